What follows belongs to an exercise in optimizing a design on an open flow for small area; a production flow would make more cautious choices. Only simulation tests tie the RTL to the original design; equivalence was not proved. The runs stand in the order in which they began. Some may have run side by side, so a run need not build on the results above it, and the first need not be the original design. Not every run is shown, and edits may drop behaviour that the tests do not exercise. The clock cells of run 10 come from the design's own scripts or RTL, not from TritonCTS. The clock port is modelled as an ideal driver, which makes a skipped or thinned clock tree look cheaper than it is; a real chip needs a root buffer or a tree. Power is estimated from default activity; no workload was simulated.

==> design.v <==
`default_nettype none
package loader_pkg;
   typedef logic [7:0] byte_t;
   typedef logic [31:0] word_t;
   typedef logic [7:0] word_addr_t;
   localparam int MEM_DEPTH = 256;
   localparam int CLKS_PER_BIT = 8;
   localparam int CLK_CNT_W = $clog2(CLKS_PER_BIT);
   localparam word_t TOGGLE_WORD = 32'hffff_ffff;
   typedef enum logic [1:0] {
      FETCH_IDLE,
      FETCH_RUN,
      FETCH_DONE
   } fetch_state_t;
endpackage
`default_nettype wire
`timescale 1ns/1ps
`default_nettype none
import loader_pkg::*;
module uart_rx (
   input  logic              clk,
   input  logic              reset,
   input  logic              rx,
   output logic              byte_valid,
   output loader_pkg::byte_t rx_byte
);
   typedef enum logic [1:0] {
      RX_IDLE,
      RX_START,
      RX_DATA,
      RX_STOP
   } rx_state_t;
   rx_state_t            state;
   logic                 rx_meta;
   logic                 rx_sync;
   logic [CLK_CNT_W-1:0] clk_count;
   logic [2:0]           bit_index;
   loader_pkg::byte_t                data_shift;
   always_ff @(posedge clk) begin
      if (reset) begin
         rx_meta <= 1'b1;
         rx_sync <= 1'b1;
      end else begin
         rx_meta <= rx;
         rx_sync <= rx_meta;
      end
   end
   always_ff @(posedge clk) begin
      if (reset) begin
         state      <= RX_IDLE;
         clk_count  <= '0;
         bit_index  <= '0;
         byte_valid <= 1'b0;
      end else begin
         byte_valid <= 1'b0;
         clk_count  <= clk_count + 1'b1;
         case (state)
            RX_IDLE: begin
               clk_count <= '0;
               if (!rx_sync) state <= RX_START;
            end
            RX_START: begin
               if (clk_count == CLK_CNT_W'(CLKS_PER_BIT / 2 - 1)) begin
                  clk_count <= '0;
                  bit_index <= '0;
                  state     <= rx_sync ? RX_IDLE : RX_DATA;
               end
            end
            RX_DATA: begin
               if (clk_count == CLK_CNT_W'(CLKS_PER_BIT - 1)) begin
                  clk_count  <= '0;
                  bit_index  <= bit_index + 1'b1;
                  if (bit_index == 3'd7) state <= RX_STOP;
               end
            end
            RX_STOP: begin
               if (clk_count == CLK_CNT_W'(CLKS_PER_BIT - 1)) begin
                  byte_valid <= rx_sync;
                  state      <= RX_IDLE;
               end
            end
            default: state <= RX_IDLE;
         endcase
      end
   end
   always_ff @(posedge clk) begin
      if (state == RX_DATA && clk_count == CLK_CNT_W'(CLKS_PER_BIT - 1)) begin
         data_shift <= {rx_sync, data_shift[7:1]};
      end
   end
   assign rx_byte = data_shift;
endmodule
`default_nettype wire
`timescale 1ns/1ps
`default_nettype none
import loader_pkg::*;
module instruction_loader (
   input  logic                   clk,
   input  logic                   reset,
   input  logic                   byte_valid,
   input  loader_pkg::byte_t      rx_byte,
   output logic                   in_execution,
   output logic                   write_enable,
   output loader_pkg::word_addr_t write_address,
   output loader_pkg::word_addr_t word_count,
   output loader_pkg::word_t      write_data
);
   logic [1:0] byte_pos;
   loader_pkg::word_t      word_reg;
   loader_pkg::word_t      full_word;
   logic       word_done;
   assign full_word = {word_reg[31:8], rx_byte};
   assign word_done = byte_valid && (byte_pos == 2'd3);
   always_ff @(posedge clk) begin
      if (byte_valid) begin
         case (byte_pos)
            2'd0:    word_reg[31:24] <= rx_byte;
            2'd1:    word_reg[23:16] <= rx_byte;
            2'd2:    word_reg[15:8]  <= rx_byte;
            default: word_reg[7:0]   <= rx_byte;
         endcase
      end
   end
   always_ff @(posedge clk) begin
      if (reset) begin
         byte_pos      <= 2'd0;
         in_execution  <= 1'b0;
         write_enable  <= 1'b0;
         write_address <= '0;
      end else begin
         write_enable <= 1'b0;
         if (byte_valid) byte_pos <= byte_pos + 2'd1;
         if (write_enable) write_address <= write_address + 1'b1;
         if (word_done) begin
            if (full_word == TOGGLE_WORD) begin
               in_execution <= !in_execution;
               if (in_execution) write_address <= '0;
            end else if (!in_execution) begin
               write_enable <= 1'b1;
            end
         end
      end
   end
   assign write_data = word_reg;
   assign word_count = write_address;
endmodule
`default_nettype wire
`timescale 1ns/1ps
`default_nettype none
import loader_pkg::*;
module instruction_memory (
   input  logic                   clk,
   input  logic                   reset,
   input  logic                   write_enable,
   input  loader_pkg::word_addr_t write_address,
   input  loader_pkg::word_t      write_data,
   input  logic                   port_read_enable,
   input  loader_pkg::word_addr_t port_read_address,
   output loader_pkg::word_t      port_read_data,
   output logic                   port_read_valid
);
   loader_pkg::word_t mem [MEM_DEPTH];
   always_ff @(posedge clk) begin
      if (write_enable) begin
         mem[write_address] <= write_data;
      end
   end
   always_ff @(posedge clk) begin
      if (port_read_enable) begin
         port_read_data <= mem[port_read_address];
      end
   end
   always_ff @(posedge clk) begin
      if (reset) begin
         port_read_valid <= 1'b0;
      end else begin
         port_read_valid <= port_read_enable;
      end
   end
endmodule
`default_nettype wire
`timescale 1ns/1ps
`default_nettype none
import loader_pkg::*;
module instruction_fetch (
   input  logic                   clk,
   input  logic                   reset,
   input  logic                   in_execution,
   input  loader_pkg::word_addr_t word_count,
   output logic                   port_read_enable,
   output loader_pkg::word_addr_t port_read_address,
   input  loader_pkg::word_t      port_read_data,
   input  logic                   port_read_valid,
   output logic                   instr_valid,
   output logic                   program_done,
   output loader_pkg::word_addr_t instr_pc,
   output loader_pkg::word_t      instr_data
);
   loader_pkg::fetch_state_t state;
   logic         in_exec_q;
   loader_pkg::word_addr_t   last_address;
   loader_pkg::word_addr_t   pc_q;
   assign last_address = word_count - 1'b1;
   always_ff @(posedge clk) begin
      if (reset) begin
         state             <= FETCH_IDLE;
         in_exec_q         <= 1'b0;
         port_read_enable  <= 1'b0;
         port_read_address <= '0;
      end else begin
         in_exec_q <= in_execution;
         if (!in_execution) begin
            state            <= FETCH_IDLE;
            port_read_enable <= 1'b0;
         end else begin
            case (state)
               FETCH_IDLE: begin
                  if (!in_exec_q) begin
                     state             <= FETCH_RUN;
                     port_read_address <= '0;
                     port_read_enable  <= (word_count != '0);
                  end
               end
               FETCH_RUN: begin
                  if (port_read_enable) begin
                     if (port_read_address == last_address) begin
                        port_read_enable <= 1'b0;
                     end else begin
                        port_read_address <= port_read_address + 1'b1;
                     end
                  end else begin
                     state <= FETCH_DONE;
                  end
               end
               default: state <= FETCH_DONE;
            endcase
         end
      end
   end
   always_ff @(posedge clk) begin
      if (port_read_enable) pc_q <= port_read_address;
   end
   assign instr_valid  = port_read_valid;
   assign instr_data   = port_read_data;
   assign instr_pc     = pc_q;
   assign program_done = (state == FETCH_DONE) && in_execution;
endmodule
`default_nettype wire
`timescale 1ns/1ps
`default_nettype none
import loader_pkg::*;
module program_loader_top (
   input  logic        clk,
   input  logic        reset,
   input  logic        rx,
   output logic        in_execution,
   output logic        instr_valid,
   output logic        program_done,
   output logic [7:0]  instr_pc,
   output logic [31:0] instr_data
);
   logic       byte_valid;
   loader_pkg::byte_t      rx_byte;
   logic       write_enable;
   loader_pkg::word_addr_t write_address;
   loader_pkg::word_addr_t word_count;
   loader_pkg::word_t      write_data;
   logic       read_enable;
   loader_pkg::word_addr_t read_address;
   loader_pkg::word_t      read_data;
   logic       read_valid;
   uart_rx uart_rx_inst (
      .clk        (clk),
      .reset      (reset),
      .rx         (rx),
      .byte_valid (byte_valid),
      .rx_byte    (rx_byte)
   );
   instruction_loader instruction_loader_inst (
      .clk           (clk),
      .reset         (reset),
      .byte_valid    (byte_valid),
      .rx_byte       (rx_byte),
      .in_execution  (in_execution),
      .write_enable  (write_enable),
      .write_address (write_address),
      .word_count    (word_count),
      .write_data    (write_data)
   );
   instruction_memory instruction_memory_inst (
      .clk           (clk),
      .reset         (reset),
      .write_enable  (write_enable),
      .write_address (write_address),
      .write_data    (write_data),
      .port_read_enable  (read_enable),
      .port_read_address (read_address),
      .port_read_data    (read_data),
      .port_read_valid   (read_valid)
   );
   instruction_fetch instruction_fetch_inst (
      .clk          (clk),
      .reset        (reset),
      .in_execution (in_execution),
      .word_count   (word_count),
      .port_read_enable  (read_enable),
      .port_read_address (read_address),
      .port_read_data    (read_data),
      .port_read_valid   (read_valid),
      .instr_valid  (instr_valid),
      .program_done (program_done),
      .instr_pc     (instr_pc),
      .instr_data   (instr_data)
   );
endmodule
`default_nettype wire
==> run.sh <==
#!/bin/bash
# synth_recipe.tcl (not shown) runs the flow's synth.tcl, then flattens the netlist and writes it again
# the make line also repeats each setting of config.mk as NAME=value (left out here)
make -C /OpenROAD-flow-scripts/flow DESIGN_CONFIG=/design/flow/config.mk WORK_HOME=/design/flow/orfs CLKGATE_MAP_FILE= SYNTH_SCRIPT=/design/flow/synth_recipe.tcl finish
==> config.mk <==
export PLATFORM = sky130hd
export DESIGN_NAME = program_loader_top
export DESIGN_NICKNAME = program_loader_top
export VERILOG_FILES = /design/flow/design.v
export SDC_FILE = /design/flow/constraint.sdc
export NUM_CORES = 8
export LEC_CHECK = 0
export CAP_MARGIN = 20
export CORE_MARGIN = 2
export CORE_UTILIZATION = 40
export SLEW_MARGIN = 20
export SYNTH_MEMORY_MAX_BITS = 65536
==> constraint.sdc <==
create_clock -name core_clock -period 8.0 [get_ports {clk}]
set_input_delay 1.6000 -clock core_clock [delete_from_list [all_inputs] [get_ports {clk}]]
set_output_delay 1.6000 -clock core_clock [all_outputs]
set_load 0.01 [all_outputs]
==> reports/qor.yml, run 1 <==
dieArea_um2: 804500
seq_area_frac_synth_pct: 78.10
path_common_cell: "mux4_2"
hpwl_um: 546800
vias: 160285
multiInputGateArea_um2: 67290
register_area_um2: 249200
maxCapViolCount: 0
synth-simple-area-share_pct: 1.177
clkTransAtPathRegs_ns: 0.06
max_freq_mhz: 175.4
ant_nets: 0
placedInstanceArea_um2: 336500
die_w_um: 897.0
synthToLayoutAreaGrowth_pct: 13.67
synth_seq_cells: 8308
mostFrequentLayoutCells: "8272 x edfxtp_1, 1990 x mux4_2, 825 x clkbuf_16"
setup_tns_ns: 0
antenna_found_initial: 89
worstPathCellList: "buf_4 -> buf_12 -> mux4_2 -> mux4_2 -> a22oi_1 -> nand3_1 -> o211a_1"
synth-async-reset-ratio_pct: 0
cp.arrival_ns: 6.64
track_usage_pct: 23.98
cts_buffer_depth: 4
clkSinkCount: 8308
num_io_pins: 46
wire_per_inst_um: 37.89
path_class: "reg2reg"
die_h_um: 897.0
drc_errors: 0
hold_viol: 0
largest_register_ffs: 8192
cpPeakStageDelay_ns: 1.06
layout-drive-gt1-share_pct: 27.54
cts_tree: "done"
post_drt_via_cell_ratio: 6.160
synth_edf_count: 8272
worstPathRequired_ns: 8.94
rsz0062_at_grt: "false"
setup-violations-final: 0
gp_congestion: 0.8524
final_common_cell: "edfxtp_1"
hp-class: "reg2reg"
ctsHoldBuffers: 0
syn_nets: 13973
path_max_fanout: 89
cts_resized: 0
grt_pass1_vias: 154614
synth-compound-area-share_pct: 2.495
cts_buffers: 818
layout_worst_path_cycle_share_pct: 71.25
crit_path_start_kind: "flop"
synth_flop_cell: "edfxtp_1"
status: "timing/DRC/antenna clean"
yosys.cell_types.count: 91
clk_latency_ns: 1.20
grt_pass1_wl_um: 1333000
nets: 14727
start_util_pct: 40.06
synth.area.mux_share_pct: 16.40
relSlewSlack_pct: 8.605
core_area_um2: 796200
synth_xor_area_share_pct: 0.05727
fin_util_pct: 45.54
cts_setup_buffers: 0
num-fill-cells: 65465
synth.avg_cell_area_um2: 22.87
grt_max_degree: 190
fin_crit_ns: 5.700
cp_slowest_cell: "dfxtp_4"
worst_pin_slew_ns: 1.363
postSynthCellCount: 13949
rows: 328
routed_wl_um: 985800
synth_area_um2: 319000
finalInstanceArea_um2: 362600
grt-ovfl-total: 0
clockRootBuffer: "clkbuf_16"
ys_warn_count: 4
slew_viol_final: 0
post_synth_fa_ha_maj_area_fraction_pct: 0.08238
firstDrtPassIters: 6
synth_comb_area_leader: "multiplexers"
first_iter_violations: 28212
cts_max_level: 6
port_buffers: 45
fin_worst_skew_ns: 0.06377
endpoint_kind: "flop"
layer usage:
metal	up-vias	part of all wire [%]	track usage (%)
met1	87203	37	33.06
met4	30	4.6	9.622
met5	-	0.019	0
li1	61208	-	-
met2	10240	47	37.28
met3	1604	11	5.484
worst paths after layout:
| path | startpoint | depth (start not counted) | end | slack, ns |
|---|---|---|---|---|
| hold / removal | uart_rx_inst.rx_meta | 1 | uart_rx_inst.rx_sync | 0.41 |
| setup reg to reg | instruction_fetch_inst.port_read_address[1] | 7 | instruction_memory_inst.port_read_data[13] | 2.30 |
| hold reg to reg | uart_rx_inst.rx_meta | 1 | uart_rx_inst.rx_sync | 0.41 |
| setup / recovery | instruction_fetch_inst.port_read_address[1] | 7 | instruction_memory_inst.port_read_data[13] | 2.30 |
worst max-delay path, delay by kind of cell (launching register included):
| family | cells | cell delay, ns |
|---|---|---|
| DFF | 1 | 1.06 |
| buffers and inverters | 2 | 1.37 |
| AOI/OAI and AO/OA | 2 | 1.05 |
| muxes | 2 | 0.98 |
| and+or+nand+nor | 1 | 0.80 |
kinds of logic (layout without fill, tap and decap cells):
| family | count (synthesis) | in the layout |
|---|---|---|
| AO/OA/AOI/OAI | 1146 | 1146 |
| AND/OR/NAND/NOR | 885 | 885 |
| multiplexers | 2734 | 2734 |
| buffers and inverters | 835 | 2247 |
| adder cells (fa/ha/maj) | 21 | 21 |
| XOR/XNOR | 20 | 20 |
| flip-flops | 8308 | 8308 |
| other | 0 | 99 |
synth_stat cells (21+ instances only):
| cell type | n | area share [%] |
|---|---|---|
| o22ai_1 | 83 | 0.16 |
| buf_2 | 239 | 0.38 |
| nor2b_1 | 23 | 0.045 |
| buf_1 | 48 | 0.056 |
| a211oi_1 | 31 | 0.073 |
| edfxtp_1 | 8272 | 78 |
| ha_1 | 21 | 0.082 |
| o21ai_1 | 27 | 0.042 |
| buf_4 | 83 | 0.20 |
| buf_12 | 23 | 0.14 |
| nand3_1 | 54 | 0.085 |
| nor3_1 | 30 | 0.047 |
| buf_8 | 37 | 0.17 |
| clkbuf_1 | 273 | 0.32 |
| buf_6 | 109 | 0.38 |
| a31oi_1 | 33 | 0.065 |
| mux4_2 | 1990 | 14 |
| a2111oi_0 | 25 | 0.069 |
| a221oi_1 | 134 | 0.37 |
| a21oi_1 | 277 | 0.43 |
| o21ai_0 | 144 | 0.23 |
| mux2i_1 | 722 | 2.3 |
| dfxtp_1 | 36 | 0.23 |
| nor2_1 | 396 | 0.47 |
| o221ai_1 | 107 | 0.29 |
| nand2_1 | 290 | 0.34 |
| a22oi_1 | 97 | 0.23 |
cell type report:
cell class / instances / area share (%)
Clock inverter: 461 / 1.188
Antenna cell: 99 / 0.06833
Sequential cell: 8308 / 68.72
Tap cell: 10560 / 3.644
Multi-Input combinational cell: 4806 / 18.56
Timing Repair Buffer: 746 / 1.893
Clock buffer: 1017 / 5.896
Inverter: 23 / 0.03140
stage by stage:
step	setup slack, ns	hold slack (ns)	std cells
3_3_place_gp	1.808	0.3969	24420
5_1_grt	2.416	0.4331	25974
2_1_floorplan	3.465	0.3895	13949
3_5_place_dp	2.383	0.3973	24438
4_1_cts	2.358	0.4110	25916
6_report	2.300	0.4070	26020
Power of run 1 is not shown: the default activity estimate is doubtful for this run.
==> run 2, diff against run 1 <==
==> design.v (replaced) <==
`default_nettype none
package loader_pkg;
   typedef logic [7:0] byte_t;
   typedef logic [31:0] word_t;
   typedef logic [7:0] word_addr_t;
   localparam int MEM_DEPTH = 256;
   localparam int CLKS_PER_BIT = 8;
   localparam int CLK_CNT_W = $clog2(CLKS_PER_BIT);
   localparam word_t TOGGLE_WORD = 32'hffff_ffff;
   localparam int INS_POINTS = 4;
   localparam int INS_SPACING = MEM_DEPTH / INS_POINTS;
   localparam int TAP_POINTS = 32;
   localparam int TAP_SPACING = MEM_DEPTH / TAP_POINTS;
   localparam int TAP_OFFSET = 12;
endpackage
`default_nettype wire
`timescale 1ns/1ps
`default_nettype none
import loader_pkg::*;
module uart_rx (
   input  logic              clk,
   input  logic              reset,
   input  logic              rx,
   output logic              byte_valid,
   output loader_pkg::byte_t rx_byte,
   output logic              in_stop
);
   typedef enum logic [1:0] {
      RX_IDLE,
      RX_START,
      RX_DATA,
      RX_STOP
   } rx_state_t;
   rx_state_t            state;
   logic                 rx_meta;
   logic                 rx_sync;
   logic [CLK_CNT_W-1:0] clk_count;
   logic [2:0]           bit_index;
   loader_pkg::byte_t                data_shift;
   always_ff @(posedge clk) begin
      if (reset) begin
         rx_meta <= 1'b1;
         rx_sync <= 1'b1;
      end else begin
         rx_meta <= rx;
         rx_sync <= rx_meta;
      end
   end
   always_ff @(posedge clk) begin
      if (reset) begin
         state      <= RX_IDLE;
         clk_count  <= '0;
         bit_index  <= '0;
         byte_valid <= 1'b0;
      end else begin
         byte_valid <= 1'b0;
         clk_count  <= clk_count + 1'b1;
         case (state)
            RX_IDLE: begin
               clk_count <= '0;
               if (!rx_sync) state <= RX_START;
            end
            RX_START: begin
               if (clk_count == CLK_CNT_W'(CLKS_PER_BIT / 2 - 1)) begin
                  clk_count <= '0;
                  bit_index <= '0;
                  state     <= rx_sync ? RX_IDLE : RX_DATA;
               end
            end
            RX_DATA: begin
               if (clk_count == CLK_CNT_W'(CLKS_PER_BIT - 1)) begin
                  clk_count  <= '0;
                  bit_index  <= bit_index + 1'b1;
                  if (bit_index == 3'd7) state <= RX_STOP;
               end
            end
            RX_STOP: begin
               if (clk_count == CLK_CNT_W'(CLKS_PER_BIT - 1)) begin
                  byte_valid <= rx_sync;
                  state      <= RX_IDLE;
               end
            end
            default: state <= RX_IDLE;
         endcase
      end
   end
   always_ff @(posedge clk) begin
      if (state == RX_DATA && clk_count == CLK_CNT_W'(CLKS_PER_BIT - 1)) begin
         data_shift <= {rx_sync, data_shift[7:1]};
      end
   end
   assign rx_byte = data_shift;
   assign in_stop = (state == RX_STOP);
endmodule
`default_nettype wire
`timescale 1ns/1ps
`default_nettype none
import loader_pkg::*;
module instruction_loader (
   input  logic                   clk,
   input  logic                   reset,
   input  logic                   byte_valid,
   input  loader_pkg::byte_t      rx_byte,
   input  loader_pkg::word_addr_t phase,
   output logic                   in_execution,
   output loader_pkg::word_addr_t word_count,
   output logic [INS_POINTS*4-1:0] ins_enable,
   output loader_pkg::byte_t      ins_byte
);
   logic [1:0] byte_pos;
   logic       all_ones;      
   logic       pending;       
   logic       word_pending;  
   logic       hit;
   logic [1:0] lane;
   logic [1:0] point;
   wire byte_ones = &rx_byte;
   wire toggle    = all_ones && byte_ones;
   assign hit   = pending && (phase[5:0] == word_count[5:0]);
   assign point = phase[7:6] - word_count[7:6];
   assign lane  = byte_pos - 2'd1;
   always_comb begin
      ins_enable = '0;
      ins_enable[{point, lane}] = hit;
   end
   always_ff @(posedge clk) begin
      if (byte_valid) begin
         ins_byte <= rx_byte;
         all_ones <= (byte_pos == 2'd0 || all_ones) && byte_ones;
      end
   end
   always_ff @(posedge clk) begin
      if (reset) begin
         byte_pos     <= 2'd0;
         in_execution <= 1'b0;
         word_count   <= '0;
         pending      <= 1'b0;
         word_pending <= 1'b0;
      end else begin
         if (byte_valid) begin
            byte_pos <= byte_pos + 2'd1;
            pending  <= 1'b1;
            if (byte_pos == 2'd3) begin
               if (toggle) begin
                  in_execution <= !in_execution;
                  if (in_execution) word_count <= '0;
               end else if (!in_execution) begin
                  word_pending <= 1'b1;
               end
            end
         end else if (hit) begin
            pending <= 1'b0;
            if (word_pending) begin
               word_count   <= word_count + 1'b1;
               word_pending <= 1'b0;
            end
         end
      end
   end
endmodule
`default_nettype wire
`timescale 1ns/1ps
`default_nettype none
import loader_pkg::*;
module instruction_memory (
   input  logic                   clk,
   input  logic [INS_POINTS*4-1:0] ins_enable,
   input  loader_pkg::byte_t      ins_byte,
   input  loader_pkg::word_addr_t tap_sel,
   output loader_pkg::word_t      read_data
);
   localparam int W = 32;
   localparam int TSB = $clog2(TAP_SPACING);
   logic [MEM_DEPTH*W-1:0] ring;
   logic [MEM_DEPTH*W-1:0] ring_next;
   always_comb begin
      ring_next = {ring[(MEM_DEPTH-1)*W-1:0], ring[(MEM_DEPTH-1)*W +: W]};
      for (int j = 0; j < INS_POINTS; j++) begin
         for (int k = 0; k < 4; k++) begin
            if (ins_enable[j*4+k])
               ring_next[(j*INS_SPACING+1)*W + (3-k)*8 +: 8] = ins_byte;
         end
      end
   end
   always_ff @(posedge clk) begin
      ring <= ring_next;
   end
   logic [W-1:0] taps [TAP_POINTS];
   always_comb begin
      for (int i = 0; i < TAP_POINTS; i++)
         taps[i] = ring[((i*TAP_SPACING + TAP_OFFSET) % MEM_DEPTH)*W +: W];
   end
   logic [W-1:0] tap_word;
   logic [W-1:0] delay [TAP_SPACING-1];
   assign tap_word = taps[tap_sel[7:TSB]];
   always_ff @(posedge clk) begin
      delay[0] <= tap_word;
      for (int k = 1; k < TAP_SPACING-1; k++) delay[k] <= delay[k-1];
   end
   logic [TSB-1:0] fine;
   assign fine = tap_sel[TSB-1:0];
   assign read_data = (fine == '0) ? tap_word : delay[fine - 1'b1];
endmodule
`default_nettype wire
`timescale 1ns/1ps
`default_nettype none
import loader_pkg::*;
module instruction_fetch (
   input  logic                   clk,
   input  logic                   reset,
   input  logic                   in_execution,
   input  logic                   in_stop,
   input  logic                   byte_valid,
   input  loader_pkg::word_addr_t word_count,
   output loader_pkg::word_addr_t phase,
   output loader_pkg::word_addr_t tap_sel,
   output logic                   instr_valid,
   output logic                   program_done,
   output loader_pkg::word_addr_t instr_pc
);
   logic done;
   logic at_start;
   logic at_last;
   always_ff @(posedge clk) begin
      if (reset) phase <= '0;
      else       phase <= phase + 1'b1;
   end
   always_ff @(posedge clk) begin
      if (!(in_stop || byte_valid || in_execution)) tap_sel <= phase;
   end
   assign instr_pc = phase - tap_sel - 8'(TAP_OFFSET);
   assign at_start = (instr_pc == 8'hff);
   assign at_last  = (instr_pc == word_count - 1'b1);
   always_ff @(posedge clk) begin
      if (reset || !in_execution) begin
         instr_valid <= 1'b0;
         done        <= 1'b0;
      end else begin
         instr_valid <= !done && (at_start ? (word_count != '0)
                                           : (instr_valid && !at_last));
         done        <= done || (at_last && (instr_valid || word_count == '0));
      end
   end
   assign program_done = done && in_execution;
endmodule
`default_nettype wire
`timescale 1ns/1ps
`default_nettype none
import loader_pkg::*;
module program_loader_top (
   input  logic        clk,
   input  logic        reset,
   input  logic        rx,
   output logic        in_execution,
   output logic        instr_valid,
   output logic        program_done,
   output logic [7:0]  instr_pc,
   output logic [31:0] instr_data
);
   logic                   byte_valid;
   loader_pkg::byte_t      rx_byte;
   logic                   in_stop;
   loader_pkg::word_addr_t word_count;
   loader_pkg::word_addr_t phase;
   loader_pkg::word_addr_t tap_sel;
   logic [INS_POINTS*4-1:0] ins_enable;
   loader_pkg::byte_t      ins_byte;
   uart_rx uart_rx_inst (
      .clk        (clk),
      .reset      (reset),
      .rx         (rx),
      .byte_valid (byte_valid),
      .rx_byte    (rx_byte),
      .in_stop    (in_stop)
   );
   instruction_loader instruction_loader_inst (
      .clk          (clk),
      .reset        (reset),
      .byte_valid   (byte_valid),
      .rx_byte      (rx_byte),
      .phase        (phase),
      .in_execution (in_execution),
      .word_count   (word_count),
      .ins_enable   (ins_enable),
      .ins_byte     (ins_byte)
   );
   instruction_memory instruction_memory_inst (
      .clk        (clk),
      .ins_enable (ins_enable),
      .ins_byte   (ins_byte),
      .tap_sel    (tap_sel),
      .read_data  (instr_data)
   );
   instruction_fetch instruction_fetch_inst (
      .clk          (clk),
      .reset        (reset),
      .in_execution (in_execution),
      .in_stop      (in_stop),
      .byte_valid   (byte_valid),
      .word_count   (word_count),
      .phase        (phase),
      .tap_sel      (tap_sel),
      .instr_valid  (instr_valid),
      .program_done (program_done),
      .instr_pc     (instr_pc)
   );
endmodule
`default_nettype wire
==> reports/qor.yml, run 2 <==
synth-compound-area-share_pct: 2.262  # was 2.495%
synth_xor_area_share_pct: 0.2350  # was 0.05727%
synth.area.mux_share_pct: 1.195  # was 16.40%
path_max_fanout: 17  # was 89
path_class: "reg2out"  # was reg2reg
start_util_pct: 40.16  # was 40.06%
swShare_pct: 19.80
placedInstanceArea_um2: 191300  # was 336500 um2
grt_pass1_vias: 72901  # was 154.6k
p_total_w: 0.07806
largest-register: "instruction_memory_inst.ring"
dieArea_um2: 463400  # was 804500 um2
clk_latency_ns: 1.06  # was 1.20 ns
p_comb_share_pct: 0.5
max_freq_mhz: 133.6  # was 175.4 MHz
worstPathRequired_ns: 6.40  # was 8.94 ns
die_w_um: 680.7  # was 897.0 um
fin_util_pct: 47.45  # was 45.54%
final_common_cell: "dfxtp_1"  # was edfxtp_1
rsz0062_at_grt: "false"  # unchanged
grt_max_degree: 66  # was 190
grt-ovfl-total: 0  # unchanged
hold_viol: 0  # unchanged
endpoint_kind: "primary output"  # was flop
fin_crit_ns: 7.488  # was 5.700 ns
syn_nets: 10521  # was 13.97k
synth_flop_cell: "dfxtp_1"  # was edfxtp_1
drc_errors: 0  # unchanged
worst_pin_slew_ns: 1.277  # was 1.363 ns
ant_nets: 0  # unchanged
layout_worst_path_cycle_share_pct: 93.60  # was 71.25%
maxCapViolCount: 0  # unchanged
cts_buffer_depth: 4  # unchanged
antenna_found_initial: 98  # was 89
status: "timing/DRC/antenna clean"  # unchanged
mostFrequentLayoutCells: "8450 x dfxtp_1, 723 x clkbuf_16, 318 x nand3_1"  # was 8272 x edfxtp_1, 1990 x mux4_2, 825 x clkbuf_16
postSynthCellCount: 10487  # was 13.95k
power.switching_w: 0.01545
routed_wl_um: 390900  # was 985800 um
wire_per_inst_um: 22.00  # was 37.89 um
port_buffers: 45  # unchanged
synth_comb_area_leader: "simple AND/OR/NAND/NOR gates"  # was multiplexers
first_iter_violations: 7313  # was 28.21k
gp_congestion: 0.8819  # was 0.8524
grt_pass1_wl_um: 534600  # was 1333000 um
crit_path_start_kind: "flop"  # unchanged
ys_warn_count: 6  # was 4
synthToLayoutAreaGrowth_pct: 18.15  # was 13.67%
largest_register_ffs: 8192  # unchanged
core_area_um2: 456100  # was 796200 um2
clockPowerShare_pct: 45.4
fin_worst_skew_ns: 0.08735  # was 0.06377 ns
seq_area_frac_synth_pct: 92.76  # was 78.10%
reg2reg_slack_ns: 3.75  # was 2.30 ns
reg2reg_depth: 8  # was 7
internal_power_w: 0.06261
synth_top_area_share_pct: 92.35  # was 77.88%
p_seq_share_pct: 54.1
post_synth_fa_ha_maj_area_fraction_pct: 0.2158  # was 0.08238%
vias: 77553  # was 160.3k
synth-simple-area-share_pct: 2.746  # was 1.177%
clockRootBuffer: "clkbuf_16"  # unchanged
cp.arrival_ns: 5.89  # was 6.64 ns
yosys.cell_types.count: 76  # was 91
setup_tns_ns: 0  # unchanged
layout-drive-gt1-share_pct: 12.88  # was 27.54%
synth-async-reset-ratio_pct: 0  # unchanged
track_usage_pct: 16.40  # was 23.98%
post_drt_via_cell_ratio: 4.364  # was 6.160
power.density_nw_per_um2: 360.7
clkSinkCount: 8475  # was 8308
synth_seq_cells: 8475  # was 8308
stdcell_count: 17773  # was 26.02k
die_h_um: 680.7  # was 897.0 um
ctsHoldBuffers: 0  # unchanged
setup-violations-final: 0  # unchanged
cts_buffers: 722  # was 818
hold_start: "instruction_memory_inst.ring[3710]"  # was uart_rx_inst.rx_meta
dpl.cell_count: 16413  # was 24.44k
cts_tree: "done"  # unchanged
synth.largest_area_cell: "dfxtp_1"  # was edfxtp_1
synth_edf_count: 25  # was 8272
synth_area_leaders: "dfxtp_1 92%, nand3_1 0.88%, mux2_2 0.88%"  # was edfxtp_1 78%, mux4_2 14%, mux2i_1 2.3%
hp-class: "reg2reg"  # unchanged
r2r_end: "instruction_memory_inst.delay[0][2]"  # was instruction_memory_inst.port_read_data[13]
num_io_pins: 46  # unchanged
rows: 248  # was 328
cts_max_level: 6  # unchanged
yosysMostFrequentCell: "dfxtp_1"  # was edfxtp_1
finalInstanceArea_um2: 216400  # was 362600 um2
cts_setup_buffers: 0  # unchanged
synthTopCellsByCount: "8450 x dfxtp_1, 323 x nand3_1, 194 x a22oi_1"  # was 8272 x edfxtp_1, 1990 x mux4_2, 722 x mux2i_1
firstDrtPassIters: 11  # was 6
relSlewSlack_pct: 14.07  # was 8.605%
cp-endpoint: "instr_data[2]"  # was instruction_memory_inst.port_read_data[13]
synth_area_um2: 183200  # was 319000 um2
synth.avg_cell_area_um2: 17.47  # was 22.87 um2
reg2reg_from: "instruction_fetch_inst.tap_sel[7]"  # was instruction_fetch_inst.port_read_address[1]
cts_resized: 0  # unchanged
hpwl_um: 258800  # was 546800 um
leakagePower_nw: 85.79
slew_viol_final: 0  # unchanged
crit_start: "instruction_fetch_inst.tap_sel[7]"  # was instruction_fetch_inst.port_read_address[1]
nets: 11171  # was 14.73k
ir_drop_mv: 0.2714
clkTransAtPathRegs_ns: 0.06  # about the same
==> run 2: changes by cell type in the layout (fill, tap and decap cells not counted), moves of 288 or more <==
cell,previous run,this run
buf_4,603,99
dfxtp_1,26,8450
edfxtp_1,8272,25
mux2i_1,722,41
mux4_2,1990,7
nand3_1,30,318
==> run 2: how the worst min path moves through the flow <==
stage,to,slack (ns),depth (start not counted)
CTS,instruction_memory_inst.ring[5950],0.26,0
global route,instruction_memory_inst.ring[5950],0.27,0
global placement,instruction_memory_inst.ring[525],0.31,0
detailed placement,instruction_memory_inst.ring[1234],0.31,0
finish,instruction_memory_inst.ring[3742],0.26,0
floorplan,instruction_memory_inst.ring[0],0.31,0
==> run 2: metal layers <==
layer	GRT usage (%)	wire, um	vias up
met1	22.65	177800	37792
met5	0	39	-
met3	4.619	32490	1042
li1	-	-	35687
met2	23.69	159900	3026
met4	7.854	20670	6
==> run 2: metrics by stage <==
step	hold slack, ns	setup WS, ns
final	0.2607	0.5123
after global routing	0.2677	0.5109
after CTS	0.2589	0.5094
after detailed placement	0.3121	1.663
after global placement	0.3095	1.477
after floorplan	0.3096	4.017
==> run 2: critical path, cell delays in order, from the launching register on <==
cell	delay, ns
edfxtp_1	0.70
buf_4	0.33
nand2_1	0.35
nor3_4	0.82
buf_4	0.43
a2111oi_0	0.15
and4b_1	0.24
a31oi_1	0.80
buf_4	0.29
a21o_1	0.13
clkdlybuf4s50_1	0.54
==> run 2: power groups by stage <==
stage               registers, W  logic, W  clock network, W
global route              0.0422  0.000397            0.0378
global placement          0.0432  0.000379                 0
floorplan                 0.0432  0.000188                 0
CTS                       0.0422  0.000382            0.0360
detailed placement        0.0432  0.000379                 0
finish                    0.0422  0.000379            0.0354
==> run 2: final cells by class <==
| class | count | area (um2) |
|---|---|---|
| clock inverters | 279 | 3979 |
| flip-flops and latches | 8475 | 169900 |
| well taps | 6000 | 7507 |
| multi-input cells | 1753 | 12530 |
| diodes | 34 | 85.08 |
| clock buffers | 1047 | 21020 |
| inverters | 39 | 146.4 |
| repair buffers | 146 | 1234 |
| fillers | 38014 | 239700 |
==> run 2: logic make-up (layout without fill, tap and decap cells) <==
group / count (synthesis) / in the layout
buf+inv: 259 / 1511
other cells: 0 / 34
flops: 8475 / 8475
compound gates: 557 / 557
xor+xnor: 46 / 46
mux: 192 / 192
simple gates: 927 / 927
fa+ha+maj: 31 / 31
==> run 3, diff against run 2 <==
--- a/design.v
+++ b/design.v
@@ -166,7 +166,8 @@
    input  logic                   clk,
    input  logic [INS_POINTS*4-1:0] ins_enable,
    input  loader_pkg::byte_t      ins_byte,
-   input  loader_pkg::word_addr_t tap_sel,
+   input  logic [TAP_POINTS-1:0]  tap_hot,
+   input  logic [TAP_SPACING-1:0] fine_hot,
    output loader_pkg::word_t      read_data
 );
    localparam int W = 32;
@@ -192,14 +193,18 @@
    end
    logic [W-1:0] tap_word;
    logic [W-1:0] delay [TAP_SPACING-1];
-   assign tap_word = taps[tap_sel[7:TSB]];
+   always_comb begin
+      tap_word = '0;
+      for (int i = 0; i < TAP_POINTS; i++) tap_word |= taps[i] & {W{tap_hot[i]}};
+   end
    always_ff @(posedge clk) begin
       delay[0] <= tap_word;
       for (int k = 1; k < TAP_SPACING-1; k++) delay[k] <= delay[k-1];
    end
-   logic [TSB-1:0] fine;
-   assign fine = tap_sel[TSB-1:0];
-   assign read_data = (fine == '0) ? tap_word : delay[fine - 1'b1];
+   always_comb begin
+      read_data = tap_word & {W{fine_hot[0]}};
+      for (int k = 1; k < TAP_SPACING; k++) read_data |= delay[k-1] & {W{fine_hot[k]}};
+   end
 endmodule
 `default_nettype wire
 `timescale 1ns/1ps
@@ -213,12 +218,14 @@
    input  logic                   byte_valid,
    input  loader_pkg::word_addr_t word_count,
    output loader_pkg::word_addr_t phase,
-   output loader_pkg::word_addr_t tap_sel,
+   output logic [TAP_POINTS-1:0]  tap_hot,
+   output logic [TAP_SPACING-1:0] fine_hot,
    output logic                   instr_valid,
    output logic                   program_done,
    output loader_pkg::word_addr_t instr_pc
 );
    logic done;
+   loader_pkg::word_addr_t tap_sel;
    logic at_start;
    logic at_last;
    always_ff @(posedge clk) begin
@@ -228,6 +235,10 @@
    always_ff @(posedge clk) begin
       if (!(in_stop || byte_valid || in_execution)) tap_sel <= phase;
    end
+   always_comb begin
+      for (int i = 0; i < TAP_POINTS; i++)  tap_hot[i]  = (tap_sel[7:$clog2(TAP_SPACING)] == i);
+      for (int i = 0; i < TAP_SPACING; i++) fine_hot[i] = (tap_sel[$clog2(TAP_SPACING)-1:0] == i);
+   end
    assign instr_pc = phase - tap_sel - 8'(TAP_OFFSET);
    assign at_start = (instr_pc == 8'hff);
    assign at_last  = (instr_pc == word_count - 1'b1);
@@ -262,7 +273,8 @@
    logic                   in_stop;
    loader_pkg::word_addr_t word_count;
    loader_pkg::word_addr_t phase;
-   loader_pkg::word_addr_t tap_sel;
+   logic [TAP_POINTS-1:0]  tap_hot;
+   logic [TAP_SPACING-1:0] fine_hot;
    logic [INS_POINTS*4-1:0] ins_enable;
    loader_pkg::byte_t      ins_byte;
    uart_rx uart_rx_inst (
@@ -288,7 +300,8 @@
       .clk        (clk),
       .ins_enable (ins_enable),
       .ins_byte   (ins_byte),
-      .tap_sel    (tap_sel),
+      .tap_hot    (tap_hot),
+      .fine_hot   (fine_hot),
       .read_data  (instr_data)
    );
    instruction_fetch instruction_fetch_inst (
@@ -299,7 +312,8 @@
       .byte_valid   (byte_valid),
       .word_count   (word_count),
       .phase        (phase),
-      .tap_sel      (tap_sel),
+      .tap_hot      (tap_hot),
+      .fine_hot     (fine_hot),
       .instr_valid  (instr_valid),
       .program_done (program_done),
       .instr_pc     (instr_pc)
--- a/config.mk
+++ b/config.mk
@@ -7,6 +7,9 @@
 export LEC_CHECK = 0
 export CAP_MARGIN = 20
 export CORE_MARGIN = 2
-export CORE_UTILIZATION = 40
+export CORE_UTILIZATION = 60
+export CTS_CLUSTER_SIZE = 30
+export PLACE_DENSITY = 0.7
 export SLEW_MARGIN = 20
+export SYNTH_HIERARCHICAL = 1
 export SYNTH_MEMORY_MAX_BITS = 65536
==> reports/qor.yml, run 3 <==
layout_worst_path_cycle_share_pct: 85.06  # was 93.60%
num-fill-cells: 17357  # was 38.01k
grt_max_degree: 30  # was 66
grt_pass1_vias: 78946  # was 72.90k
synthTopCellsByCount: "8450 x dfxtp_1, 450 x a22oi_1, 128 x clkbuf_1, 128 x mux2_2, 110 x nand3_1"  # was 8450 x dfxtp_1, 323 x nand3_1, 194 x a22oi_1
num_io_pins: 46  # unchanged
rows: 201  # was 248
cts_setup_buffers: 0  # unchanged
max_freq_mhz: 147.0  # was 133.6 MHz
setup_tns_ns: 0  # unchanged
reg2reg_from: "instruction_fetch_inst.tap_sel[4]"  # was instruction_fetch_inst.tap_sel[7]
postSynthCellCount: 9924  # was 10.49k
crit_start: "instruction_fetch_inst.tap_sel[7]"  # unchanged
first_iter_violations: 7407  # was 7313
setup-violations-final: 0  # unchanged
path_class: "reg2out"  # unchanged
synth.largest_area_cell: "dfxtp_1"  # unchanged
cts_resized: 0  # unchanged
die_h_um: 553.0  # was 680.7 um
multiInputGateArea_um2: 10450  # was 12530 um2
vias: 74838  # was 77.55k
post_drt_via_cell_ratio: 4.952  # was 4.364
final_common_cell: "dfxtp_1"  # unchanged
hp-class: "reg2reg"  # unchanged
firstDrtPassIters: 15  # was 11
fin_crit_ns: 6.805  # was 7.488 ns
clockRootBuffer: "clkbuf_16"  # unchanged
syn_nets: 9954  # was 10.52k
synth_area_um2: 180900  # was 183200 um2
synth_area_leaders: "dfxtp_1 94%, a22oi_1 1.9%, mux2_2 0.80%"  # was dfxtp_1 92%, nand3_1 0.88%, mux2_2 0.88%
hold_start: "instruction_memory_inst.ring[473]"  # was instruction_memory_inst.ring[3710]
cts_buffer_depth: 4  # unchanged
ctsHoldBuffers: 0  # unchanged
cts_max_level: 6  # unchanged
worstPathRequired_ns: 6.40  # about the same
yosys.cell_types.count: 69  # was 76
status: "timing/DRC/antenna clean"  # unchanged
port_buffers: 45  # unchanged
synth_edf_count: 25  # unchanged
yosysMostFrequentCell: "dfxtp_1"  # unchanged
core_area_um2: 299800  # was 456100 um2
layout-drive-gt1-share_pct: 12.93  # was 12.88%
synth-async-reset-ratio_pct: 0  # unchanged
track_usage_pct: 24.83  # was 16.40%
cts_tree: "done"  # unchanged
fin_worst_skew_ns: 0.06205  # was 0.08735 ns
ant_nets: 0  # unchanged
start_util_pct: 60.33  # was 40.16%
cp.arrival_ns: 5.20  # was 5.89 ns
drc_errors: 0  # unchanged
path_max_fanout: 19  # was 17
endpoint_kind: "primary output"  # unchanged
routed_wl_um: 382600  # was 390900 um
register_area_um2: 169900  # unchanged
clk_latency_ns: 1.07  # was 1.06 ns
maxCapViolCount: 0  # unchanged
synth.avg_cell_area_um2: 18.22  # was 17.47 um2
cts_buffers: 690  # was 722
gp_congestion: 0.9202  # was 0.8819
synth_flop_cell: "dfxtp_1"  # unchanged
antenna_found_initial: 52  # was 98
mostFrequentLayoutCells: "8450 x dfxtp_1, 697 x clkbuf_16, 450 x a22oi_1"  # was 8450 x dfxtp_1, 723 x clkbuf_16, 318 x nand3_1
dieArea_um2: 305800  # was 463400 um2
grt-ovfl-total: 0  # unchanged
largest_register_ffs: 8192  # unchanged
relSlewSlack_pct: 19.02  # was 14.07%
ys_warn_count: 12  # was 6
rsz0062_at_grt: "false"  # unchanged
clkTransAtPathRegs_ns: 0.06  # about the same
clkSinkCount: 8475  # unchanged
grt_pass1_wl_um: 544900  # was 534600 um
wire_per_inst_um: 25.32  # was 22.00 um
hold_viol: 0  # unchanged
synth_seq_cells: 8475  # unchanged
synth_top_area_share_pct: 93.53  # was 92.35%
worst_pin_slew_ns: 1.212  # was 1.277 ns
synthToLayoutAreaGrowth_pct: 16.14  # was 18.15%
seq_area_frac_synth_pct: 93.95  # was 92.76%
die_w_um: 553.0  # was 680.7 um
nets: 10602  # was 11.17k
slew_viol_final: 0  # unchanged
largest-register: "instruction_memory_inst.ring"  # unchanged
hpwl_um: 219900  # was 258800 um
crit_path_start_kind: "flop"  # unchanged
==> run 3: cell count changes in the layout (fill, tap and decap cells not counted), moves of 40 or more <==
cell,change
mux2i_1,-40
nand3_1,-208
a22oi_1,+256
a21oi_1,-66
a221oi_2,+53
and3_1,-120
a22o_1,+43
nor2_1,-93
nand4_1,-50
==> run 3: metal layers <==
metal,GRT usage [%],vias to the layer above,wire length (um)
met4,11.63,4,19840
li1,-,33773,-
met2,38.94,3262,173800
met5,0.07814,-,34
met3,6.418,1098,30830
met1,32.41,36701,158100
==> run 3: final timing paths <==
check / to / slack [ns] / depth (start not counted)
worst max-delay path: instr_data[20] / 1.20 / 9
worst max register to register: instruction_memory_inst.delay[0][0] / 4.50 / 7
worst min-delay path: instruction_memory_inst.ring[505] / 0.28 / 0
worst min register to register: instruction_memory_inst.ring[505] / 0.28 / 0
==> run 3: worst max-delay path: stages (launching register included) <==
cell and delay (ns):
edfxtp_1 0.51, or3b_2 0.64, nor2_4 0.95, buf_4 0.47, a22o_1 0.22, a221oi_2 0.04
nand3_1 0.13, or4_4 0.16, a21o_1 0.38, clkdlybuf4s50_1 0.65
==> run 3: per-module statistics from Yosys, one instance, submodules excluded, a selection <==
module | copies in the design | flops+latches
instruction_memory | 1 | 8416
instruction_fetch | 1 | 18
instruction_loader | 1 | 22
uart_rx | 1 | 19
==> run 3: cell families after synthesis <==
group / share of synthesized area [%]
AOI/OAI and AO/OA: 3.166
xor gates and xnor gates: 0.2380
adders and majority gates: 0.1909
buffers and inverters: 0.4649
DFF: 93.95
muxes: 0.8025
and+or+nand+nor: 1.190
==> run 3: area by class of cell <==
type | count | area share, %
antenna | 28 | 0.03336
sequential | 8475 | 80.89
inverter | 32 | 0.05718
clock inverter | 223 | 1.561
tap | 3958 | 2.358
multi-input combinational | 1255 | 4.975
clock buffer | 1023 | 9.648
timing repair buffer | 118 | 0.4771
==> run 3: metrics by stage <==
| stage | util, % | hold WS (ns) | std cells | cell area, um2 | setup WS (ns) |
|---|---|---|---|---|---|
| floorplan | - | 0.3096 | 9924 | 180900 | 4.090 |
| global placement | 62.19 | 0.3095 | 13837 | 186400 | 2.496 |
| detailed placement | 62.19 | 0.3121 | 13838 | 186400 | 2.367 |
| CTS | 70.05 | 0.2812 | 15084 | 210000 | 1.202 |
| global route | 70.05 | 0.2871 | 15089 | 210000 | 1.237 |
| finish | 70.07 | 0.2829 | 15112 | 210100 | 1.195 |
Power of run 3 is not shown: the default activity estimate is doubtful for this run.
==> run 4, diff against run 3 <==
--- a/design.v
+++ b/design.v
@@ -7,6 +7,7 @@
    localparam int CLKS_PER_BIT = 8;
    localparam int CLK_CNT_W = $clog2(CLKS_PER_BIT);
    localparam word_t TOGGLE_WORD = 32'hffff_ffff;
+   localparam int RING_LEN = MEM_DEPTH - 1;
    localparam int INS_POINTS = 4;
    localparam int INS_SPACING = MEM_DEPTH / INS_POINTS;
    localparam int TAP_POINTS = 32;
@@ -116,12 +117,18 @@
    logic [1:0] point;
    wire byte_ones = &rx_byte;
    wire toggle    = all_ones && byte_ones;
-   assign hit   = pending && (phase[5:0] == word_count[5:0]);
-   assign point = phase[7:6] - word_count[7:6];
+   logic                   full;
+   logic                   behind;
+   loader_pkg::word_addr_t diff;
+   assign full   = (word_count == 8'hff);
+   assign behind = (phase < word_count);
+   assign diff   = phase - word_count;
+   assign hit   = pending && (full || diff[5:0] == {5'b0, behind});
+   assign point = diff[7:6];
    assign lane  = byte_pos - 2'd1;
    always_comb begin
       ins_enable = '0;
-      ins_enable[{point, lane}] = hit;
+      ins_enable[{point, lane}] = hit && !full;
    end
    always_ff @(posedge clk) begin
       if (byte_valid) begin
@@ -172,39 +179,100 @@
 );
    localparam int W = 32;
    localparam int TSB = $clog2(TAP_SPACING);
-   logic [MEM_DEPTH*W-1:0] ring;
-   logic [MEM_DEPTH*W-1:0] ring_next;
+   logic [RING_LEN*W-1:0] ring;
+   logic [RING_LEN*W-1:0] ring_next;
+   logic [W-1:0]           ring_in [INS_POINTS];
+   logic [INS_POINTS*4-1:0] ins_hold;
+   assign ins_hold = ~ins_enable;
    always_comb begin
-      ring_next = {ring[(MEM_DEPTH-1)*W-1:0], ring[(MEM_DEPTH-1)*W +: W]};
-      for (int j = 0; j < INS_POINTS; j++) begin
-         for (int k = 0; k < 4; k++) begin
-            if (ins_enable[j*4+k])
-               ring_next[(j*INS_SPACING+1)*W + (3-k)*8 +: 8] = ins_byte;
-         end
+      ring_next = {ring[(RING_LEN-1)*W-1:0], ring[(RING_LEN-1)*W +: W]};
+   end
+   for (genvar j = 0; j < INS_POINTS; j++) begin : g_ins
+      for (genvar b = 0; b < W; b++) begin : g_bit
+         localparam int SLOT = j*INS_SPACING + 1;
+         localparam int LANE = 3 - b/8;
+         lp_ao22 u_ins (
+            .a1 (ins_enable[j*4+LANE]), .a2 (ins_byte[b%8]),
+            .b1 (ins_hold[j*4+LANE]),   .b2 (ring[(SLOT-1)*W + b]),
+            .y  (ring_in[j][b])
+         );
       end
    end
    always_ff @(posedge clk) begin
-      ring <= ring_next;
+      for (int s = 0; s < RING_LEN; s++) begin
+         if (s % INS_SPACING == 1) ring[s*W +: W] <= ring_in[s/INS_SPACING];
+         else                      ring[s*W +: W] <= ring_next[s*W +: W];
+      end
    end
    logic [W-1:0] taps [TAP_POINTS];
    always_comb begin
       for (int i = 0; i < TAP_POINTS; i++)
-         taps[i] = ring[((i*TAP_SPACING + TAP_OFFSET) % MEM_DEPTH)*W +: W];
+         taps[i] = ring[((i*TAP_SPACING + TAP_OFFSET) % RING_LEN)*W +: W];
    end
    logic [W-1:0] tap_word;
    logic [W-1:0] delay [TAP_SPACING-1];
-   always_comb begin
-      tap_word = '0;
-      for (int i = 0; i < TAP_POINTS; i++) tap_word |= taps[i] & {W{tap_hot[i]}};
+   for (genvar b = 0; b < W; b++) begin : g_rd
+      logic [10:0] g;
+      logic [2:0]  n;
+      logic [2:0]  f;
+      for (genvar k = 0; k < 10; k++) begin : g_aoi
+         lp_aoi222 u_aoi (
+            .a1 (taps[3*k][b]),   .a2 (tap_hot[3*k]),
+            .b1 (taps[3*k+1][b]), .b2 (tap_hot[3*k+1]),
+            .c1 (taps[3*k+2][b]), .c2 (tap_hot[3*k+2]),
+            .y  (g[k])
+         );
+      end
+      lp_aoi22 u_aoi_last (
+         .a1 (taps[30][b]), .a2 (tap_hot[30]),
+         .b1 (taps[31][b]), .b2 (tap_hot[31]),
+         .y  (g[10])
+      );
+      lp_nand4 u_n0 (.a (g[0]), .b (g[1]), .c (g[2]),  .d (g[3]), .y (n[0]));
+      lp_nand4 u_n1 (.a (g[4]), .b (g[5]), .c (g[6]),  .d (g[7]), .y (n[1]));
+      lp_nand3 u_n2 (.a (g[8]), .b (g[9]), .c (g[10]),             .y (n[2]));
+      lp_or3   u_or (.a (n[0]), .b (n[1]), .c (n[2]), .y (tap_word[b]));
+      lp_aoi222 u_f0 (
+         .a1 (tap_word[b]), .a2 (fine_hot[0]),
+         .b1 (delay[0][b]), .b2 (fine_hot[1]),
+         .c1 (delay[1][b]), .c2 (fine_hot[2]),
+         .y  (f[0])
+      );
+      lp_aoi222 u_f1 (
+         .a1 (delay[2][b]), .a2 (fine_hot[3]),
+         .b1 (delay[3][b]), .b2 (fine_hot[4]),
+         .c1 (delay[4][b]), .c2 (fine_hot[5]),
+         .y  (f[1])
+      );
+      lp_aoi22 u_f2 (
+         .a1 (delay[5][b]), .a2 (fine_hot[6]),
+         .b1 (delay[6][b]), .b2 (fine_hot[7]),
+         .y  (f[2])
+      );
+      lp_nand3 u_out (.a (f[0]), .b (f[1]), .c (f[2]), .y (read_data[b]));
    end
    always_ff @(posedge clk) begin
       delay[0] <= tap_word;
       for (int k = 1; k < TAP_SPACING-1; k++) delay[k] <= delay[k-1];
    end
-   always_comb begin
-      read_data = tap_word & {W{fine_hot[0]}};
-      for (int k = 1; k < TAP_SPACING; k++) read_data |= delay[k-1] & {W{fine_hot[k]}};
-   end
+endmodule
+module lp_ao22 (input logic a1, a2, b1, b2, output logic y);
+   assign y = (a1 & a2) | (b1 & b2);
+endmodule
+module lp_aoi22 (input logic a1, a2, b1, b2, output logic y);
+   assign y = ~((a1 & a2) | (b1 & b2));
+endmodule
+module lp_aoi222 (input logic a1, a2, b1, b2, c1, c2, output logic y);
+   assign y = ~((a1 & a2) | (b1 & b2) | (c1 & c2));
+endmodule
+module lp_nand3 (input logic a, b, c, output logic y);
+   assign y = ~(a & b & c);
+endmodule
+module lp_nand4 (input logic a, b, c, d, output logic y);
+   assign y = ~(a & b & c & d);
+endmodule
+module lp_or3 (input logic a, b, c, output logic y);
+   assign y = a | b | c;
 endmodule
 `default_nettype wire
 `timescale 1ns/1ps
@@ -229,17 +297,21 @@
    logic at_start;
    logic at_last;
    always_ff @(posedge clk) begin
-      if (reset) phase <= '0;
-      else       phase <= phase + 1'b1;
+      if (reset || phase == 8'(RING_LEN - 1)) phase <= '0;
+      else                                    phase <= phase + 1'b1;
+   end
+   wire tracking = !(in_stop || byte_valid || in_execution);
+   always_ff @(posedge clk) begin
+      if (tracking) tap_sel <= phase;
    end
    always_ff @(posedge clk) begin
-      if (!(in_stop || byte_valid || in_execution)) tap_sel <= phase;
+      if (tracking) instr_pc <= 8'(1 - TAP_OFFSET);
+      else          instr_pc <= instr_pc + 1'b1;
    end
    always_comb begin
       for (int i = 0; i < TAP_POINTS; i++)  tap_hot[i]  = (tap_sel[7:$clog2(TAP_SPACING)] == i);
       for (int i = 0; i < TAP_SPACING; i++) fine_hot[i] = (tap_sel[$clog2(TAP_SPACING)-1:0] == i);
    end
-   assign instr_pc = phase - tap_sel - 8'(TAP_OFFSET);
    assign at_start = (instr_pc == 8'hff);
    assign at_last  = (instr_pc == word_count - 1'b1);
    always_ff @(posedge clk) begin
--- a/config.mk
+++ b/config.mk
@@ -8,6 +8,7 @@
 export CAP_MARGIN = 20
 export CORE_MARGIN = 2
 export CORE_UTILIZATION = 60
+export CTS_CLUSTER_DIAMETER = 100
 export CTS_CLUSTER_SIZE = 30
 export PLACE_DENSITY = 0.7
 export SLEW_MARGIN = 20
==> reports/qor.yml, run 4 <==
synth_area_um2: 178400  # was 180900 um2
finalInstanceArea_um2: 193200  # was 210100 um2
setup_tns_ns: 0  # unchanged
fin_crit_ns: 6.922  # was 6.805 ns
core_area_um2: 296300  # was 299800 um2
wire_per_inst_um: 22.58  # was 25.32 um
vias: 68276  # was 74.84k
gp_congestion: 0.8373  # was 0.9202
seq_area_frac_synth_pct: 94.97  # was 93.95%
mostFrequentLayoutCells: "8426 x dfxtp_1, 384 x a222oi_1, 325 x clkbuf_16"  # was 8450 x dfxtp_1, 697 x clkbuf_16, 450 x a22oi_1
postSynthCellCount: 9557  # was 9924
rows: 200  # was 201
grt-ovfl-total: 0  # unchanged
synth.largest_area_cell: "dfxtp_1"  # unchanged
path_common_cell: "a222oi_1"
grt_pass1_wl_um: 451900  # was 544900 um
cts_buffer_depth: 4  # unchanged
endpoint_kind: "primary output"  # unchanged
crit_path_start_kind: "flop"  # unchanged
layout-drive-gt1-share_pct: 5.539  # was 12.93%
setup_slack_ns: 1.078  # was 1.195 ns
place_worst_setup_slack_ns: 2.200  # was 2.367 ns
path_max_fanout: 23  # was 19
worstPathRequired_ns: 6.40  # about the same
synthToLayoutAreaGrowth_pct: 8.303  # was 16.14%
relSlewSlack_pct: 19.68  # was 19.02%
synth_edf_count: 25  # unchanged
track_usage_pct: 20.59  # was 24.83%
grt_max_degree: 32  # was 30
synth-async-reset-ratio_pct: 0  # unchanged
clk_latency_ns: 0.99  # was 1.07 ns
cts_resized: 0  # unchanged
num-fill-cells: 19411  # was 17.36k
hold_viol: 0  # unchanged
synth_flop_cell: "dfxtp_1"  # unchanged
max_freq_mhz: 144.5  # was 147.0 MHz
die_h_um: 549.3  # was 553.0 um
final_common_cell: "dfxtp_1"  # unchanged
start_util_pct: 60.22  # was 60.33%
cpPeakStageDelay_ns: 0.72  # was 0.95 ns
grt_pass1_vias: 67719  # was 78.95k
layout_worst_path_cycle_share_pct: 86.52  # was 85.06%
drc_errors: 0  # unchanged
cts_max_level: 5  # was 6
nets: 10005  # was 10.60k
placedInstanceArea_um2: 184500  # was 186400 um2
cts_tree: "done"  # unchanged
clockRootBuffer: "clkbuf_16"  # unchanged
syn_nets: 9582  # was 9954
maxCapViolCount: 0  # unchanged
post_drt_via_cell_ratio: 4.884  # was 4.952
port_buffers: 45  # unchanged
setup-violations-final: 0  # unchanged
cp.arrival_ns: 5.32  # was 5.20 ns
hp-class: "reg2reg"  # unchanged
rsz0062_at_grt: "false"  # unchanged
ys_warn_count: 15  # was 12
antenna_found_initial: 29  # was 52
ctsHoldBuffers: 0  # unchanged
firstDrtPassIters: 13  # was 15
hpwl_um: 197700  # was 219900 um
largest_register_ffs: 8160  # was 8192
status: "timing/DRC/antenna clean"  # unchanged
worst_pin_slew_ns: 1.202  # was 1.212 ns
routed_wl_um: 315700  # was 382600 um
fin_worst_skew_ns: 0.08181  # was 0.06205 ns
cts_buffers: 321  # was 690
num_io_pins: 46  # unchanged
first_iter_violations: 7309  # was 7407
synth.avg_cell_area_um2: 18.67  # was 18.22 um2
synth_top_area_share_pct: 94.55  # was 93.53%
ant_nets: 0  # unchanged
largest-register: "instruction_memory_inst.ring"  # unchanged
yosys.cell_types.count: 67  # was 69
synthTopCellsByCount: "8426 x dfxtp_1, 384 x a222oi_1, 128 x a22o_1"  # was 8450 x dfxtp_1, 450 x a22oi_1, 128 x clkbuf_1, 128 x mux2_2, 110 x nand3_1
synth_seq_cells: 8451  # was 8475
clkSinkCount: 8451  # was 8475
worstPathCellList: "nand2b_1 -> nor2_4 -> buf_4 -> a222oi_1 -> nand4_1 -> or3_1 -> a222oi_1 -> nand3_1 -> clkdlybuf4s50_1"  # was or3b_2 -> nor2_4 -> buf_4 -> a22o_1 -> a221oi_2 -> nand3_1 -> or4_4 -> a21o_1 -> clkdlybuf4s50_1
cts_setup_buffers: 0  # unchanged
cp_slowest_cell: "nand2b_1"  # was nor2_4
die_w_um: 549.3  # was 553.0 um
slew_viol_final: 0  # unchanged
path_class: "reg2out"  # unchanged
dieArea_um2: 301700  # was 305800 um2
clkTransAtPathRegs_ns: 0.11  # was 0.06 ns
yosysMostFrequentCell: "dfxtp_1"  # unchanged
synth_area_leaders: "dfxtp_1 95%, a222oi_1 2.2%, a22o_1 0.63%"  # was dfxtp_1 94%, a22oi_1 1.9%, mux2_2 0.80%
-- run 4: per-layer routing --
metal | vias to the layer above | GRT usage (%) | part of all wire (%)
li1 | 32175 | - | -
met5 | - | 0 | 0.0067
met1 | 33359 | 30.48 | 47
met3 | 585 | 3.733 | 7.1
met4 | 4 | 7.032 | 3.5
met2 | 2153 | 30.72 | 43
-- run 4: path summary, 6_finish.rpt --
check / from / to / slack [ns] / depth (start not counted)
worst min register to register: instruction_memory_inst.ring[6614] / instruction_memory_inst.ring[6646] / 0.28 / 0
worst max-delay path: instruction_fetch_inst.tap_sel[4] / instr_data[9] / 1.08 / 9
worst min-delay path: instruction_memory_inst.ring[6614] / instruction_memory_inst.ring[6646] / 0.28 / 0
worst max register to register: instruction_loader_inst.word_count[0] / instruction_memory_inst.ring[4137] / 3.49 / 12
-- run 4: modules after synthesis, one instance, submodules excluded, a selection --
module,cell area (um2),cells inside
lp_or3,6.256,1
lp_nand3,5.005,1
lp_aoi22,12.51,1
instruction_memory,167900,8400
lp_ao22,8.758,1
instruction_loader,1565,181
instruction_fetch,1496,177
uart_rx,764.5,63
lp_aoi222,10.01,1
lp_nand4,6.256,1
-- run 4: logic make-up after synthesis --
| logic type | synth area share [%] |
|---|---|
| flops | 94.97 |
| compound gates | 3.461 |
| simple gates | 1.112 |
| buf+inv | 0.1164 |
| xor+xnor | 0.1571 |
| fa+ha+maj | 0.1585 |
| mux | 0.02945 |
-- run 4: critical path: cells and delay by family (launching register included) --
family                 cells  cell delay, ns
AOI/OAI and AO/OA          2            0.81
buffers and inverters      2            0.90
DFF                        1            0.42
and+or+nand+nor            5            2.15
-- run 4: final cells by class --
class	instances	area [um2]	area share, %
sequential	8451	169400	87.69
multi-input combinational	1056	9064	4.691
clock buffer	335	8170	4.228
tap	3939	4928	2.551
timing repair buffer	112	960.9	0.4973
clock inverter	28	475.5	0.2461
inverter	38	142.6	0.07382
antenna	21	52.55	0.02720
-- run 4: through the flow --
step,hold WS [ns],cells,utilization [%]
final,0.2813,13980,65.22
after global routing,0.2954,13961,65.20
after CTS,0.2909,13959,65.20
after detailed placement,0.3121,13596,62.28
after global placement,0.3096,13595,62.28
after floorplan,0.3096,9557,-
Power of run 4 is not shown: the default activity estimate is doubtful for this run.
==> run 5, diff against run 4 <==
--- a/config.mk
+++ b/config.mk
@@ -9,7 +9,7 @@
 export CORE_MARGIN = 2
 export CORE_UTILIZATION = 60
 export CTS_CLUSTER_DIAMETER = 100
-export CTS_CLUSTER_SIZE = 30
+export CTS_CLUSTER_SIZE = 25
 export PLACE_DENSITY = 0.7
 export SLEW_MARGIN = 20
 export SYNTH_HIERARCHICAL = 1
==> reports/qor.yml, run 5 <==
largest-register: "instruction_memory_inst.ring"  # unchanged
num_io_pins: 46  # unchanged
hpwl_um: 197700  # unchanged
post_drt_via_cell_ratio: 4.901  # was 4.884
synthTopCellsByCount: "8426 x dfxtp_1, 384 x a222oi_1, 128 x a22o_1"  # unchanged
cts_setup_buffers: 0  # unchanged
slew_viol_final: 0  # unchanged
grt_pass1_vias: 68871  # was 67.72k
dpl.cell_count: 13596  # unchanged
worstPathRequired_ns: 6.40  # about the same
endpoint_kind: "primary output"  # unchanged
die_w_um: 549.3  # unchanged
cts_tree: "done"  # unchanged
mostFrequentLayoutCells: "8426 x dfxtp_1, 384 x a222oi_1, 380 x clkbuf_16"  # was 8426 x dfxtp_1, 384 x a222oi_1, 325 x clkbuf_16
yosysMostFrequentCell: "dfxtp_1"  # unchanged
placedInstanceArea_um2: 184500  # unchanged
synth_area_leaders: "dfxtp_1 95%, a222oi_1 2.2%, a22o_1 0.63%"  # unchanged
clk_latency_ns: 0.99  # about the same
rows: 200  # unchanged
fin_worst_skew_ns: 0.07609  # was 0.08181 ns
synth_seq_cells: 8451  # unchanged
gp_congestion: 0.8373  # unchanged
firstDrtPassIters: 13  # unchanged
routed_wl_um: 319200  # was 315700 um
num-fill-cells: 19150  # was 19.41k
grt-ovfl-total: 0  # unchanged
final_common_cell: "dfxtp_1"  # unchanged
postSynthCellCount: 9557  # unchanged
cpLargestDelayFamily: "simple AND/OR/NAND/NOR gates"  # unchanged
layout_worst_path_cycle_share_pct: 86.34  # was 86.52%
wire_per_inst_um: 22.76  # was 22.58 um
relSlewSlack_pct: 19.98  # was 19.68%
ys_warn_count: 15  # unchanged
cts_max_level: 5  # unchanged
synth_edf_count: 25  # unchanged
hold_viol: 0  # unchanged
ctsHoldBuffers: 0  # unchanged
dieArea_um2: 301700  # unchanged
max_freq_mhz: 144.8  # was 144.5 MHz
finalInstanceArea_um2: 194700  # was 193200 um2
syn_nets: 9582  # unchanged
maxCapViolCount: 0  # unchanged
start_util_pct: 60.22  # unchanged
synth_flop_cell: "dfxtp_1"  # unchanged
cts_buffers: 377  # was 321
cp_num_buf_inv: 2  # unchanged
grt_max_degree: 31  # was 32
first_iter_violations: 7490  # was 7309
die_h_um: 549.3  # unchanged
vias: 68743  # was 68.28k
port_buffers: 45  # unchanged
setup-violations-final: 0  # unchanged
cts_buffer_depth: 4  # unchanged
status: "timing/DRC/antenna clean"  # unchanged
antenna_found_initial: 28  # was 29
grt_pass1_wl_um: 457600  # was 451900 um
synth.largest_area_cell: "dfxtp_1"  # unchanged
setup_tns_ns: 0  # unchanged
drc_errors: 0  # unchanged
worstPathCellList: "nand2b_1 -> nor2_4 -> buf_4 -> a222oi_1 -> nand4_1 -> or3_1 -> a222oi_1 -> nand3_1 -> clkdlybuf4s50_1"  # unchanged
nets: 10062  # was 10.01k
core_area_um2: 296300  # unchanged
hp-class: "reg2reg"  # unchanged
largest_register_ffs: 8160  # unchanged
synth_area_um2: 178400  # unchanged
clockRootBuffer: "clkbuf_16"  # unchanged
stdcell_count: 14025  # was 13.98k
yosys.cell_types.count: 67  # unchanged
rsz0062_at_grt: "false"  # unchanged
ant_nets: 0  # unchanged
worst_pin_slew_ns: 1.198  # was 1.202 ns
synth_top_area_share_pct: 94.55  # unchanged
path_common_cell: "a222oi_1"  # unchanged
synthToLayoutAreaGrowth_pct: 9.111  # was 8.303%
cp.arrival_ns: 5.31  # was 5.32 ns
cts_resized: 0  # unchanged
synth-async-reset-ratio_pct: 0  # unchanged
layout-drive-gt1-share_pct: 6.065  # was 5.539%
synth.avg_cell_area_um2: 18.67  # unchanged
seq_area_frac_synth_pct: 94.97  # unchanged
fin_crit_ns: 6.907  # was 6.922 ns
crit_path_start_kind: "flop"  # unchanged
cpPeakStageDelay_ns: 0.71  # was 0.72 ns
cp_slowest_cell: "nand2b_1"  # unchanged
path_class: "reg2out"  # unchanged
track_usage_pct: 20.86  # was 20.59%
path_max_fanout: 23  # unchanged
clkTransAtPathRegs_ns: 0.09  # was 0.11 ns
clkSinkCount: 8451  # unchanged
## run 5: cell counts after synthesis
Identical to the previous run, type by type.
## run 5: final cells by class
class	instances	area [um2]	area share, %
antenna	12	30.03	0.01543
clock buffer	388	9539	4.900
clock inverter	28	564.3	0.2899
inverter	38	142.6	0.07327
multi-input combinational	1056	9064	4.656
sequential	8451	169400	87.04
tap	3939	4928	2.532
timing repair buffer	113	968.4	0.4975
## run 5: layer usage
layer	vias up	GRT usage (%)	part of all wire, %
li1	32285	-	-
met1	33614	30.63	46
met2	2240	31.47	43
met3	602	3.714	7.1
met4	2	7.124	3.4
met5	-	0	0.0056
## run 5: final timing paths
| kind | start | end | slack (ns) | depth (start not counted) |
|---|---|---|---|---|
| min | instruction_memory_inst.ring[6484] | instruction_memory_inst.ring[6516] | 0.27 | 0 |
| max | instruction_fetch_inst.tap_sel[4] | instr_data[7] | 1.09 | 9 |
| min reg2reg | instruction_memory_inst.ring[6484] | instruction_memory_inst.ring[6516] | 0.27 | 0 |
| max reg2reg | instruction_loader_inst.word_count[0] | instruction_memory_inst.ring[4139] | 3.51 | 12 |
## run 5: per-stage QoR
| stage | utilization, % | hold WS, ns | worst slack, ns |
|---|---|---|---|
| after floorplan | - | 0.3096 | 3.094 |
| after global placement | 62.28 | 0.3096 | 2.377 |
| after detailed placement | 62.28 | 0.3121 | 2.200 |
| after CTS | 65.69 | 0.2678 | 1.129 |
| after global routing | 65.69 | 0.2767 | 0.9307 |
| final | 65.70 | 0.2724 | 1.093 |
## run 5: worst register-to-register path, delay by kind of cell, from the launching register on
family | cells | cell delay (ns)
AO/OA/AOI/OAI | 4 | 0.96
adder cells (fa/ha/maj) | 2 | 0.62
buffers and inverters | 2 | 0.44
flip-flops | 1 | 0.51
AND/OR/NAND/NOR | 4 | 1.84
## run 5: cell families (layout without fill, tap and decap cells)
group,after synthesis,in the layout,synth area share (%)
AO/OA/AOI/OAI,634,634,3.461
buffers and inverters,50,567,0.1164
XOR/XNOR,32,32,0.1571
other,0,12,0
flip-flops,8451,8451,94.97
AND/OR/NAND/NOR,363,363,1.112
adder cells (fa/ha/maj),22,22,0.1585
multiplexers,5,5,0.02945
## run 5: modules after synthesis (local to each module, per instance), a selection
module              flops+latches  area, um2  times used  cells
instruction_memory           8384     167900           1   8400
instruction_loader             22       1565           1    181
uart_rx                        19      764.5           1     63
lp_aoi22                        0      12.51          64      1
lp_ao22                         0      8.758         128      1
lp_nand4                        0      6.256          64      1
lp_or3                          0      6.256          32      1
Power of run 5 is not shown: the default activity estimate is doubtful for this run.
==> run 6, diff against run 5 <==
--- a/design.v
+++ b/design.v
@@ -212,9 +212,9 @@
    logic [W-1:0] tap_word;
    logic [W-1:0] delay [TAP_SPACING-1];
    for (genvar b = 0; b < W; b++) begin : g_rd
-      logic [10:0] g;
+      logic [9:0]  g;
       logic [2:0]  n;
-      logic [2:0]  f;
+      logic [1:0]  f;
       for (genvar k = 0; k < 10; k++) begin : g_aoi
          lp_aoi222 u_aoi (
             .a1 (taps[3*k][b]),   .a2 (tap_hot[3*k]),
@@ -223,14 +223,13 @@
             .y  (g[k])
          );
       end
-      lp_aoi22 u_aoi_last (
-         .a1 (taps[30][b]), .a2 (tap_hot[30]),
-         .b1 (taps[31][b]), .b2 (tap_hot[31]),
-         .y  (g[10])
-      );
-      lp_nand4 u_n0 (.a (g[0]), .b (g[1]), .c (g[2]),  .d (g[3]), .y (n[0]));
-      lp_nand4 u_n1 (.a (g[4]), .b (g[5]), .c (g[6]),  .d (g[7]), .y (n[1]));
-      lp_nand3 u_n2 (.a (g[8]), .b (g[9]), .c (g[10]),             .y (n[2]));
+      logic [1:0] p;
+      logic [1:0] q;
+      lp_nand2 u_p0 (.a (taps[30][b]), .b (tap_hot[30]), .y (p[0]));
+      lp_nand2 u_p1 (.a (taps[31][b]), .b (tap_hot[31]), .y (p[1]));
+      lp_nand4 u_n0 (.a (g[0]), .b (g[1]), .c (g[2]), .d (g[3]), .y (n[0]));
+      lp_nand4 u_n1 (.a (g[4]), .b (g[5]), .c (g[6]), .d (g[7]), .y (n[1]));
+      lp_nand4 u_n2 (.a (g[8]), .b (g[9]), .c (p[0]), .d (p[1]), .y (n[2]));
       lp_or3   u_or (.a (n[0]), .b (n[1]), .c (n[2]), .y (tap_word[b]));
       lp_aoi222 u_f0 (
          .a1 (tap_word[b]), .a2 (fine_hot[0]),
@@ -244,12 +243,9 @@
          .c1 (delay[4][b]), .c2 (fine_hot[5]),
          .y  (f[1])
       );
-      lp_aoi22 u_f2 (
-         .a1 (delay[5][b]), .a2 (fine_hot[6]),
-         .b1 (delay[6][b]), .b2 (fine_hot[7]),
-         .y  (f[2])
-      );
-      lp_nand3 u_out (.a (f[0]), .b (f[1]), .c (f[2]), .y (read_data[b]));
+      lp_nand2 u_q0 (.a (delay[5][b]), .b (fine_hot[6]), .y (q[0]));
+      lp_nand2 u_q1 (.a (delay[6][b]), .b (fine_hot[7]), .y (q[1]));
+      lp_nand4 u_out (.a (f[0]), .b (f[1]), .c (q[0]), .d (q[1]), .y (read_data[b]));
    end
    always_ff @(posedge clk) begin
       delay[0] <= tap_word;
@@ -259,15 +255,12 @@
 module lp_ao22 (input logic a1, a2, b1, b2, output logic y);
    assign y = (a1 & a2) | (b1 & b2);
 endmodule
-module lp_aoi22 (input logic a1, a2, b1, b2, output logic y);
-   assign y = ~((a1 & a2) | (b1 & b2));
+module lp_nand2 (input logic a, b, output logic y);
+   assign y = ~(a & b);
 endmodule
 module lp_aoi222 (input logic a1, a2, b1, b2, c1, c2, output logic y);
    assign y = ~((a1 & a2) | (b1 & b2) | (c1 & c2));
 endmodule
-module lp_nand3 (input logic a, b, c, output logic y);
-   assign y = ~(a & b & c);
-endmodule
 module lp_nand4 (input logic a, b, c, d, output logic y);
    assign y = ~(a & b & c & d);
 endmodule
--- a/config.mk
+++ b/config.mk
@@ -9,7 +9,7 @@
 export CORE_MARGIN = 2
 export CORE_UTILIZATION = 60
 export CTS_CLUSTER_DIAMETER = 100
-export CTS_CLUSTER_SIZE = 25
+export CTS_CLUSTER_SIZE = 32
 export PLACE_DENSITY = 0.7
 export SLEW_MARGIN = 20
 export SYNTH_HIERARCHICAL = 1
==> reports/qor.yml, run 6 <==
fin_crit_ns: 6.952  # was 6.907 ns
cpPeakStageDelay_ns: 1.06  # was 0.71 ns
cp_slowest_cell: "nor2_4"  # was nand2b_1
cts_resized: 0  # unchanged
clockRootBuffer: "clkbuf_16"  # unchanged
synth_top_area_share_pct: 94.66  # was 94.55%
nets: 10052  # was 10.06k
endpoint_kind: "primary output"  # unchanged
largest-register: "instruction_memory_inst.ring"  # unchanged
yosysMostFrequentCell: "dfxtp_1"  # unchanged
status: "timing/DRC/antenna clean"  # unchanged
fin_worst_skew_ns: 0.05434  # was 0.07609 ns
wire_per_inst_um: 22.57  # was 22.76 um
synth_area_leaders: "dfxtp_1 95%, a222oi_1 2.2%, a22o_1 0.63%"  # unchanged
antenna_found_initial: 41  # was 28
layout_worst_path_cycle_share_pct: 86.90  # was 86.34%
worstSetupPathDepth: 9  # unchanged
dieArea_um2: 301400  # was 301700 um2
synthTopCellsByCount: "8426 x dfxtp_1, 384 x a222oi_1, 167 x nand2_1"  # was 8426 x dfxtp_1, 384 x a222oi_1, 128 x a22o_1
clkSinkCount: 8451  # unchanged
port_buffers: 45  # unchanged
cp.arrival_ns: 5.35  # was 5.31 ns
synth_flop_cell: "dfxtp_1"  # unchanged
mostFrequentLayoutCells: "8426 x dfxtp_1, 384 x a222oi_1, 309 x clkbuf_16"  # was 8426 x dfxtp_1, 384 x a222oi_1, 380 x clkbuf_16
cts_setup_buffers: 0  # unchanged
hold_viol: 0  # unchanged
crit_start: "instruction_fetch_inst.tap_sel[3]"  # was instruction_fetch_inst.tap_sel[4]
worst_pin_slew_ns: 1.137  # was 1.198 ns
setup-violations-final: 0  # unchanged
gp_congestion: 0.8516  # was 0.8373
post_drt_via_cell_ratio: 4.902  # was 4.901
grt_max_degree: 34  # was 31
cts_buffers: 303  # was 377
final_common_cell: "dfxtp_1"  # unchanged
hp-class: "reg2reg"  # unchanged
reg2reg_from: "instruction_loader_inst.word_count[0]"  # unchanged
slew_viol_final: 0  # unchanged
cp_num_buf_inv: 2  # unchanged
relSlewSlack_pct: 24.00  # was 19.98%
rsz0062_at_grt: "false"  # unchanged
synth_seq_cells: 8451  # unchanged
firstDrtPassIters: 13  # unchanged
layout-drive-gt1-share_pct: 4.640  # was 6.065%
largest_register_ffs: 8160  # unchanged
synth-async-reset-ratio_pct: 0  # unchanged
path_class: "reg2out"  # unchanged
track_usage_pct: 20.61  # was 20.86%
yosys.cell_types.count: 65  # was 67
r2r_end: "instruction_memory_inst.ring[41]"  # was instruction_memory_inst.ring[4139]
rows: 200  # unchanged
grt_pass1_wl_um: 450100  # was 457600 um
cts_max_level: 5  # unchanged
reg2reg_slack_ns: 3.03  # was 3.51 ns
core_area_um2: 296300  # unchanged
seq_area_frac_synth_pct: 95.08  # was 94.97%
synth.avg_cell_area_um2: 18.52  # was 18.67 um2
syn_nets: 9648  # was 9582
start_util_pct: 60.14  # was 60.22%
synth_edf_count: 25  # unchanged
synth_area_um2: 178200  # was 178400 um2
postSynthCellCount: 9623  # was 9557
vias: 68729  # was 68.74k
hpwl_um: 197900  # was 197700 um
clk_latency_ns: 0.97  # was 0.99 ns
worstPathRequired_ns: 6.40  # about the same
die_w_um: 549.0  # was 549.3 um
die_h_um: 549.0  # was 549.3 um
synth.largest_area_cell: "dfxtp_1"  # unchanged
cpLargestDelayFamily: "simple AND/OR/NAND/NOR gates"  # unchanged
ctsHoldBuffers: 0  # unchanged
maxCapViolCount: 0  # unchanged
cts_buffer_depth: 4  # unchanged
clkTransAtPathRegs_ns: 0.11  # was 0.09 ns
grt_pass1_vias: 67184  # was 68.87k
path_max_fanout: 17  # was 23
cts_tree: "done"  # unchanged
routed_wl_um: 316400  # was 319200 um
first_iter_violations: 8215  # was 7490
worstPathCellList: "nand2b_1 -> nor2_4 -> buf_4 -> a222oi_1 -> nand4_1 -> or3_1 -> a222oi_1 -> nand4_1 -> clkdlybuf4s50_1"  # was nand2b_1 -> nor2_4 -> buf_4 -> a222oi_1 -> nand4_1 -> or3_1 -> a222oi_1 -> nand3_1 -> clkdlybuf4s50_1
setup_tns_ns: 0  # unchanged
drc_errors: 0  # unchanged
synthToLayoutAreaGrowth_pct: 8.053  # was 9.111%
ys_warn_count: 15  # unchanged
ant_nets: 0  # unchanged
cp-endpoint: "instr_data[31]"  # was instr_data[7]
crit_path_start_kind: "flop"  # unchanged
reg2reg_depth: 13  # was 12
num_io_pins: 46  # unchanged
grt-ovfl-total: 0  # unchanged
max_freq_mhz: 143.8  # was 144.8 MHz
==> run 6: cell types whose count changed after synthesis, moves of 2 or more <==
cell	change
nand3_1	-66
buf_2	-2
nand2_1	+131
nand4_1	+63
a22oi_2	-64
nand3b_1	+3
==> run 6: worst min path at each step <==
stage | from | end | slack (ns) | cells after the start
after floorplan | instruction_memory_inst.ring[8128] | instruction_memory_inst.ring[0] | 0.31 | 0
after global placement | instruction_memory_inst.ring[6971] | instruction_memory_inst.ring[7003] | 0.31 | 0
after detailed placement | instruction_memory_inst.ring[1375] | instruction_memory_inst.ring[1407] | 0.31 | 0
after CTS | instruction_memory_inst.ring[7013] | instruction_memory_inst.ring[7045] | 0.31 | 0
after global routing | instruction_memory_inst.ring[7522] | instruction_memory_inst.ring[7554] | 0.31 | 0
final | instruction_memory_inst.ring[3686] | instruction_memory_inst.ring[3718] | 0.31 | 0
==> run 6: layer usage <==
layer	share of wire (%)	GRT usage, %	up-vias
met2	42	30.49	2348
met4	3.4	6.846	4
met1	47	31.26	33500
met3	7.2	3.183	605
li1	-	-	32272
met5	0.0098	0	-
==> run 6: worst reg2reg max path, cell delays in order (launching register included) <==
cell	delay, ns
dfxtp_1	0.49
ha_1	0.21
inv_1	0.05
fa_1	0.41
a211o_1	0.32
nand4_1	0.18
nand2_1	0.09
xor2_1	0.51
xor2_1	0.29
or2_2	0.47
nor2_2	0.39
buf_4	0.43
inv_1	0.57
a22o_1	0.41
==> run 6: cell families (layout without fill, tap and decap cells) <==
family / count (synthesis) / in the layout / synth area share [%]
adder cells (fa/ha/maj): 22 / 22 / 0.1587
AO/OA/AOI/OAI: 570 / 570 / 3.019
buffers and inverters: 48 / 489 / 0.1067
flip-flops: 8451 / 8451 / 95.08
AND/OR/NAND/NOR: 496 / 496 / 1.449
XOR/XNOR: 31 / 31 / 0.1524
other: 0 / 17 / 0
multiplexers: 5 / 5 / 0.02949
==> run 6: cell type report <==
| cell class | count | area (um2) |
|---|---|---|
| diodes | 17 | 42.54 |
| clock buffers | 317 | 7762 |
| clock inverters | 25 | 427.9 |
| fillers | 19665 | 103700 |
| inverters | 38 | 142.6 |
| multi-input cells | 1124 | 8860 |
| flip-flops and latches | 8451 | 169400 |
| well taps | 3939 | 4928 |
| repair buffers | 109 | 943.4 |
==> run 6: metrics by stage <==
step / hold slack [ns] / utilization, % / instance area (um2) / std cells / setup WS, ns
after floorplan: 0.3096 / - / 178200 / 9623 / 3.598
after global placement: 0.3095 / 62.21 / 184300 / 13661 / 2.243
after detailed placement: 0.3121 / 62.21 / 184300 / 13661 / 2.104
after CTS: 0.3059 / 64.97 / 192500 / 14003 / 1.060
after global routing: 0.3067 / 64.97 / 192500 / 14004 / 0.9729
final: 0.3057 / 64.98 / 192500 / 14020 / 1.048
==> run 6: per-module statistics from Yosys (local to each module, per instance), a selection <==
module	cells inside	times used
lp_or3	1	32
instruction_memory	8400	1
instruction_loader	181	1
lp_nand4	1	128
instruction_fetch	177	1
uart_rx	65	1
lp_nand2	1	128
lp_ao22	1	128
lp_aoi222	1	384
Power of run 6 is not shown: the default activity estimate is doubtful for this run.
==> run 7, diff against run 6 <==
--- a/config.mk
+++ b/config.mk
@@ -9,7 +9,7 @@
 export CORE_MARGIN = 2
 export CORE_UTILIZATION = 60
 export CTS_CLUSTER_DIAMETER = 100
-export CTS_CLUSTER_SIZE = 32
+export CTS_CLUSTER_SIZE = 30
 export PLACE_DENSITY = 0.7
 export SLEW_MARGIN = 20
 export SYNTH_HIERARCHICAL = 1
==> reports/qor.yml, run 7 <==
crit_path_start_kind: "flop"  # unchanged
layout-drive-gt1-share_pct: 4.829  # was 4.640%
grt_pass1_wl_um: 452600  # was 450100 um
path_max_fanout: 17  # unchanged
num_io_pins: 46  # unchanged
antenna_found_initial: 38  # was 41
synth_area_um2: 178200  # unchanged
max_freq_mhz: 144.3  # was 143.8 MHz
fin_hold_ws_ns: 0.2871  # was 0.3057 ns
syn_nets: 9648  # unchanged
seq_area_frac_synth_pct: 95.08  # unchanged
port_buffers: 45  # unchanged
synth_area_leaders: "dfxtp_1 95%, a222oi_1 2.2%, a22o_1 0.63%"  # unchanged
start_util_pct: 60.14  # unchanged
endpoint_kind: "primary output"  # unchanged
place_worst_setup_slack_ns: 2.104  # unchanged
die_h_um: 549.0  # unchanged
cp.arrival_ns: 5.33  # was 5.35 ns
die_w_um: 549.0  # unchanged
num-fill-cells: 19497  # was 19.67k
setup_tns_ns: 0  # unchanged
hp-class: "reg2reg"  # unchanged
core_area_um2: 296300  # unchanged
firstDrtPassIters: 12  # was 13
dpl.cell_count: 13661  # unchanged
synth_flop_cell: "dfxtp_1"  # unchanged
layout_worst_path_cycle_share_pct: 86.64  # was 86.90%
fin_crit_ns: 6.931  # was 6.952 ns
rsz0062_at_grt: "false"  # unchanged
postSynthCellCount: 9623  # unchanged
grt_pass1_vias: 67779  # was 67.18k
yosysMostFrequentCell: "dfxtp_1"  # unchanged
largest-register: "instruction_memory_inst.ring"  # unchanged
wire_per_inst_um: 22.63  # was 22.57 um
slew_viol_final: 0  # unchanged
cts_buffers: 322  # was 303
largest_register_ffs: 8160  # unchanged
cts_tree: "done"  # unchanged
clkSinkCount: 8451  # unchanged
yosys.cell_types.count: 65  # unchanged
cts_setup_buffers: 0  # unchanged
cts_resized: 0  # unchanged
rows: 200  # unchanged
clkTransAtPathRegs_ns: 0.11  # about the same
synth-async-reset-ratio_pct: 0  # unchanged
post_drt_via_cell_ratio: 4.916  # was 4.902
setup_slack_ns: 1.069  # was 1.048 ns
ctsHoldBuffers: 0  # unchanged
clk_latency_ns: 0.97  # about the same
first_iter_violations: 8433  # was 8215
relSlewSlack_pct: 26.69  # was 24.00%
final_common_cell: "dfxtp_1"  # unchanged
dieArea_um2: 301400  # unchanged
grt-ovfl-total: 0  # unchanged
track_usage_pct: 20.72  # was 20.61%
status: "timing/DRC/antenna clean"  # unchanged
synth_top_area_share_pct: 94.66  # unchanged
cts_buffer_depth: 4  # unchanged
nets: 10071  # was 10.05k
mostFrequentLayoutCells: "8426 x dfxtp_1, 384 x a222oi_1, 328 x clkbuf_16"  # was 8426 x dfxtp_1, 384 x a222oi_1, 309 x clkbuf_16
synthTopCellsByCount: "8426 x dfxtp_1, 384 x a222oi_1, 167 x nand2_1"  # unchanged
clockRootBuffer: "clkbuf_16"  # unchanged
synthToLayoutAreaGrowth_pct: 8.342  # was 8.053%
grt_max_degree: 33  # was 34
synth.largest_area_cell: "dfxtp_1"  # unchanged
maxCapViolCount: 0  # unchanged
fin_worst_skew_ns: 0.06185  # was 0.05434 ns
drc_errors: 0  # unchanged
hpwl_um: 197900  # unchanged
cts_max_level: 5  # unchanged
gp_congestion: 0.8516  # unchanged
ant_nets: 0  # unchanged
setup-violations-final: 0  # unchanged
routed_wl_um: 317700  # was 316400 um
stdcell_count: 14039  # was 14.02k
synth_seq_cells: 8451  # unchanged
vias: 69009  # was 68.73k
synth.avg_cell_area_um2: 18.52  # unchanged
worstPathRequired_ns: 6.40  # about the same
worst_pin_slew_ns: 1.097  # was 1.137 ns
path_class: "reg2out"  # unchanged
synth_edf_count: 25  # unchanged
hold_viol: 0  # unchanged
ys_warn_count: 15  # unchanged
-- run 7: cell counts after synthesis --
No cell type changed its count.
-- run 7: per-layer routing --
layer | up-vias | GRT usage, % | share of wire (%)
met1 | 33777 | 31.26 | 47
met4 | 0 | 6.785 | 3.4
met2 | 2317 | 30.85 | 42
li1 | 32304 | - | -
met3 | 611 | 3.222 | 7.1
met5 | - | 0 | 0
-- run 7: Yosys stat by module, one instance, submodules excluded, a selection --
module / copies in the design / cells
instruction_fetch: 1 / 177
instruction_memory: 1 / 8400
lp_aoi222: 384 / 1
lp_nand4: 128 / 1
lp_nand2: 128 / 1
lp_or3: 32 / 1
instruction_loader: 1 / 181
uart_rx: 1 / 65
lp_ao22: 128 / 1
-- run 7: worst paths after layout --
kind,start,endpoint,slack [ns],cells after the start
worst max-delay path,instruction_fetch_inst.tap_sel[3],instr_data[26],1.07,9
worst min-delay path,instruction_memory_inst.ring[5886],instruction_memory_inst.ring[5918],0.29,0
worst min register to register,instruction_memory_inst.ring[5886],instruction_memory_inst.ring[5918],0.29,0
worst max register to register,instruction_loader_inst.word_count[0],instruction_memory_inst.ring[46],3.07,13
-- run 7: critical path, stage by stage, from the launching register on --
cell and delay (ns):
edfxtp_1 0.39, nand2b_1 0.69, nor2_4 0.41, buf_4 0.40, a222oi_1 0.37, nand4_1 0.27
or3_1 0.47, a222oi_1 0.45, nand4_1 0.28, clkdlybuf4s50_1 0.61
-- run 7: logic make-up after synthesis --
family	synth area share (%)
compound gates	3.019
buf+inv	0.1067
mux	0.02949
flops	95.08
simple gates	1.449
xor+xnor	0.1524
fa+ha+maj	0.1587
-- run 7: per-stage QoR --
stage / cell area (um2) / util (%)
detailed placement: 184300 / 62.21
global placement: 184300 / 62.21
global route: 193000 / 65.15
floorplan: 178200 / -
finish: 193100 / 65.16
CTS: 193000 / 65.15
-- run 7: layout make-up --
class                      instances  area, um2  share of cell area [%]
sequential                      8451     169400                   87.76
antenna                           16      40.04                 0.02074
inverter                          38      142.6                 0.07388
timing repair buffer             109      943.4                  0.4887
tap                             3939       4928                   2.553
clock inverter                    25      457.9                  0.2372
clock buffer                     337       8252                   4.274
multi-input combinational       1124       8860                   4.589
Power of run 7 is not shown: the default activity estimate is doubtful for this run.
==> run 8, diff against run 7 <==
==> flow/run.sh (new file) <==
#!/bin/bash
# The standard layout with two changes to how it is made:
#  - clock tree synthesis without dummy loads (same clusters as config.mk:
#    up to 32 sinks within 100 um per leaf buffer);
#  - the port buffers that placement adds are buf_1 cells.
# Each step's full output goes to a log file of its own in this folder.
set -euo pipefail

CTS="-sink_clustering_enable -repair_clock_nets -sink_clustering_size 32 -sink_clustering_max_diameter 100 -dont_use_dummy_load"
PORTS="-buffer_cell sky130_fd_sc_hd__buf_1"

bash standard.sh synth > synth.log 2>&1
bash standard.sh "CTS_ARGS=$CTS" "BUFFER_PORTS_ARGS=$PORTS" finish > layout.log 2>&1
test -f out/final.def
==> standard.sh (new file) <==
#!/bin/bash
# synth_recipe.tcl (not shown) runs the flow's synth.tcl, then flattens the netlist and writes it again
# the make line also repeats each setting of config.mk as NAME=value (left out here)
make -C /OpenROAD-flow-scripts/flow DESIGN_CONFIG=/design/flow/config.mk WORK_HOME=/design/flow/orfs CLKGATE_MAP_FILE= SYNTH_SCRIPT=/design/flow/synth_recipe.tcl "${@:-finish}"
--- a/config.mk
+++ b/config.mk
@@ -9,7 +9,7 @@
 export CORE_MARGIN = 2
 export CORE_UTILIZATION = 60
 export CTS_CLUSTER_DIAMETER = 100
-export CTS_CLUSTER_SIZE = 30
+export CTS_CLUSTER_SIZE = 32
 export PLACE_DENSITY = 0.7
 export SLEW_MARGIN = 20
 export SYNTH_HIERARCHICAL = 1
removed: run.sh
==> reports/qor.yml, run 8 <==
antenna_found_initial: 46  # was 38
cpPeakStageDelay_ns: 0.72  # was 0.69 ns
synth_xor_area_share_pct: 0.1524  # unchanged
setup_slack_ns: 1.344  # was 1.069 ns
synth-simple-area-share_pct: 1.449  # unchanged
status: "timing/DRC/antenna clean"  # unchanged
core_area_um2: 296300  # unchanged
seq_area_frac_synth_pct: 95.08  # unchanged
setup-violations-final: 0  # unchanged
die_h_um: 549.0  # unchanged
grt-ovfl-total: 0  # unchanged
drc_errors: 0  # unchanged
path_class: "reg2out"  # unchanged
ys_warn_count: 15  # unchanged
setup_tns_ns: 0  # unchanged
synth.area.mux_share_pct: 0.02949  # unchanged
nets: 10060  # was 10.07k
gp_congestion: 0.8565  # was 0.8516
cts_max_level: 5  # unchanged
maxCapViolCount: 0  # unchanged
synth_area_leaders: "dfxtp_1 95%, a222oi_1 2.2%, a22o_1 0.63%"  # unchanged
hpwl_um: 196000  # was 197900 um
num_io_pins: 46  # unchanged
routed_wl_um: 311800  # was 317700 um
synth-async-reset-ratio_pct: 0  # unchanged
rows: 200  # unchanged
rsz0062_at_grt: "false"  # unchanged
synth_top_area_share_pct: 94.66  # unchanged
largest-register: "instruction_memory_inst.ring"  # unchanged
worst_pin_slew_ns: 1.192  # was 1.097 ns
dieArea_um2: 301400  # unchanged
clk_latency_ns: 0.98  # was 0.97 ns
synthToLayoutAreaGrowth_pct: 7.562  # was 8.342%
vias: 68569  # was 69.01k
clkSinkCount: 8451  # unchanged
final_common_cell: "dfxtp_1"  # unchanged
postSynthCellCount: 9623  # unchanged
yosys.cell_types.count: 65  # unchanged
synth_flop_cell: "dfxtp_1"  # unchanged
grt_pass1_vias: 67661  # was 67.78k
track_usage_pct: 20.31  # was 20.72%
largest_register_ffs: 8160  # unchanged
synth-compound-area-share_pct: 3.019  # unchanged
firstDrtPassIters: 11  # was 12
synthTopCellsByCount: "8426 x dfxtp_1, 384 x a222oi_1, 167 x nand2_1"  # unchanged
slew_viol_final: 0  # unchanged
cts_buffer_depth: 4  # unchanged
synth.avg_cell_area_um2: 18.52  # unchanged
cp.arrival_ns: 5.06  # was 5.33 ns
first_iter_violations: 8559  # was 8433
reg2reg_from: "instruction_loader_inst.word_count[0]"  # unchanged
ctsHoldBuffers: 0  # unchanged
synth.largest_area_cell: "dfxtp_1"  # unchanged
cts_buffers: 303  # was 322
hold_viol: 0  # unchanged
endpoint_kind: "primary output"  # unchanged
clockRootBuffer: "clkbuf_16"  # unchanged
start_util_pct: 60.14  # unchanged
post_drt_via_cell_ratio: 4.904  # was 4.916
crit_path_start_kind: "flop"  # unchanged
crit_start: "instruction_fetch_inst.tap_sel[4]"  # was instruction_fetch_inst.tap_sel[3]
fin_hold_ws_ns: 0.2378  # was 0.2871 ns
mostFrequentLayoutCells: "8426 x dfxtp_1, 384 x a222oi_1, 303 x clkbuf_16"  # was 8426 x dfxtp_1, 384 x a222oi_1, 328 x clkbuf_16
worstPathCellList: "nand2b_1 -> nor2_4 -> buf_4 -> a222oi_1 -> nand4_1 -> or3_1 -> a222oi_1 -> nand4_1 -> buf_1"  # was nand2b_1 -> nor2_4 -> buf_4 -> a222oi_1 -> nand4_1 -> or3_1 -> a222oi_1 -> nand4_1 -> clkdlybuf4s50_1
cts_setup_buffers: 0  # unchanged
grt_max_degree: 33  # unchanged
syn_nets: 9648  # unchanged
cp_slowest_cell: "nand2b_1"  # unchanged
layout-drive-gt1-share_pct: 4.405  # was 4.829%
hp-class: "reg2reg"  # unchanged
synth_comb_area_leader: "compound AO/OA/AOI/OAI gates"  # unchanged
synth_area_um2: 178200  # unchanged
cts_tree: "done"  # unchanged
hold_start: "instruction_memory_inst.ring[5809]"  # was instruction_memory_inst.ring[5886]
fin_worst_skew_ns: 0.09888  # was 0.06185 ns
path_max_fanout: 21  # was 17
grt_pass1_wl_um: 447100  # was 452600 um
die_w_um: 549.0  # unchanged
synth_seq_cells: 8451  # unchanged
worstPathRequired_ns: 6.40  # about the same
yosysMostFrequentCell: "dfxtp_1"  # unchanged
post_synth_fa_ha_maj_area_fraction_pct: 0.1587  # unchanged
relSlewSlack_pct: 20.29  # was 26.69%
max_freq_mhz: 150.2  # was 144.3 MHz
clkTransAtPathRegs_ns: 0.11  # about the same
ant_nets: 0  # unchanged
synth_edf_count: 25  # unchanged
place_worst_setup_slack_ns: 2.283  # was 2.104 ns
cts_resized: 0  # unchanged
port_buffers: 45  # unchanged
layout_worst_path_cycle_share_pct: 83.20  # was 86.64%
fin_crit_ns: 6.656  # was 6.931 ns
wire_per_inst_um: 22.30  # was 22.63 um
## run 8: final cells by class
| class | instances | area, um2 |
|---|---|---|
| well taps | 3939 | 4928 |
| inverters | 38 | 142.6 |
| multi-input cells | 1124 | 8847 |
| repair buffers | 117 | 709.4 |
| diodes | 9 | 22.52 |
| fillers | 19710 | 104600 |
| flip-flops and latches | 8451 | 169400 |
| clock buffers | 303 | 7582 |
## run 8: per-layer routing
layer / up-vias / wire (um) / track usage, %
met4: 12 / 10650 / 6.864
met3: 586 / 24360 / 3.666
li1: 32249 / - / -
met1: 33354 / 144200 / 30.21
met5: - / 76 / 0
met2: 2368 / 132600 / 30.22
## run 8: path summary, 6_finish.rpt
| check | to | slack, ns | cells after the start |
|---|---|---|---|
| worst max-delay path | instr_data[30] | 1.34 | 9 |
| worst min-delay path | instruction_memory_inst.ring[5841] | 0.24 | 0 |
| worst max register to register | instruction_memory_inst.ring[56] | 3.24 | 12 |
| worst min register to register | instruction_memory_inst.ring[5841] | 0.24 | 0 |
## run 8: kinds of logic (layout without fill, tap and decap cells)
| kind of cell | count (synthesis) | count (layout) |
|---|---|---|
| flops | 8451 | 8451 |
| compound gates | 570 | 570 |
| other cells | 0 | 9 |
| buf+inv | 48 | 458 |
| fa+ha+maj | 22 | 22 |
| xor+xnor | 31 | 31 |
| simple gates | 496 | 496 |
| mux | 5 | 5 |
## run 8: per-stage QoR
step | area (um2) | std cells | utilization [%]
finish | 191700 | 13981 | 64.69
global placement | 184100 | 13669 | 62.12
CTS | 191600 | 13972 | 64.68
global route | 191600 | 13973 | 64.68
floorplan | 178200 | 9623 | -
detailed placement | 184100 | 13669 | 62.12
## run 8: worst max-delay path: cells and delay by family (launching register included)
| kind | cells | cell delay [ns] |
|---|---|---|
| buffers and inverters | 2 | 0.61 |
| AO/OA/AOI/OAI | 2 | 0.80 |
| AND/OR/NAND/NOR | 5 | 2.24 |
| flip-flops | 1 | 0.40 |
## run 8: Yosys stat by module (local to each module, per instance), excerpt
| module | cells | flops+latches |
|---|---|---|
| instruction_memory | 8400 | 8384 |
| instruction_loader | 181 | 22 |
| instruction_fetch | 177 | 26 |
| uart_rx | 65 | 19 |
| lp_aoi222 | 1 | 0 |
| lp_ao22 | 1 | 0 |
| lp_nand4 | 1 | 0 |
| lp_or3 | 1 | 0 |
| lp_nand2 | 1 | 0 |
Power of run 8 is not shown: the default activity estimate is doubtful for this run.
==> run 9, diff against run 8 <==
==> flow/run.sh (replaced) <==
#!/bin/bash
# The standard layout with three changes to how it is made:
#  - clock tree synthesis without dummy loads (same clusters as config.mk:
#    up to 32 sinks within 100 um per leaf buffer);
#  - after it, the tree's non-leaf buffers become clkbuf_4
#    (flow/downsize_tree.tcl, run as the CTS step's POST_CTS_TCL hook);
#  - the port buffers that placement adds are buf_1 cells.
# Each step's full output goes to a log file of its own in this folder.
set -euo pipefail

HERE=$(pwd)
CTS="-sink_clustering_enable -repair_clock_nets -sink_clustering_size 32 -sink_clustering_max_diameter 100 -dont_use_dummy_load"
PORTS="-buffer_cell sky130_fd_sc_hd__buf_1"

bash standard.sh synth > synth.log 2>&1
bash standard.sh "CTS_ARGS=$CTS" "BUFFER_PORTS_ARGS=$PORTS" "POST_CTS_TCL=$HERE/flow/downsize_tree.tcl" finish > layout.log 2>&1
test -f out/final.def
==> flow/downsize_tree.tcl (new file) <==
# Run by the CTS step after its own repair (POST_CTS_TCL): the clock tree's
# non-leaf buffers, which drive only other clock buffers, are resized from
# clkbuf_16 to clkbuf_4. Leaf buffers keep their size.
set n 0
foreach inst [get_cells -hierarchical *] {
  set m [get_property $inst ref_name]
  if {![string match sky130_fd_sc_hd__clkbuf_* $m]} continue
  set op [get_pins -of_objects $inst -filter "direction==output"]
  set net [get_nets -of_objects $op]
  set leaf 0
  foreach p [get_pins -of_objects $net -filter "direction==input"] {
    set c [get_property [get_cells -of_objects $p] ref_name]
    if {![string match sky130_fd_sc_hd__clkbuf_* $c]} { set leaf 1; break }
  }
  if {!$leaf} { replace_cell $inst sky130_fd_sc_hd__clkbuf_4; incr n }
}
puts "downsize_tree: resized $n clock tree buffers"
==> reports/qor.yml, run 9 <==
hp-class: "reg2reg"  # unchanged
synth_edf_count: 25  # unchanged
clk_latency_ns: 1.62  # was 0.98 ns
maxCapViolCount: 0  # unchanged
fin_worst_skew_ns: 0.2414  # was 0.09888 ns
synth_area_leaders: "dfxtp_1 95%, a222oi_1 2.2%, a22o_1 0.63%"  # unchanged
synth_flop_cell: "dfxtp_1"  # unchanged
die_w_um: 549.0  # unchanged
rows: 200  # unchanged
setup_tns_ns: 0  # unchanged
crit_path_start_kind: "flop"  # unchanged
rsz0062_at_grt: "false"  # unchanged
path_class: "reg2out"  # unchanged
cpLargestDelayFamily: "simple AND/OR/NAND/NOR gates"  # unchanged
port_buffers: 45  # unchanged
cp_num_buf_inv: 2  # unchanged
clkSinkCount: 8451  # unchanged
synth.largest_area_cell: "dfxtp_1"  # unchanged
synth_top_area_share_pct: 94.66  # unchanged
path_max_fanout: 23  # was 21
antenna_found_initial: 50  # was 46
largest_register_ffs: 8160  # unchanged
cts_tree: "done"  # unchanged
drc_errors: 0  # unchanged
gp_congestion: 0.8565  # unchanged
synth.avg_cell_area_um2: 18.52  # unchanged
layout_worst_path_cycle_share_pct: 90.90  # was 83.20%
cpPeakStageDelay_ns: 0.67  # was 0.72 ns
yosys.cell_types.count: 65  # unchanged
cp_slowest_cell: "nand2b_1"  # unchanged
worstPathRequired_ns: 6.40  # about the same
ys_warn_count: 15  # unchanged
mostFrequentLayoutCells: "8426 x dfxtp_1, 384 x a222oi_1, 266 x clkbuf_16"  # was 8426 x dfxtp_1, 384 x a222oi_1, 303 x clkbuf_16
synthToLayoutAreaGrowth_pct: 7.212  # was 7.562%
clkTransAtPathRegs_ns: 0.11  # about the same
hold_viol: 0  # unchanged
placedInstanceArea_um2: 184100  # unchanged
max_freq_mhz: 137.5  # was 150.2 MHz
fin_hold_ws_ns: 0.09561  # was 0.2378 ns
hpwl_um: 196000  # unchanged
ant_nets: 0  # unchanged
start_util_pct: 60.14  # unchanged
synthTopCellsByCount: "8426 x dfxtp_1, 384 x a222oi_1, 167 x nand2_1"  # unchanged
grt_pass1_vias: 67732  # was 67.66k
worst_pin_slew_ns: 1.367  # was 1.192 ns
finalInstanceArea_um2: 191000  # was 191700 um2
setup_slack_ns: 0.7284  # was 1.344 ns
dieArea_um2: 301400  # unchanged
synth_seq_cells: 8451  # unchanged
vias: 68649  # was 68.57k
grt_pass1_wl_um: 447100  # unchanged
postSynthCellCount: 9623  # unchanged
die_h_um: 549.0  # unchanged
slew_viol_final: 0  # unchanged
layout-drive-gt1-share_pct: 4.405  # unchanged
syn_nets: 9648  # unchanged
track_usage_pct: 20.31  # unchanged
wire_per_inst_um: 22.28  # was 22.30 um
synth-async-reset-ratio_pct: 0  # unchanged
num_io_pins: 46  # unchanged
synth_area_um2: 178200  # unchanged
setup-violations-final: 0  # unchanged
grt-ovfl-total: 0  # unchanged
seq_area_frac_synth_pct: 95.08  # unchanged
nets: 10060  # unchanged
final_common_cell: "dfxtp_1"  # unchanged
largest-register: "instruction_memory_inst.ring"  # unchanged
yosysMostFrequentCell: "dfxtp_1"  # unchanged
routed_wl_um: 311700  # was 311800 um
place_worst_setup_slack_ns: 2.283  # unchanged
first_iter_violations: 8371  # was 8559
worstPathCellList: "nand2b_1 -> nor2_4 -> buf_4 -> a222oi_1 -> nand4_1 -> or3_1 -> a222oi_1 -> nand4_1 -> buf_1"  # unchanged
grt_max_degree: 33  # unchanged
num-fill-cells: 19788  # was 19.71k
firstDrtPassIters: 10  # was 11
endpoint_kind: "primary output"  # unchanged
status: "timing/DRC/antenna clean"  # unchanged
cp.arrival_ns: 5.67  # was 5.06 ns
fin_crit_ns: 7.272  # was 6.656 ns
core_area_um2: 296300  # unchanged
post_drt_via_cell_ratio: 4.907  # was 4.904
relSlewSlack_pct: 8.573  # was 20.29%
run 9: cell types whose count changed in the layout (fill, tap and decap cells not counted):
| cell | delta |
|---|---|
| clkbuf_16 | -37 |
| clkbuf_4 | +37 |
| diode_2 | +10 |
run 9: cells by family after synthesis:
kind of cell,synth area share (%)
compound gates,3.019
xor+xnor,0.1524
fa+ha+maj,0.1587
buf+inv,0.1067
flops,95.08
mux,0.02949
simple gates,1.449
run 9: modules after synthesis, one instance, submodules excluded, excerpt:
module	cells inside	times used	flops+latches
instruction_fetch	177	1	26
uart_rx	65	1	19
lp_aoi222	1	384	0
lp_nand2	1	128	0
lp_or3	1	32	0
lp_nand4	1	128	0
lp_ao22	1	128	0
instruction_loader	181	1	22
instruction_memory	8400	1	8384
run 9: final cells by class:
cell class,instances,area (um2),area share [%]
sequential,8451,169400,88.69
multi-input combinational,1124,8847,4.631
clock buffer,303,6934,3.630
tap,3939,4928,2.580
timing repair buffer,117,709.4,0.3713
inverter,38,142.6,0.07466
antenna,19,47.55,0.02489
run 9: per-stage QoR:
| stage | util (%) | instances |
|---|---|---|
| after floorplan | - | 9623 |
| after global placement | 62.12 | 13669 |
| after detailed placement | 62.12 | 13669 |
| after global routing | 64.47 | 13976 |
| final | 64.48 | 13991 |
run 9: final timing paths:
path                                   endpoint                                   from  slack [ns]  cells past startpoint
max                              instr_data[28]      instruction_fetch_inst.tap_sel[4]        0.73                      9
min          instruction_memory_inst.ring[5841]     instruction_memory_inst.ring[5809]         0.1                      0
max reg2reg  instruction_memory_inst.ring[2081]  instruction_loader_inst.word_count[0]        3.08                     13
min reg2reg  instruction_memory_inst.ring[5841]     instruction_memory_inst.ring[5809]         0.1                      0
run 9: metal layers:
layer / vias to the layer above / part of all wire (%) / global-route usage [%]
li1: 32260 / - / -
met1: 33374 / 46 / 30.22
met2: 2382 / 42 / 30.19
met3: 619 / 7.8 / 3.639
met4: 14 / 3.6 / 6.950
met5: - / 0.026 / 0
Power of run 9 is not shown: the default activity estimate is doubtful for this run.
==> run 10, diff against run 9 <==
==> flow/run.sh (replaced) <==
#!/bin/bash
# The standard layout with three changes to how it is made:
#  - clock tree synthesis without dummy loads, with leaf clusters of up to
#    32 sinks within 100 um;
#  - after it, the tree's leaf buffers and the buffers driving them become
#    inverters, two per clock path (flow/invtree.tcl, run as the CTS step's
#    POST_CTS_TCL hook), the slowest of them sized up to inv_16;
#  - the port buffers that placement adds are buf_1 cells.
# Each step's full output goes to a log file of its own in this folder.
set -euo pipefail

HERE=$(pwd)
CTS="-sink_clustering_enable -repair_clock_nets -sink_clustering_size 32 -sink_clustering_max_diameter 100 -dont_use_dummy_load"
PORTS="-buffer_cell sky130_fd_sc_hd__buf_1"

bash standard.sh synth > synth.log 2>&1
bash standard.sh "CTS_ARGS=$CTS" "BUFFER_PORTS_ARGS=$PORTS" "POST_CTS_TCL=$HERE/flow/invtree.tcl" finish > layout.log 2>&1
test -f out/final.def
==> flow/invtree.tcl (new file) <==
# Run by the CTS step after its own repair (POST_CTS_TCL). The clock tree's
# leaf buffers (those driving flip-flops) and the buffers one level above
# them (those driving only leaf buffers) are replaced by inverters: inv_12
# is smaller than clkbuf_16 and drives a leaf cluster with a sharper edge.
# The slowest of them are then sized up to inv_16 (see the end).
# Every flip-flop's clock then passes exactly two inverters more than
# before, so its polarity is unchanged. If any leaf is not driven by such a
# buffer, the tree is left as it is.
proc is_clkbuf {inst} {
  string match sky130_fd_sc_hd__clkbuf_* [get_property $inst ref_name]
}
proc loads_of {inst} {
  set op [get_pins -of_objects $inst -filter "direction==output"]
  set net [get_nets -of_objects $op]
  return [get_cells -of_objects [get_pins -of_objects $net -filter "direction==input"]]
}
proc driver_of {inst} {
  set ip [get_pins -of_objects $inst -filter "direction==input"]
  return [get_cells -of_objects [get_pins -of_objects [get_nets -of_objects $ip] -filter "direction==output"]]
}

set leaves {}
set others {}
foreach inst [get_cells -hierarchical *] {
  if {![is_clkbuf $inst]} continue
  set allbuf 1
  foreach c [loads_of $inst] { if {![is_clkbuf $c]} { set allbuf 0; break } }
  if {$allbuf} { lappend others $inst } else { lappend leaves $inst }
}
set is_leaf [dict create]
foreach l $leaves { dict set is_leaf [get_full_name $l] 1 }
set pre {}
set is_pre [dict create]
foreach inst $others {
  set allleaf 1
  foreach c [loads_of $inst] { if {![dict exists $is_leaf [get_full_name $c]]} { set allleaf 0; break } }
  if {$allleaf} { lappend pre $inst; dict set is_pre [get_full_name $inst] 1 }
}
set bad 0
foreach l $leaves {
  set d [driver_of $l]
  if {$d eq "" || ![dict exists $is_pre [get_full_name $d]]} { incr bad }
  foreach c [loads_of $l] { if {[is_clkbuf $c]} { incr bad } }
}
puts "invtree: [llength $leaves] leaf and [llength $pre] pre-leaf buffers, $bad misfits"

proc to_inverter {inst cell} {
  set block [ord::get_db_block]
  set master [[ord::get_db] findMaster $cell]
  set old [$block findInst [get_full_name $inst]]
  set name [$old getName]
  set in [[$old findITerm A] getNet]
  set out [[$old findITerm X] getNet]
  set loc [$old getLocation]
  odb::dbInst_destroy $old
  set new [odb::dbInst_create $block $master $name]
  $new setLocation [lindex $loc 0] [lindex $loc 1]
  $new setPlacementStatus PLACED
  [$new findITerm A] connect $in
  [$new findITerm Y] connect $out
}

if {$bad == 0 && [llength $leaves] > 0} {
  foreach l $leaves { to_inverter $l sky130_fd_sc_hd__inv_12 }
  foreach p $pre { to_inverter $p sky130_fd_sc_hd__inv_12 }
  global_connect
  detailed_placement
  check_placement -verbose
  puts "invtree: replaced by inverters"
} else {
  puts "invtree: tree left unchanged"
}

proc pin_slew {pin} {
  set w 0
  foreach e {rise fall} { set s [get_property $pin slew_max_$e]; if {$s > $w} { set w $s } }
  return $w
}
proc worst_load_slew {inst} {
  set op [get_pins -of_objects $inst -filter "direction==output"]
  set net [get_nets -of_objects $op]
  set w 0
  foreach p [get_pins -of_objects $net -filter "direction==input"] { set s [pin_slew $p]; if {$s > $w} { set w $s } }
  return $w
}
if {$bad == 0 && [llength $leaves] > 0} {
  set block [ord::get_db_block]
  estimate_parasitics -placement
  set np 0
  foreach p $pre {
    set i [get_cells [get_full_name $p]]
    if {[worst_load_slew $i] > 0.30} { replace_cell $i sky130_fd_sc_hd__inv_16; incr np }
  }
  estimate_parasitics -placement
  set nl 0
  foreach l $leaves {
    set i [get_cells [get_full_name $l]]
    if {[worst_load_slew $i] > 0.115} { replace_cell $i sky130_fd_sc_hd__inv_16; incr nl }
  }
  detailed_placement
  estimate_parasitics -placement
  set w 0
  foreach l $leaves { set s [worst_load_slew [get_cells [get_full_name $l]]]; if {$s > $w} { set w $s } }
  puts "invtree: sized up $np pre-leaf and $nl leaf inverters; worst clock pin slew $w"
}
removed: flow/downsize_tree.tcl
==> reports/qor.yml, run 10 <==
largest_register_ffs: 8160  # unchanged
path_max_fanout: 23  # unchanged
hold_viol: 0  # unchanged
rsz0062_at_grt: "false"  # unchanged
synthTopCellsByCount: "8426 x dfxtp_1, 384 x a222oi_1, 167 x nand2_1"  # unchanged
seq_area_frac_synth_pct: 95.08  # unchanged
start_util_pct: 60.14  # unchanged
gp_congestion: 0.8565  # unchanged
synth_area_leaders: "dfxtp_1 95%, a222oi_1 2.2%, a22o_1 0.63%"  # unchanged
postSynthCellCount: 9623  # unchanged
synth_flop_cell: "dfxtp_1"  # unchanged
setup-violations-final: 0  # unchanged
mostFrequentLayoutCells: "8426 x dfxtp_1, 384 x a222oi_1, 240 x inv_12"  # was 8426 x dfxtp_1, 384 x a222oi_1, 266 x clkbuf_16
synth_top_area_share_pct: 94.66  # unchanged
grt_max_degree: 33  # unchanged
synthToLayoutAreaGrowth_pct: 6.222  # was 7.212%
maxCapViolCount: 0  # unchanged
status: "timing/DRC/antenna clean"  # unchanged
synth_edf_count: 25  # unchanged
syn_nets: 9648  # unchanged
clk_latency_ns: 1.04  # was 1.62 ns
dieArea_um2: 301400  # unchanged
cp.arrival_ns: 5.18  # was 5.67 ns
first_iter_violations: 8266  # was 8371
post_drt_via_cell_ratio: 4.913  # was 4.907
hold_start: "instruction_memory_inst.ring[4945]"  # was instruction_memory_inst.ring[5809]
max_freq_mhz: 147.4  # was 137.5 MHz
nets: 10060  # unchanged
synth.largest_area_cell: "dfxtp_1"  # unchanged
die_h_um: 549.0  # unchanged
final_common_cell: "dfxtp_1"  # unchanged
core_area_um2: 296300  # unchanged
wire_per_inst_um: 22.26  # was 22.28 um
track_usage_pct: 20.31  # about the same
ys_warn_count: 15  # unchanged
finalInstanceArea_um2: 189300  # was 191000 um2
grt_pass1_wl_um: 447100  # about the same
layout-drive-gt1-share_pct: 4.405  # unchanged
synth.avg_cell_area_um2: 18.52  # unchanged
synth-async-reset-ratio_pct: 0  # unchanged
firstDrtPassIters: 13  # was 10
relSlewSlack_pct: 12.18  # was 8.573%
die_w_um: 549.0  # unchanged
clkSinkCount: 8451  # unchanged
crit_start: "instruction_fetch_inst.tap_sel[3]"  # was instruction_fetch_inst.tap_sel[4]
grt_pass1_vias: 67535  # was 67.73k
port_buffers: 45  # unchanged
fin_crit_ns: 6.783  # was 7.272 ns
antenna_found_initial: 45  # was 50
crit_path_start_kind: "flop"  # unchanged
clkTransAtPathRegs_ns: 0.12  # was 0.11 ns
hp-class: "reg2reg"  # unchanged
worst_pin_slew_ns: 1.313  # was 1.367 ns
vias: 68701  # was 68.65k
hpwl_um: 196000  # unchanged
layout_worst_path_cycle_share_pct: 84.79  # was 90.90%
yosys.cell_types.count: 65  # unchanged
slew_viol_final: 0  # unchanged
ant_nets: 0  # unchanged
synth_seq_cells: 8451  # unchanged
placedInstanceArea_um2: 184100  # unchanged
rows: 200  # unchanged
num_io_pins: 46  # unchanged
synth_area_um2: 178200  # unchanged
largest-register: "instruction_memory_inst.ring"  # unchanged
path_class: "reg2out"  # unchanged
yosysMostFrequentCell: "dfxtp_1"  # unchanged
worstPathRequired_ns: 6.40  # about the same
drc_errors: 0  # unchanged
fin_worst_skew_ns: 0.1408  # was 0.2414 ns
reg2reg_from: "instruction_fetch_inst.phase[0]"  # was instruction_loader_inst.word_count[0]
endpoint_kind: "primary output"  # unchanged
grt-ovfl-total: 0  # unchanged
setup_tns_ns: 0  # unchanged
routed_wl_um: 311200  # was 311700 um
run 10: worst max-delay path, stage by stage, from the launching register on:
cell and delay, ns:
edfxtp_1 0.41, nand2b_1 0.73, nor2_4 0.25, buf_4 0.37, a222oi_1 0.45, nand4_1 0.34
or3_1 0.56, a222oi_1 0.40, nand4_1 0.40, buf_1 0.24
run 10: area by class of cell, clock buffers not listed:
cell class,instances,area [um2]
sequential,8451,169400
fill,20131,107000
multi-input combinational,1124,8847
inverter,336,5207
tap,3939,4928
timing repair buffer,117,709.4
antenna,11,27.53
run 10: logic make-up after synthesis:
group	synth area share, %
fa+ha+maj	0.1587
compound gates	3.019
flops	95.08
buf+inv	0.1067
simple gates	1.449
xor+xnor	0.1524
mux	0.02949
run 10: path summary, 6_finish.rpt:
| kind | end | slack (ns) | cells after the start |
|---|---|---|---|
| setup / recovery | instr_data[28] | 1.22 | 9 |
| hold / removal | instruction_memory_inst.ring[4977] | 0.20 | 0 |
| setup reg to reg | instruction_memory_inst.ring[6178] | 3.19 | 14 |
| hold reg to reg | instruction_memory_inst.ring[4977] | 0.20 | 0 |
run 10: per-module statistics from Yosys, one instance, submodules excluded, excerpt:
module | cell area, um2 | times used
instruction_fetch | 1496 | 1
instruction_loader | 1565 | 1
instruction_memory | 167900 | 1
lp_ao22 | 8.758 | 128
lp_aoi222 | 10.01 | 384
lp_nand2 | 3.754 | 128
lp_or3 | 6.256 | 32
run 10: routing by layer:
| layer | vias to the layer above | GRT usage, % | wire length, um | part of all wire, % |
|---|---|---|---|---|
| li1 | 32325 | - | - | - |
| met5 | - | 0 | 36 | 0.012 |
| met3 | 602 | 3.507 | 23570 | 7.6 |
| met4 | 6 | 7.039 | 10880 | 3.5 |
| met2 | 2363 | 30.13 | 132500 | 43 |
| met1 | 33405 | 30.33 | 144300 | 46 |
run 10: through the flow:
stage | instances | hold WS [ns] | setup slack [ns] | utilization (%)
global placement | 13669 | 0.3095 | 2.437 | 62.12
finish | 13983 | 0.1954 | 1.217 | 63.88
detailed placement | 13669 | 0.3121 | 2.283 | 62.12
global route | 13973 | 0.2094 | 1.109 | 63.88
floorplan | 9623 | 0.3096 | 3.598 | -
Power of run 10 is not shown: the default activity estimate is doubtful for this run.

afterwards: timing with drivers on the ports:
No port has a modelled driver above. Below, the same layouts with a new extraction and two added sets of constraints. Step 1, drivers: a clkbuf_16 drives clk and a buf_2 each remaining input, both assumed. Step 2 moves the port delays by t, midway between the first and last clock arrival at a register: inputs arrive t later, outputs are due t later. That takes back most of the time a late clock gives input paths. Three values: ideal, step 1, step 2; two values: the first two.
run | t (ns) | slack for setup (ns) | worst setup path after step 2 | slew at the worst register clock pin (ns)
run 1 | 1.297 | 2.300 / 2.300 / 2.300 | register to register | 0.07 / 0.07
run 2 | 1.143 | 0.512 / 0.397 / 1.540 | register to output | 0.08 / 0.08
run 3 | 1.145 | 1.195 / 1.088 / 2.233 | register to output | 0.07 / 0.07
run 4 | 1.044 | 1.078 / 0.976 / 2.020 | register to output | 0.11 / 0.11
run 5 | 1.053 | 1.093 / 0.991 / 2.044 | register to output | 0.10 / 0.10
run 6 | 1.028 | 1.048 / 0.950 / 1.978 | register to output | 0.12 / 0.12
run 7 | 1.030 | 1.069 / 0.971 / 2.001 | register to output | 0.11 / 0.11
run 8 | 0.998 | 1.344 / 1.255 / 2.253 | register to output | 0.12 / 0.12
run 9 | 1.562 | 0.728 / 0.644 / 2.206 | register to output | 0.12 / 0.12
run 10 | 1.038 | 1.217 / 1.128 / 2.166 | register to output | 0.12 / 0.12
After both steps every run listed still meets setup and hold.
